From an optimization exercise on the open Yosys and OpenROAD flow, aimed at small area, a short achievable clock period and few clock cycles per item; shortcuts taken in it are not production practice. Where RTL was checked, it was by simulation tests only, not by an equivalence proof against the original. The runs stand in the order in which they began. Some may have run side by side, so a run need not build on the results above it, and the first need not be the original design. Some runs may be left out. An edit can pass the tests and still lose a function that they never use. Only the layout flow was run in runs 2 to 4 and 6; the RTL was not checked for function there. Power figures rest on the tool's default switching activity, not on a simulated workload.

[design.v]
package sle_pkg;
    localparam int IDX_BITS = 9;
    typedef enum logic [1:0] {
        ACT_INSERT = 2'd0,
        ACT_GET    = 2'd1,
        ACT_LOCATE = 2'd2
    } action_t;
    typedef enum logic [1:0] {
        ST_DONE  = 2'd0,
        ST_RANGE = 2'd1,
        ST_FULL  = 2'd2
    } status_t;
    typedef struct packed {
        logic [1:0]         action;
        logic [4:0]         position;
        logic signed [31:0] item_value;
    } req_t;
    typedef struct packed {
        logic [1:0]         status;
        logic signed [31:0] read_value;
        logic [4:0]         found_position;
        logic [4:0]         count_now;
    } rsp_t;
    typedef struct packed {
        logic       insert_en;
        logic [4:0] slot;
    } cell_cmd_t;
endpackage
module sle_cell #(
    parameter int VALUE_BITS = 32,
    parameter int CNT_W      = 5,
    parameter int CELL_INDEX = 0
) (
    input  logic                  clk,
    input  sle_pkg::cell_cmd_t    cmd,
    input  logic [CNT_W-1:0]      count,
    input  logic [VALUE_BITS-1:0] key,
    input  logic [VALUE_BITS-1:0] prev,
    output logic [VALUE_BITS-1:0] value,
    output logic                  hit,
    output logic [VALUE_BITS-1:0] rd
);
    localparam logic [sle_pkg::IDX_BITS-1:0] IDX = sle_pkg::IDX_BITS'(CELL_INDEX);
    logic [VALUE_BITS-1:0]         value_reg;
    logic [sle_pkg::IDX_BITS-1:0]  slot_w;
    logic                          sel;
    logic                          live;
    assign slot_w = sle_pkg::IDX_BITS'(cmd.slot);
    assign sel    = (IDX == slot_w);
    assign live   = (IDX < sle_pkg::IDX_BITS'(count));
    always_ff @(posedge clk)
    begin
        if (cmd.insert_en)
        begin
            if (sel)
                value_reg <= key;
            else if (IDX > slot_w)
                value_reg <= prev;
        end
    end
    assign value = value_reg;
    assign hit   = live && (value_reg == key);
    assign rd    = sel ? value_reg : '0;
endmodule
module sequential_list_engine #(
    parameter int MAX_ENTRIES = 16,
    parameter int VALUE_BITS  = 32
) (
    input  logic          clk,
    input  logic          rst_n,
    input  logic          req_valid,
    output logic          req_stall,
    input  sle_pkg::req_t req,
    output logic          rsp_valid,
    input  logic          rsp_stall,
    output sle_pkg::rsp_t rsp
);
    localparam int CNT_W = $clog2(MAX_ENTRIES + 1);
    localparam int CMP_W = 10;
    logic [CNT_W-1:0]       count_reg, count_next;
    logic                   rsp_valid_reg, rsp_valid_next;
    sle_pkg::rsp_t          rsp_reg, rsp_next;
    logic                   accept;
    logic [CMP_W-1:0]       pos_w, cnt_w;
    logic                   insert_ok;
    logic [VALUE_BITS-1:0]  key;
    sle_pkg::cell_cmd_t     cmd;
    logic [VALUE_BITS-1:0]  cell_value [MAX_ENTRIES];
    logic [VALUE_BITS-1:0]  cell_rd    [MAX_ENTRIES];
    logic [MAX_ENTRIES-1:0] hit;
    logic [MAX_ENTRIES-1:0] first_hit;
    logic [VALUE_BITS-1:0]  rd_any;
    logic [sle_pkg::IDX_BITS-1:0] found_idx;
    assign req_stall = rsp_valid_reg && rsp_stall;
    assign accept    = req_valid && !req_stall;
    assign pos_w = CMP_W'(req.position);
    assign cnt_w = CMP_W'(count_reg);
    assign key   = VALUE_BITS'($unsigned(req.item_value));
    assign insert_ok = (req.action == sle_pkg::ACT_INSERT) && (pos_w != '0) &&
                       (pos_w <= cnt_w + CMP_W'(1)) && (cnt_w < CMP_W'(MAX_ENTRIES));
    assign cmd.insert_en = accept && insert_ok;
    assign cmd.slot      = req.position - 5'd1;
    genvar k;
    generate
        for (k = 0; k < MAX_ENTRIES; k++)
        begin : g_cell
            logic [VALUE_BITS-1:0] prev;
            if (k == 0)
            begin : g_head
                assign prev = key;
            end
            else
            begin : g_body
                assign prev = cell_value[k-1];
            end
            sle_cell #(
                .VALUE_BITS (VALUE_BITS),
                .CNT_W      (CNT_W),
                .CELL_INDEX (k)
            ) u_cell (
                .clk   (clk),
                .cmd   (cmd),
                .count (count_reg),
                .key   (key),
                .prev  (prev),
                .value (cell_value[k]),
                .hit   (hit[k]),
                .rd    (cell_rd[k])
            );
        end
    endgenerate
    assign first_hit = hit & (~hit + MAX_ENTRIES'(1));
    always_comb
    begin
        rd_any    = '0;
        found_idx = '0;
        for (int i = 0; i < MAX_ENTRIES; i++)
        begin
            rd_any = rd_any | cell_rd[i];
            if (first_hit[i])
                found_idx = found_idx | sle_pkg::IDX_BITS'(i + 1);
        end
    end
    always_comb
    begin
        count_next            = count_reg;
        rsp_next              = rsp_reg;
        rsp_valid_next        = rsp_valid_reg && rsp_stall;
        if (accept)
        begin
            rsp_valid_next         = 1'b1;
            rsp_next.status        = sle_pkg::ST_DONE;
            rsp_next.read_value    = '0;
            rsp_next.found_position = '0;
            case (req.action)
                sle_pkg::ACT_INSERT:
                begin
                    if ((pos_w == '0) || (pos_w > cnt_w + CMP_W'(1)))
                        rsp_next.status = sle_pkg::ST_RANGE;
                    else if (cnt_w >= CMP_W'(MAX_ENTRIES))
                        rsp_next.status = sle_pkg::ST_FULL;
                    else
                        count_next = count_reg + CNT_W'(1);
                end
                sle_pkg::ACT_GET:
                begin
                    if ((pos_w == '0) || (pos_w > cnt_w))
                        rsp_next.status = sle_pkg::ST_RANGE;
                    else
                        rsp_next.read_value = $signed(32'(rd_any));
                end
                sle_pkg::ACT_LOCATE:
                begin
                    rsp_next.found_position = found_idx[4:0];
                end
                default:
                begin
                    rsp_next.status = sle_pkg::ST_RANGE;
                end
            endcase
            rsp_next.count_now = 5'(count_next);
        end
    end
    always_ff @(posedge clk or negedge rst_n)
    begin
        if (!rst_n)
        begin
            count_reg     <= '0;
            rsp_valid_reg <= 1'b0;
        end
        else
        begin
            count_reg     <= count_next;
            rsp_valid_reg <= rsp_valid_next;
        end
    end
    always_ff @(posedge clk)
    begin
        rsp_reg <= rsp_next;
    end
    assign rsp_valid = rsp_valid_reg;
    assign rsp       = rsp_reg;
endmodule
module sle_top (
    input  logic        clk,
    input  logic        rst_n,
    input  logic        req_valid,
    output logic        req_stall,
    input  logic [1:0]  req_action,
    input  logic [4:0]  req_position,
    input  logic [31:0] req_item_value,
    output logic        rsp_valid,
    input  logic        rsp_stall,
    output logic [1:0]  rsp_status,
    output logic [31:0] rsp_read_value,
    output logic [4:0]  rsp_found_position,
    output logic [4:0]  rsp_count_now
);
    sle_pkg::req_t req;
    sle_pkg::rsp_t rsp;
    assign req.action     = req_action;
    assign req.position   = req_position;
    assign req.item_value = req_item_value;
    sequential_list_engine #(
        .MAX_ENTRIES (16),
        .VALUE_BITS  (32)
    ) u_engine (
        .clk       (clk),
        .rst_n     (rst_n),
        .req_valid (req_valid),
        .req_stall (req_stall),
        .req       (req),
        .rsp_valid (rsp_valid),
        .rsp_stall (rsp_stall),
        .rsp       (rsp)
    );
    assign rsp_status         = rsp.status;
    assign rsp_read_value     = rsp.read_value;
    assign rsp_found_position = rsp.found_position;
    assign rsp_count_now      = rsp.count_now;
endmodule
[run.sh]
#!/bin/bash
# synth_recipe.tcl (not shown) runs the flow's synth.tcl, then flattens the netlist and writes it again
# the make line also repeats each setting of config.mk as NAME=value (left out here)
make -C /OpenROAD-flow-scripts/flow DESIGN_CONFIG=/design/flow/config.mk WORK_HOME=/design/flow/orfs CLKGATE_MAP_FILE= SYNTH_SCRIPT=/design/flow/synth_recipe.tcl finish
[config.mk]
export PLATFORM = sky130hd
export DESIGN_NAME = sle_top
export DESIGN_NICKNAME = sle_top
export VERILOG_FILES = /design/flow/design.v
export SDC_FILE = /design/flow/constraint.sdc
export NUM_CORES = 4
export LEC_CHECK = 0
export CAP_MARGIN = 20
export CORE_MARGIN = 2
export CORE_UTILIZATION = 40
export PLACE_DENSITY = 0.6
export SLEW_MARGIN = 20
[constraint.sdc]
create_clock -name core_clock -period 3.9 [get_ports {clk}]
set_input_delay 0.7800 -clock core_clock [delete_from_list [all_inputs] [get_ports {clk}]]
set_output_delay 0.7800 -clock core_clock [all_outputs]
set_load 0.01 [all_outputs]
==> results of run 1 <==
-- through the flow --
step	instances	area (µm²)	setup TNS, ps	total power, mW	hold slack (ps)
2_1_floorplan	2623	33040	0	8.013	484.4
3_3_place_gp	3835	37200	-3517	8.983	578.4
3_5_place_dp	3835	37200	-5814	9.011	587.3
4_1_cts	3955	39290	0	15.13	392.7
5_1_grt	3957	39290	0	15.49	418.5
6_report	3957	39290	0	15.12	418.2
-- power by group through the flow --
stage	Sequential (mW)	Clock [mW]	Combinational, mW
floorplan	6.94	0	1.08
global placement	6.97	0	2.01
detailed placement	6.97	0	2.04
CTS	6.85	6.24	2.04
global route	6.86	6.47	2.16
finish	6.85	6.18	2.08
-- logic make-up (layout without fill, tap and decap cells) --
group                      after synthesis  after routing  synth area share
other                                    0              2                 0
AOI/OAI and AO/OA                      334            334           0.07843
muxes                                  447            447            0.1525
adders and majority gates               15             15          0.005689
and+or+nand+nor                        477            477           0.07578
DFF                                    562            562            0.5107
buffers and inverters                  271            533           0.03967
xor gates and xnor gates               517            517            0.1373
-- layout by cell type (no fill, tap or decap), types with 15 or more instances in the layout --
master,count
clkdlybuf4s50_1,64
mux2_2,441
nor4_1,71
nor3_1,20
nor2_1,23
edfxtp_1,556
clkbuf_16,70
o21a_1,16
buf_2,24
nand3_1,35
nand2_1,163
ha_1,15
xor2_1,254
a22oi_1,186
inv_1,19
o31a_1,20
buf_4,236
a221oi_1,19
clkinv_1,21
buf_12,70
xnor2_1,263
nand4_1,108
a22o_1,25
-- per-layer routing --
metal / vias up / share of wire / global-route usage
met3: 273 / 0.092 / 0.05062
met1: 12280 / 0.40 / 0.3924
met5: - / 0.00011 / 0
met2: 1447 / 0.45 / 0.4473
li1: 10320 / - / -
met4: 2 / 0.064 / 0.1721
-- cell type report --
class / count / area, µm² / area share
flip-flops and latches: 562 / 16850 / 0.4287
multi-input cells: 1790 / 15010 / 0.3820
repair buffers: 394 / 3934 / 0.1001
clock buffers: 82 / 1797 / 0.04573
well taps: 1070 / 1339 / 0.03407
clock inverters: 38 / 292.8 / 0.007451
inverters: 19 / 71.32 / 0.001815
diodes: 2 / 5.005 / 0.0001274
-- path summary, 6_finish.rpt --
check	cells past startpoint	end	from
hold / removal	1	u_engine.count_reg[0]	rst_n
max in group asynchronous	1	u_engine.count_reg[2]	rst_n
setup / recovery	14	u_engine.rsp_reg[20]	req_position[0]
setup reg to reg	14	u_engine.g_cell[14].u_cell.value_reg[29]	u_engine.count_reg[1]
min in group core_clock	1	u_engine.g_cell[0].u_cell.value_reg[3]	req_item_value[3]
hold reg to reg	2	u_engine.g_cell[14].u_cell.value_reg[25]	u_engine.g_cell[13].u_cell.value_reg[25]
==> out/metrics.yaml, run 1 <==
status: "complete, no violations"
ant_nets: 0
hp-class: "input port to asynchronous set/reset pin"
die_w_um: 291.2
cp_top_family: "compound AO/OA/AOI/OAI gates"
p_seq_frac: 0.453
relSlewSlack: 0.2505
sw_frac_of_total: 0.2678
fin_nets: 2893
coreArea_mm2: 0.08185
fin_crit_sh: 0.9394
fin_skew_ps: 28.14
maxCapViolCount: 0
hold_buffers: 0
reg2reg_setup_slack_ps: 420
setup_violations: 0
area_growth_pct: 19.11
cts_root_buf: "clkbuf_16"
leakagePower_nw: 13.22
cp_max_fo: 18
p_per_area_mw_per_mm2: 384.8
gp_congestion: 1.052
numCtsBuffers: 68
p_comb_frac: 0.138
io_pins: 89
drtPass1Iterations: 8
grt_pass1_wl_um: 177700
drt-total-wl_um: 127100
crit_path_end_kind: "register"
crit_type: "input port to register"
synth_area_leader_cell: "edfxtp_1"
vdd_drop_max_mv: 0.2614
cts.sinks: 562
ys.flop_type: "edfxtp_1"
cp.arrival_ps: 4030
synth_top_area_frac: 0.5061
drc: 0
worstPathCellList: "clkdlybuf4s50_1 -> inv_1 -> ha_1 -> or2b_4 -> o21ai_1 -> a31oi_4 -> buf_4 -> nor2b_4 -> buf_12 -> buf_4 -> a22o_1 -> a221oi_1 -> nand4_1 -> o31a_1"
slowest_delay_ps: 480
hpwlAfterDp_um: 96710
routed_via_density: 6.147
grt.total_usage: 0.2932
fmax_mhz: 272.9
rsz0062_at_grt: "no"
cts_resized: 0
crit_top_cell: "buf_4"
initial_core_util: 0.4031
placementRows: 105
cts_buffer_depth: 3
cts_tree: "done"
overflow: 0
required_ps: 4260
tightest_slew_ps: 1124
synth_commonest_cells: "edfxtp_1 (556), mux2_2 (441), xnor2_1 (263)"
p_int_mw: 11.07
chipHeight_um: 291.2
drt_iter0_drc: 3482
wl_per_cell_um: 32.12
synth_area_mm2: 0.03299
min_period_ps: 3664
yosys-top-cells-area: "edfxtp_1 (51%), mux2_2 (15%), xnor2_1 (7.0%)"
yosysWarnings: 19
synth_most_common_cell: "edfxtp_1"
final_layout_size_suffix_gt1_frac: 0.3113
fp.dieArea_mm2: 0.08479
post_cts_buffers: 0
critPathSlowestCell: "clkdlybuf4s50_1"
fillCellCount: 7221
clk_pin_slew_ps: 60
port_buffers: 88
grt_pass1_vias: 23830
synth_edf_count: 556
final.setup.worst_slack_ps: 236.2
dp_slack_ps: -308.0
ys_seq_area_frac: 0.5107
crit_buf_inv: 5
yosysUniqueCellTypes: 64
ys_ff_latch: 562
vias: 24330
async_flop_share: 0.01068
syn_inst: 2623
largest_reg_flops: 512
slew_violations: 0
syn_area_per_cell_um2: 12.58
grt_max_degree: 37
clk_latency_ps: 620
critPathLaunchType: "input port"
clockPowerShare: 0.409
cts_max_level: 3
hold_viol: 0
synth_nets: 2681
p_sw_mw: 4.049
antenna_found_initial: 3
fin_util: 0.4801
Testbench counts, summed over its fixed seeds: cycles 9,648, items 9,600.
==> inputs of run 2 (changes only) <==
==> design.v (replaced) <==
package sle_pkg;
    localparam int IDX_BITS = 9;
    typedef enum logic [1:0] {
        ACT_INSERT = 2'd0,
        ACT_GET    = 2'd1,
        ACT_LOCATE = 2'd2
    } action_t;
    typedef enum logic [1:0] {
        ST_DONE  = 2'd0,
        ST_RANGE = 2'd1,
        ST_FULL  = 2'd2
    } status_t;
    typedef struct packed {
        logic [1:0]         action;
        logic [4:0]         position;
        logic signed [31:0] item_value;
    } req_t;
    typedef struct packed {
        logic [1:0]         status;
        logic signed [31:0] read_value;
        logic [4:0]         found_position;
        logic [4:0]         count_now;
    } rsp_t;
    typedef struct packed {
        logic       insert_en;
        logic [4:0] slot;
    } cell_cmd_t;
endpackage
module sle_cell #(
    parameter int VALUE_BITS = 32
) (
    input  logic                  clk,
    input  logic                  hold,     
    input  logic                  shift,    
    input  logic                  load,     
    input  logic                  live,     
    input  logic                  rsel,     
    input  logic [VALUE_BITS-1:0] key,
    input  logic [VALUE_BITS-1:0] prev,
    output logic [VALUE_BITS-1:0] value,
    output logic                  hit,
    output logic [VALUE_BITS-1:0] rd
);
    logic [VALUE_BITS-1:0] value_reg;
    always_ff @(posedge clk)
    begin
        value_reg <= ({VALUE_BITS{hold}}  & value_reg) |
                     ({VALUE_BITS{shift}} & prev) |
                     ({VALUE_BITS{load}}  & key);
    end
    assign value = value_reg;
    assign hit   = live && (value_reg == key);
    assign rd    = {VALUE_BITS{rsel}} & value_reg;
endmodule
module sequential_list_engine #(
    parameter int MAX_ENTRIES = 16,
    parameter int VALUE_BITS  = 32
) (
    input  logic          clk,
    input  logic          rst_n,
    input  logic          req_valid,
    output logic          req_stall,
    input  sle_pkg::req_t req,
    output logic          rsp_valid,
    input  logic          rsp_stall,
    output sle_pkg::rsp_t rsp
);
    localparam int CNT_W = $clog2(MAX_ENTRIES + 1);
    logic [CNT_W-1:0]       count_reg;
    logic                   rsp_valid_reg;
    sle_pkg::rsp_t          rsp_reg;
    logic                   rsp_hold;
    logic                   accept;
    assign rsp_hold  = rsp_valid_reg && rsp_stall;
    assign req_stall = rsp_hold;
    assign accept    = req_valid && !rsp_hold;
    logic                   is_ins, is_get, is_loc;
    logic                   pos_zero;
    logic                   ins_range, ins_full, ins_ok, get_ok, ins_go;
    logic [MAX_ENTRIES-1:0] live, at, from;
    logic [VALUE_BITS-1:0]  key;
    logic [VALUE_BITS-1:0]  cell_value [MAX_ENTRIES];
    logic [VALUE_BITS-1:0]  cell_rd    [MAX_ENTRIES];
    logic [MAX_ENTRIES-1:0] hit;
    logic [VALUE_BITS-1:0]  rd_any;
    logic [4:0]             found;
    assign key      = VALUE_BITS'($unsigned(req.item_value));
    assign is_ins   = (req.action == sle_pkg::ACT_INSERT);
    assign is_get   = (req.action == sle_pkg::ACT_GET);
    assign is_loc   = (req.action == sle_pkg::ACT_LOCATE);
    assign pos_zero = (req.position == 5'd0);
    assign ins_range = pos_zero || ({1'b0, req.position} > {1'b0, count_reg} + 6'd1);
    assign ins_full  = count_reg[CNT_W-1];
    assign ins_ok    = is_ins && !ins_range && !ins_full;
    assign get_ok    = is_get && !pos_zero && (req.position <= count_reg);
    assign ins_go    = accept && ins_ok;
    genvar k;
    generate
        for (k = 0; k < MAX_ENTRIES; k++)
        begin : g_cell
            logic [VALUE_BITS-1:0] prev;
            if (k == 0)
            begin : g_head
                assign prev = '0;
            end
            else
            begin : g_body
                assign prev = cell_value[k-1];
            end
            assign live[k] = (k < count_reg);
            assign at[k]   = (req.position == 5'(k + 1));
            assign from[k] = (req.position <= 5'(k + 1)) && !pos_zero;
            sle_cell #(
                .VALUE_BITS (VALUE_BITS)
            ) u_cell (
                .clk   (clk),
                .hold  (!(ins_go && from[k])),
                .shift (ins_go && from[k] && !at[k]),
                .load  (ins_go && at[k]),
                .live  (live[k]),
                .rsel  (at[k] && is_get),
                .key   (key),
                .prev  (prev),
                .value (cell_value[k]),
                .hit   (hit[k]),
                .rd    (cell_rd[k])
            );
        end
    endgenerate
    always_comb
    begin
        rd_any = '0;
        found  = '0;
        for (int i = 0; i < MAX_ENTRIES; i++)
            rd_any = rd_any | cell_rd[i];
        for (int i = MAX_ENTRIES - 1; i >= 0; i--)
            if (hit[i])
                found = 5'(i + 1);
    end
    logic [CNT_W-1:0] count_next;
    assign count_next = count_reg + CNT_W'(ins_ok);
    always_ff @(posedge clk or negedge rst_n)
    begin
        if (!rst_n)
        begin
            count_reg     <= '0;
            rsp_valid_reg <= 1'b0;
        end
        else
        begin
            if (ins_go)
                count_reg <= count_next;
            if (!rsp_hold)
                rsp_valid_reg <= req_valid;
        end
    end
    always_ff @(posedge clk)
    begin
        if (!rsp_hold)
        begin
            rsp_reg.status         <= (ins_ok || is_loc || get_ok) ? sle_pkg::ST_DONE :
                                      (is_ins && !ins_range) ? sle_pkg::ST_FULL : sle_pkg::ST_RANGE;
            rsp_reg.read_value     <= get_ok ? $signed(rd_any) : '0;
            rsp_reg.found_position <= is_loc ? found : 5'd0;
            rsp_reg.count_now      <= 5'(count_next);
        end
    end
    assign rsp_valid = rsp_valid_reg;
    assign rsp       = rsp_reg;
endmodule
module sle_top (
    input  logic        clk,
    input  logic        rst_n,
    input  logic        req_valid,
    output logic        req_stall,
    input  logic [1:0]  req_action,
    input  logic [4:0]  req_position,
    input  logic [31:0] req_item_value,
    output logic        rsp_valid,
    input  logic        rsp_stall,
    output logic [1:0]  rsp_status,
    output logic [31:0] rsp_read_value,
    output logic [4:0]  rsp_found_position,
    output logic [4:0]  rsp_count_now
);
    sle_pkg::req_t req;
    sle_pkg::rsp_t rsp;
    assign req.action     = req_action;
    assign req.position   = req_position;
    assign req.item_value = req_item_value;
    sequential_list_engine #(
        .MAX_ENTRIES (16),
        .VALUE_BITS  (32)
    ) u_engine (
        .clk       (clk),
        .rst_n     (rst_n),
        .req_valid (req_valid),
        .req_stall (req_stall),
        .req       (req),
        .rsp_valid (rsp_valid),
        .rsp_stall (rsp_stall),
        .rsp       (rsp)
    );
    assign rsp_status         = rsp.status;
    assign rsp_read_value     = rsp.read_value;
    assign rsp_found_position = rsp.found_position;
    assign rsp_count_now      = rsp.count_now;
endmodule
==> run 2 against run 1 <==
Against the previous run:
- combinational power shrank about 50%
- largest cell class is now multi-input combinational cells
- global-route usage grew 10 points
- critical endpoint is now u_engine.rsp_reg[5]
- cell area shrank 8.1%
- clock-buffer cell count increased by 21
- sequential power decreased by 15%
- total power is 9.8% lower
- still clean
- routed wire length up 24%
- critical path type is now register to register
==> out/metrics.yaml, run 2 <==
slew_violations: 0  # unchanged
ys_ff_latch: 562  # unchanged
setup_violations: 0  # unchanged
antenna_found_initial: 6  # +3
numCtsBuffers: 68  # unchanged
drc: 0  # unchanged
drtPass1Iterations: 14  # +6
clk_pin_slew_ps: 60  # about the same
leakagePower_nw: 14.11  # +6.7%
synth_area_leader_cell: "dfxtp_1"
final_common_cell: "dfxtp_1"
cts.sinks: 562  # unchanged
io_pins: 89  # unchanged
fin_crit_sh: 0.9121  # -0.02735
overflow: 0  # unchanged
largest_reg_flops: 512  # unchanged
hpwlAfterDp_um: 114200  # +18%
p_seq_frac: 0.429  # -0.024
cp.arrival_ps: 4040  # about the same
status: "complete, no violations"
synth_most_common_cell: "dfxtp_1"
cts_max_level: 3  # unchanged
register_area_mm2: 0.01172  # -30%
cts_tree: "done"
busiest_layer: "met2"
tightest_slew_ps: 1154  # +29.31 ps
fp.dieArea_mm2: 0.07782  # -8.2%
ys.flop_type: "dfxtp_1"
fin_setup_tns_ps: 0  # unchanged
drt-total-wl_um: 157400  # +24%
grt_pass1_wl_um: 220000  # +24%
fillCellCount: 7159  # -0.86%
fin_nets: 3567  # +23%
clockPowerShare: 0.494  # +0.085
port_buffers: 88  # unchanged
cts_buffer_depth: 3  # unchanged
cts_root_buf: "clkbuf_16"
p_per_area_mw_per_mm2: 377.5  # -1.9%
syn_inst: 3412  # +30%
cts_resized: 0  # unchanged
async_flop_share: 0.01068  # unchanged
grt.total_usage: 0.3931  # +0.09986
min_period_ps: 3557  # -106.7 ps
yosysUniqueCellTypes: 51  # -20%
hold_buffers: 0  # unchanged
synth_edf_count: 44  # -92%
grt_max_degree: 55  # +49%
die_w_um: 279.0  # -4.2%
vdd_drop_max_mv: 0.3154  # +21%
initial_core_util: 0.4048  # +0.001783
grt_util_met1: 0.5265  # +0.1342
critPathLaunchType: "register"
reg2reg_setup_slack_ps: 340  # -80 ps
diodes: 0  # -2
chipHeight_um: 279.0  # -4.2%
synth_area_mm2: 0.03024  # -8.3%
fmax_mhz: 281.1  # +3.0%
final_layout_size_suffix_gt1_frac: 0.1282  # -0.1831
grt_pass1_vias: 28220  # +18%
yosysWarnings: 4  # -15
crit_type: "register to register"
sw_frac_of_total: 0.2573  # -0.01048
rsz0062_at_grt: "no"
placementRows: 100  # -4.8%
maxCapViolCount: 0  # unchanged
multiInputGateArea_mm2: 0.01717  # +14%
fin_skew_ps: 38.42  # +10.27 ps
p_int_mw: 10.12  # -8.5%
crit_path_end_kind: "register"
synth_nets: 3470  # +29%
required_ps: 4380  # +120 ps
cp_max_fo: 13  # -5
vias: 31100  # +28%
coreArea_mm2: 0.07470  # -8.7%
ant_nets: 0  # unchanged
ys_seq_area_frac: 0.3876  # -0.1231
p_sw_mw: 3.508  # -13%
grt_util_met2: 0.5747  # +0.1274
relSlewSlack: 0.2309  # -0.01954
syn_area_per_cell_um2: 8.863  # -30%
routed_via_density: 6.860  # +12%
synth_commonest_cells: "dfxtp_1 (512), nand2_1 (306), xor2_1 (285)"
hold_viol: 0  # unchanged
final_cell_mix: "dfxtp_1 (512), nand2_1 (305), xor2_1 (285)"
gp_congestion: 1.060  # +0.79%
post_cts_buffers: 0  # unchanged
fin_util: 0.4834  # +0.003261
drt_iter0_drc: 6069  # +74%
global_route.usage.met3: 0.09790  # +0.04728
area_growth_pct: 19.39
hp-class: "input port to asynchronous set/reset pin"
p_comb_frac: 0.077  # -0.061
clk_latency_ps: 640  # +20 ps
yosys-top-cells-area: "dfxtp_1 (34%), xor2_1 (8.3%), xnor2_1 (6.8%)"
wl_per_cell_um: 34.72  # +8.1%
synth_top_area_frac: 0.3389  # -0.1672
-- run 2: changes by cell type after synthesis, moves of 144 or more --
| cell | change |
|---|---|
| clkbuf_1 | +144 |
| dfxtp_1 | +512 |
| o21ai_0 | +150 |
| mux2_2 | -441 |
| a221o_1 | +190 |
| edfxtp_1 | -512 |
-- run 2: kinds of logic (layout without fill, tap and decap cells) --
| kind of cell | Yosys count | count (layout) | synth area share |
|---|---|---|---|
| mux | 23 | 23 | 0.007613 |
| buf+inv | 390 | 543 | 0.05077 |
| flops | 562 | 562 | 0.3876 |
| fa+ha+maj | 15 | 15 | 0.006206 |
| xor+xnor | 520 | 520 | 0.1506 |
| compound gates | 943 | 943 | 0.2408 |
| simple gates | 959 | 959 | 0.1564 |
-- run 2: area by class of cell --
type	count	area share
repair buffers	355	0.09551
multi-input cells	2460	0.4757
flip-flops and latches	562	0.3246
well taps	969	0.03358
clock inverters	23	0.007728
clock buffers	103	0.05642
inverters	62	0.006446
-- run 2: final timing paths --
kind,startpoint,end,cells after the start
hold / removal,rst_n,u_engine.count_reg[4],1
min in group core_clock,req_item_value[30],u_engine.g_cell[13].u_cell.value_reg[30],3
max in group asynchronous,rst_n,u_engine.count_reg[3],1
hold reg to reg,u_engine.g_cell[13].u_cell.value_reg[5],u_engine.g_cell[13].u_cell.value_reg[5],2
setup reg to reg,u_engine.count_reg[2],u_engine.rsp_reg[5],13
setup / recovery,u_engine.count_reg[2],u_engine.rsp_reg[5],13
-- run 2: metal layers --
metal  vias up  routed length (µm)
li1      12850                   -
met1     15230               61060
met2      2493               65180
met3       517               19260
met4        10               11850
met5         -                  57
-- run 2: worst max-delay path, cell delays in order, from the launching register on --
cell and delay, ps:
dfrtp_1 480, buf_4 350, a21oi_1 200, nor3_1 260
nand4_1 120, nor4_1 340, buf_4 190, a21oi_1 40
o21ai_0 150, buf_4 160, a21oi_1 70, o211a_1 220
o41ai_1 610, buf_4 220
-- run 2: metrics by stage --
stage / setup slack [ps] / total power [mW] / instances / hold slack, ps / instance area [µm²]
finish: 342.9 / 13.63 / 4534 / 423.9 / 36100
global route: 195.0 / 13.88 / 4534 / 431.7 / 36100
CTS: 451.2 / 13.60 / 4533 / 409.7 / 36100
detailed placement: -111.9 / 6.965 / 4407 / 475.0 / 33780
global placement: -55.35 / 6.968 / 4407 / 472.3 / 33780
floorplan: 117.5 / 6.473 / 3412 / 454.5 / 30240
-- run 2: power by group through the flow --
stage	Clock, mW	Sequential [mW]	Combinational [mW]
2_1_floorplan	0	5.98	0.489
3_3_place_gp	0	5.97	0.998
5_1_grt	6.97	5.84	1.07
6_report	6.74	5.84	1.05
4_1_cts	6.75	5.84	1.00
3_5_place_dp	0	5.97	0.994
==> inputs of run 3 (changes only) <==
--- a/config.mk
+++ b/config.mk
@@ -5,8 +5,10 @@
 export SDC_FILE = /design/flow/constraint.sdc
 export NUM_CORES = 4
 export LEC_CHECK = 0
+export ABC_CLOCK_PERIOD_IN_PS = 2000
 export CAP_MARGIN = 20
 export CORE_MARGIN = 2
 export CORE_UTILIZATION = 40
 export PLACE_DENSITY = 0.6
+export SETUP_SLACK_MARGIN = 1.8
 export SLEW_MARGIN = 20
==> run 3 against run 2 <==
Against the previous run:
- still clean
- synthesized cell count is the same
- cell area increased by 20%
- hold slack lost 16 ps
- via count rose by 11%
- area after synthesis unchanged
- fmax up 2.0%
- worst setup slack better by 68 ps
==> out/metrics.yaml, run 3 <==
vdd_drop_max_mv: 0.3454  # +9.5%
initial_core_util: 0.4048  # unchanged
fin_nets: 3810  # +6.8%
cts_max_level: 3  # unchanged
yosys-top-cells-area: "dfxtp_1 (34%), xor2_1 (8.3%), xnor2_1 (6.8%)"
fillCellCount: 6217  # -13%
syn_inst: 3412  # unchanged
yosysUniqueCellTypes: 51  # unchanged
yosysWarnings: 4  # unchanged
drt_iter0_drc: 7429  # +22%
synth_comb_area_leader: "compound AO/OA/AOI/OAI gates"
placementRows: 100  # unchanged
grt_pass1_vias: 29960  # +6.1%
synth_area_leader_cell: "dfxtp_1"
worstPathCellList: "buf_12 -> nand3_1 -> xnor2_1 -> ha_1 -> nand3_1 -> nor2_1 -> a221oi_4 -> or4_4 -> a31oi_4 -> buf_12 -> nor2b_1 -> a221o_1"
grt.total_usage: 0.4228  # +0.02976
hold_buffers: 0  # unchanged
io_pins: 89  # unchanged
synth_nets: 3470  # unchanged
coreArea_mm2: 0.07470  # unchanged
ys_seq_area_frac: 0.3876  # unchanged
synth_top_area_frac: 0.3389  # unchanged
cp.arrival_ps: 3980  # -60 ps
cts_root_buf: "clkbuf_16"
stdcell_area_mm2: 0.04339  # +20%
clk_latency_ps: 630  # about the same
cp_top_family: "simple AND/OR/NAND/NOR gates"
drtPass1Iterations: 12  # -2
ys.flop_type: "dfxtp_1"
synth_fa_ha_area_frac: 0.006206  # unchanged
syn_area_per_cell_um2: 8.863  # unchanged
cts_buffer_depth: 3  # unchanged
ant_nets: 0  # unchanged
hold_viol: 0  # unchanged
setup_violations: 0  # unchanged
crit_path_end_kind: "register"
chipHeight_um: 279.0  # unchanged
overflow: 0  # unchanged
synth_edf_count: 44  # unchanged
die_w_um: 279.0  # unchanged
slew_violations: 0  # unchanged
ys_ff_latch: 562  # unchanged
final_common_cell: "dfxtp_1"
rsz0062_at_grt: "yes"
async_flop_share: 0.01068  # unchanged
dpl_cell_area_mm2: 0.03405  # +0.77%
synth_commonest_cells: "dfxtp_1 (512), nand2_1 (306), xor2_1 (285)"
synth_xor_area_frac: 0.1506  # unchanged
crit_type: "register to register"
cp_max_fo: 39  # +26
hp-class: "input port to asynchronous set/reset pin"
synth_compound_area_frac: 0.2408  # unchanged
drc: 0  # unchanged
fmax_mhz: 286.6  # +2.0%
tightest_slew_ps: 1052  # -101.6 ps
status: "complete, no violations"
cts_tree: "done"
required_ps: 4390  # about the same
wl_per_cell_um: 38.38  # +11%
final_cell_mix: "dfxtp_1 (500), xor2_1 (275), buf_4 (233)"
vias: 34660  # +11%
fin_crit_sh: 0.8946  # -0.01751
gp_congestion: 1.050  # -0.94%
port_buffers: 88  # unchanged
hpwlAfterDp_um: 113500  # -0.55%
synth_area_mm2: 0.03024  # unchanged
largest_reg_flops: 512  # unchanged
leakagePower_nw: 16.99  # +20%
final_layout_size_suffix_gt1_frac: 0.3058  # +0.1776
finalPower_mw: 13.63  # about the same
critPathSlowestCell: "or4_4"
antenna_found_initial: 7  # +1
cts.sinks: 562  # unchanged
routed_via_density: 7.261  # +5.8%
maxCapViolCount: 0  # unchanged
fin_skew_ps: 19.28  # -19.14 ps
grt_pass1_wl_um: 235800  # +7.2%
slowest_delay_ps: 650  # +40 ps
drt-total-wl_um: 183200  # +16%
crit_buf_inv: 2  # -2
multiInputGateArea_mm2: 0.02002  # +17%
clk_pin_slew_ps: 60  # about the same
area_growth_pct: 43.49
synth_most_common_cell: "dfxtp_1"
min_period_ps: 3489  # -68.30 ps
grt_max_degree: 54  # -1.8%
fp.dieArea_mm2: 0.07782  # unchanged
synth_mux_area_frac: 0.007613  # unchanged
critPathLaunchType: "register"
whs_ps: 407.9  # -16.01 ps
register_area_mm2: 0.01175  # +0.20%
p_per_area_mw_per_mm2: 314.1  # -17%
yosys.area_share.simple: 0.1564  # unchanged
numCtsBuffers: 67  # -1.5%
relSlewSlack: 0.2987  # +0.06770
==> run 3: cell counts after synthesis <==
No cell type changed its count.
==> run 3: metal layers <==
metal | routed length [µm] | part of all wire | vias up | GRT usage
met5 | 258 | 0.0014 | - | 0
met4 | 17470 | 0.095 | 10 | 0.2586
met3 | 29540 | 0.16 | 932 | 0.1460
met2 | 70440 | 0.38 | 3480 | 0.6029
met1 | 65510 | 0.36 | 16840 | 0.5464
li1 | - | - | 13400 | -
==> run 3: worst paths after layout <==
path | startpoint | end | slack (ps) | depth (start not counted)
min in group core_clock | req_item_value[25] | u_engine.g_cell[7].u_cell.value_reg[25] | 450 | 3
max | u_engine.count_reg[2] | u_engine.g_cell[11].u_cell.value_reg[13] | 410 | 12
max reg2reg | u_engine.count_reg[2] | u_engine.g_cell[11].u_cell.value_reg[13] | 410 | 12
min | rst_n | u_engine.rsp_valid_reg | 410 | 1
min reg2reg | u_engine.g_cell[13].u_cell.value_reg[27] | u_engine.g_cell[13].u_cell.value_reg[27] | 490 | 2
max in group asynchronous | rst_n | u_engine.count_reg[2] | 3240 | 1
==> run 3: through the flow <==
step / instances / util / setup slack, ps / setup TNS [ps]
CTS: 4669 / 0.5313 / 596.9 / 0
detailed placement: 4409 / 0.4558 / -130.2 / -729.9
floorplan: 3412 / - / 573.5 / 0
global placement: 4409 / 0.4558 / -162.7 / -162.7
finish: 4774 / 0.5809 / 411.2 / 0
global route: 4772 / 0.5808 / 373.4 / 0
==> run 3: area by class of cell <==
cell class                      instances  share of cell area
Antenna cell                            2           0.0001153
Clock buffer                           99             0.04582
Clock inverter                         21            0.004642
Inverter                               62            0.005709
Multi-Input combinational cell       2461              0.4614
Sequential cell                       562              0.2707
Tap cell                              969             0.02794
Timing Repair Buffer                  598              0.1837
==> run 3: power by group <==
group	internal [mW]	leakage (nW)	switching (mW)	total, mW
clock	3.79	1.08	2.71	6.51
combinational	0.422	11.3	0.861	1.28
sequential	5.83	4.65	0.00623	5.84
==> run 3: what timing repair did <==
action / 4_1_cts / 5_1_grt
setup endpoints to repair: 607 / 566
cloned: 40 / 45
hold endpoints to repair: 0 / 0
pin swaps: 100 / 151
setup buffers: 100 / 58
resized for setup: 471 / 522
==> run 3: worst reg2reg max path, stage by stage, from the launching register on <==
cell	delay, ps
dfrtp_2	410
buf_12	220
nand3_1	130
xnor2_1	340
ha_1	250
nand3_1	130
nor2_1	240
a221oi_4	70
or4_4	650
a31oi_4	230
buf_12	270
nor2b_1	120
a221o_1	290
==> run 3: logic make-up after synthesis <==
family	after synthesis
DFF	562
AOI/OAI and AO/OA	943
xor gates and xnor gates	520
and+or+nand+nor	959
muxes	23
buffers and inverters	390
adders and majority gates	15
==> inputs of run 4 (changes only) <==
--- a/design.v
+++ b/design.v
@@ -67,6 +67,7 @@
 );
     localparam int CNT_W = $clog2(MAX_ENTRIES + 1);
     logic [CNT_W-1:0]       count_reg;
+    logic [MAX_ENTRIES-1:0] live;
     logic                   rsp_valid_reg;
     sle_pkg::rsp_t          rsp_reg;
     logic                   rsp_hold;
@@ -75,25 +76,39 @@
     assign req_stall = rsp_hold;
     assign accept    = req_valid && !rsp_hold;
     logic                   is_ins, is_get, is_loc;
-    logic                   pos_zero;
-    logic                   ins_range, ins_full, ins_ok, get_ok, ins_go;
-    logic [MAX_ENTRIES-1:0] live, at, from;
+    logic [MAX_ENTRIES:0]   at;        
+    logic [MAX_ENTRIES-1:0] upto;      
+    logic                   ins_in, ins_full, ins_ok, get_ok, go;
     logic [VALUE_BITS-1:0]  key;
     logic [VALUE_BITS-1:0]  cell_value [MAX_ENTRIES];
     logic [VALUE_BITS-1:0]  cell_rd    [MAX_ENTRIES];
     logic [MAX_ENTRIES-1:0] hit;
     logic [VALUE_BITS-1:0]  rd_any;
-    logic [4:0]             found;
-    assign key      = VALUE_BITS'($unsigned(req.item_value));
-    assign is_ins   = (req.action == sle_pkg::ACT_INSERT);
-    assign is_get   = (req.action == sle_pkg::ACT_GET);
-    assign is_loc   = (req.action == sle_pkg::ACT_LOCATE);
-    assign pos_zero = (req.position == 5'd0);
-    assign ins_range = pos_zero || ({1'b0, req.position} > {1'b0, count_reg} + 6'd1);
-    assign ins_full  = count_reg[CNT_W-1];
-    assign ins_ok    = is_ins && !ins_range && !ins_full;
-    assign get_ok    = is_get && !pos_zero && (req.position <= count_reg);
-    assign ins_go    = accept && ins_ok;
+    assign key    = VALUE_BITS'($unsigned(req.item_value));
+    assign is_ins = (req.action == sle_pkg::ACT_INSERT);
+    assign is_get = (req.action == sle_pkg::ACT_GET);
+    assign is_loc = (req.action == sle_pkg::ACT_LOCATE);
+    always_comb
+    begin
+        for (int i = 0; i <= MAX_ENTRIES; i++)
+            at[i] = (req.position == 5'(i + 1));
+        for (int i = 0; i < MAX_ENTRIES; i++)
+            upto[i] = (req.position != 5'd0) && (req.position <= 5'(i + 1));
+    end
+    always_comb
+    begin
+        ins_in = at[0];
+        get_ok = 1'b0;
+        for (int i = 0; i < MAX_ENTRIES; i++)
+        begin
+            ins_in = ins_in | (at[i+1] & live[i]);
+            get_ok = get_ok | (at[i] & live[i]);
+        end
+        get_ok = get_ok & is_get;
+    end
+    assign ins_full = live[MAX_ENTRIES-1];
+    assign ins_ok   = is_ins && ins_in && !ins_full;
+    assign go       = accept && ins_ok;
     genvar k;
     generate
         for (k = 0; k < MAX_ENTRIES; k++)
@@ -107,16 +122,13 @@
             begin : g_body
                 assign prev = cell_value[k-1];
             end
-            assign live[k] = (k < count_reg);
-            assign at[k]   = (req.position == 5'(k + 1));
-            assign from[k] = (req.position <= 5'(k + 1)) && !pos_zero;
             sle_cell #(
                 .VALUE_BITS (VALUE_BITS)
             ) u_cell (
                 .clk   (clk),
-                .hold  (!(ins_go && from[k])),
-                .shift (ins_go && from[k] && !at[k]),
-                .load  (ins_go && at[k]),
+                .hold  (!(go && upto[k])),
+                .shift (go && upto[k] && !at[k]),
+                .load  (go && at[k]),
                 .live  (live[k]),
                 .rsel  (at[k] && is_get),
                 .key   (key),
@@ -130,26 +142,39 @@
     always_comb
     begin
         rd_any = '0;
-        found  = '0;
         for (int i = 0; i < MAX_ENTRIES; i++)
             rd_any = rd_any | cell_rd[i];
-        for (int i = MAX_ENTRIES - 1; i >= 0; i--)
-            if (hit[i])
-                found = 5'(i + 1);
+    end
+    logic [MAX_ENTRIES-1:0] seen;      
+    logic [MAX_ENTRIES-1:0] first;
+    logic [4:0]             found;
+    always_comb
+    begin
+        seen[0] = 1'b0;
+        for (int i = 1; i < MAX_ENTRIES; i++)
+            seen[i] = seen[i-1] | hit[i-1];
+        first = hit & ~seen;
+        found = '0;
+        for (int i = 0; i < MAX_ENTRIES; i++)
+            found = found | ({5{first[i]}} & 5'(i + 1));
     end
     logic [CNT_W-1:0] count_next;
-    assign count_next = count_reg + CNT_W'(ins_ok);
+    assign count_next = ins_ok ? count_reg + CNT_W'(1) : count_reg;
     always_ff @(posedge clk or negedge rst_n)
     begin
         if (!rst_n)
         begin
             count_reg     <= '0;
+            live          <= '0;
             rsp_valid_reg <= 1'b0;
         end
         else
         begin
-            if (ins_go)
-                count_reg <= count_next;
+            if (go)
+            begin
+                count_reg <= count_reg + CNT_W'(1);
+                live      <= {live[MAX_ENTRIES-2:0], 1'b1};
+            end
             if (!rsp_hold)
                 rsp_valid_reg <= req_valid;
         end
@@ -159,7 +184,8 @@
         if (!rsp_hold)
         begin
             rsp_reg.status         <= (ins_ok || is_loc || get_ok) ? sle_pkg::ST_DONE :
-                                      (is_ins && !ins_range) ? sle_pkg::ST_FULL : sle_pkg::ST_RANGE;
+                                      (is_ins && (ins_in || (at[MAX_ENTRIES] && ins_full))) ? sle_pkg::ST_FULL :
+                                      sle_pkg::ST_RANGE;
             rsp_reg.read_value     <= get_ok ? $signed(rd_any) : '0;
             rsp_reg.found_position <= is_loc ? found : 5'd0;
             rsp_reg.count_now      <= 5'(count_next);
==> flow/run.sh (new file) <==
#!/bin/bash
# Standard synthesis, then the standard ORFS layout with port buffers of a
# plain buffer cell and gate sizing not restricted to the cell's footprint.
set -euo pipefail
bash standard.sh synth > synth.log 2>&1
bash standard.sh MATCH_CELL_FOOTPRINT=0 "BUFFER_PORTS_ARGS=-buffer_cell sky130_fd_sc_hd__buf_2" finish > layout.log 2>&1
==> standard.sh (new file) <==
#!/bin/bash
# synth_recipe.tcl (not shown) runs the flow's synth.tcl, then flattens the netlist and writes it again
# the make line also repeats each setting of config.mk as NAME=value (left out here)
make -C /OpenROAD-flow-scripts/flow DESIGN_CONFIG=/design/flow/config.mk WORK_HOME=/design/flow/orfs CLKGATE_MAP_FILE= SYNTH_SCRIPT=/design/flow/synth_recipe.tcl "${@:-finish}"
==> config.mk (replaced) <==
export PLATFORM = sky130hd
export DESIGN_NAME = sle_top
export DESIGN_NICKNAME = sle_top
export VERILOG_FILES = /design/flow/design.v
export SDC_FILE = /design/flow/constraint.sdc
export NUM_CORES = 4
export LEC_CHECK = 0
export CAP_MARGIN = 20
export CORE_MARGIN = 2
export CORE_UTILIZATION = 65
export PLACE_DENSITY = 0.8
export SETUP_SLACK_MARGIN = 1.5
export SLEW_MARGIN = 20
removed: run.sh
==> run 4 against run 3 <==
Against the previous run:
- the flow now stops in 5_1_grt
- synthesized cell count increased by 9.4%
- area after synthesis increased by 3.7%
==> out/metrics.yaml, run 4 <==
chipHeight_um: 223.6  # -20%
synth_nets: 3778  # +8.9%
cts_buffer_depth: 3  # unchanged
grt_pass1_vias: 40690
ys_ff_latch: 578  # +2.8%
synth_top_area_frac: 0.3269  # -0.01205
port_buffers: 88  # unchanged
ys_seq_area_frac: 0.3866  # -0.001012
hold_buffers: 0  # unchanged
synth_area_mm2: 0.03136  # +3.7%
synth_commonest_cells: "nand2_1 (871), dfxtp_1 (512), a22oi_1 (477)"
synth_edf_count: 44  # unchanged
synth_most_common_cell: "nand2_1"
initial_core_util: 0.6581  # +0.2532
yosysUniqueCellTypes: 68  # +33%
yosysWarnings: 4  # unchanged
overflow: 390
die_w_um: 223.6  # -20%
place_inst: 4301  # -2.4%
yosys-top-cells-area: "dfxtp_1 (33%), a22oi_1 (11%), nand2_1 (10%)"
status: "did not finish"
grt_max_degree: 61
placementRows: 80  # -20%
gp_congestion: 1.293  # +23%
cts_root_buf: "clkbuf_16"
hpwlAfterDp_um: 111800  # -1.5%
syn_inst: 3734  # +9.4%
numCtsBuffers: 59  # -12%
stop_stage: "5_1_grt"
syn_area_per_cell_um2: 8.397  # -5.3%
ys.flop_type: "dfxtp_1"
cts_max_level: 2  # -1
grt_pass1_wl_um: 322200
dp_slack_ps: 39.98  # +170.1 ps
synth_area_leader_cell: "dfxtp_1"
io_pins: 89  # unchanged
async_flop_share: 0.03806  # +0.02739
cts.sinks: 578  # +2.8%
firstError: "[ERROR GRT-0116] Global routing finished with congestion. Check the congestion regions in the DRC Viewer."
grt.total_usage: 0.8812
run 4: changes by cell type after synthesis, sizes merged, moves of 29 or more:
cell	delta
nand3	-42
nor2b	-104
mux2	+34
inv	-48
a31oi	+49
nor2	-76
a22o	+29
a22oi	+271
a222oi	-111
a221o	-189
a221oi	+60
a21oi	-90
nand2	+566
run 4: metal layers:
layer	overflow	global-route usage
met3	25	0.8089
met5	7	0.5797
met1	19	0.8998
met2	186	0.9660
met4	153	0.8370
run 4: how the worst max path moves through the flow:
stage	startpoint	to	slack, ps	cells past startpoint
after CTS	u_engine.live[6]	u_engine.g_cell[0].u_cell.value_reg[12]	1180	9
after detailed placement	req_position[0]	u_engine.g_cell[8].u_cell.value_reg[25]	40	10
after global placement	req_item_value[20]	u_engine.rsp_reg[9]	140	9
after floorplan	req_position[4]	u_engine.g_cell[5].u_cell.value_reg[23]	900	11
run 4: cell families after synthesis:
group / count (synthesis) / share of synthesized area
AOI/OAI and AO/OA: 913 / 0.2148
xor gates and xnor gates: 512 / 0.1430
adders and majority gates: 1 / 0.0003990
buffers and inverters: 376 / 0.05116
DFF: 578 / 0.3866
muxes: 70 / 0.02370
and+or+nand+nor: 1284 / 0.1803
run 4: timing repair:
item                                   4_1_cts
endpoints found under the hold margin        0
setup buffers                               82
pin swaps                                  214
setup endpoints to repair                  573
gates cloned                                60
resized for setup                          565
run 4: per-stage QoR:
stage	area [µm²]	hold WS [ps]
after CTS	41200	100.1
after detailed placement	34750	470.7
after global placement	34750	467.3
after floorplan	33950	455.2
run 4: power groups by stage:
stage	clock network [mW]	logic [mW]	registers, mW
floorplan	0	0.630	6.15
global placement	0	1.06	6.14
detailed placement	0	1.07	6.14
CTS	5.75	1.21	6.01
==> inputs of run 5 (changes only) <==
--- a/design.v
+++ b/design.v
@@ -109,6 +109,8 @@
     assign ins_full = live[MAX_ENTRIES-1];
     assign ins_ok   = is_ins && ins_in && !ins_full;
     assign go       = accept && ins_ok;
+    logic go_cells;
+    assign go_cells = accept && is_ins && !ins_full;
     genvar k;
     generate
         for (k = 0; k < MAX_ENTRIES; k++)
@@ -126,9 +128,9 @@
                 .VALUE_BITS (VALUE_BITS)
             ) u_cell (
                 .clk   (clk),
-                .hold  (!(go && upto[k])),
-                .shift (go && upto[k] && !at[k]),
-                .load  (go && at[k]),
+                .hold  (!(go_cells && upto[k])),
+                .shift (go_cells && upto[k] && !at[k]),
+                .load  (go_cells && at[k]),
                 .live  (live[k]),
                 .rsel  (at[k] && is_get),
                 .key   (key),
==> run 5 against run 4 <==
Against the previous run:
- the flow again stops in 5_1_grt
- area after synthesis fell by 4.2%
- synthesized cell count fell by 12%
==> out/metrics.yaml, run 5 <==
syn_area_per_cell_um2: 9.173  # +9.2%
gp_congestion: 1.351  # +4.5%
synth_top_area_frac: 0.3411  # +0.01418
syn_inst: 3276  # -12%
chipHeight_um: 219.0  # -2.1%
synth_commonest_cells: "dfxtp_1 (512), a222oi_1 (394), inv_1 (336)"
cts_buffer_depth: 3  # unchanged
cts_max_level: 2  # unchanged
ys_ff_latch: 578  # unchanged
stop_stage: "5_1_grt"
synth_area_mm2: 0.03005  # -4.2%
dp_slack_ps: -660.4  # -700.4 ps
ys_seq_area_frac: 0.4034  # +0.01677
grt_max_degree: 34
synth_nets: 3320  # -12%
cts_root_buf: "clkbuf_16"
async_flop_share: 0.03806  # unchanged
cts.sinks: 578  # unchanged
yosysWarnings: 4  # unchanged
io_pins: 89  # unchanged
numCtsBuffers: 58  # -1.7%
overflow: 4
yosysUniqueCellTypes: 62  # -8.8%
synth_most_common_cell: "dfxtp_1"
port_buffers: 88  # unchanged
status: "did not finish"
initial_core_util: 0.6608  # +0.002691
hold_buffers: 0  # unchanged
ys.flop_type: "dfxtp_1"
placementRows: 78  # -2.5%
synth_area_leader_cell: "dfxtp_1"
hpwlAfterDp_um: 103100  # -7.8%
dpl_cell_area_mm2: 0.03191  # -8.2%
die_w_um: 219.0  # -2.1%
yosys-top-cells-area: "dfxtp_1 (34%), a222oi_1 (13%), xnor2_1 (8.9%)"
firstError: "[ERROR GRT-0232] Routing congestion too high. Check the congestion heatmap in the GUI."
synth_edf_count: 44  # unchanged
grt.total_usage: 0.7913
place_inst: 3787  # -12%
[run 5: timing repair]
action / in CTS
setup endpoints to repair: 490
gates resized for setup: 214
gates cloned: 9
setup buffers: 48
pin swaps: 46
[run 5: metal layers]
layer	GRT overflow	global-route usage
met1	0	0.8271
met2	3	0.8834
met3	0	0.7102
met4	1	0.7047
met5	0	0.4719
[run 5: power groups by stage]
stage	combinational [mW]	sequential, mW	clock, mW
2_1_floorplan	1.58	7.23	0
3_3_place_gp	2.50	7.47	0
3_5_place_dp	2.54	7.50	0
4_1_cts	2.73	7.39	5.57
[run 5: how the worst min path moves through the flow]
stage / start / to / slack, ps / cells past startpoint
after global placement: u_engine.g_cell[15].u_cell.value_reg[20] / u_engine.g_cell[15].u_cell.value_reg[20] / 460 / 2
after CTS: rst_n / u_engine.live[0] / 130 / 1
after floorplan: u_engine.g_cell[15].u_cell.value_reg[7] / u_engine.g_cell[15].u_cell.value_reg[7] / 450 / 2
after detailed placement: u_engine.g_cell[15].u_cell.value_reg[3] / u_engine.g_cell[15].u_cell.value_reg[3] / 470 / 2
[run 5: cells by family after synthesis]
kind of cell,count (synthesis),synth area share
AND/OR/NAND/NOR,663,0.1081
adder cells (fa/ha/maj),1,0.0004163
multiplexers,19,0.006995
buffers and inverters,685,0.09164
XOR/XNOR,521,0.1518
flip-flops,578,0.4034
AO/OA/AOI/OAI,809,0.2377
Testbench counts for the RTL of run 5, summed over its fixed seeds: cycles 9,648, items 9,600.
==> inputs of run 6 (changes only) <==
--- a/design.v
+++ b/design.v
@@ -72,9 +72,12 @@
     sle_pkg::rsp_t          rsp_reg;
     logic                   rsp_hold;
     logic                   accept;
+    logic                   mid_valid;
+    logic                   mid_hold;
     assign rsp_hold  = rsp_valid_reg && rsp_stall;
-    assign req_stall = rsp_hold;
-    assign accept    = req_valid && !rsp_hold;
+    assign mid_hold  = mid_valid && rsp_hold;
+    assign req_stall = mid_hold;
+    assign accept    = req_valid && !mid_hold;
     logic                   is_ins, is_get, is_loc;
     logic [MAX_ENTRIES:0]   at;        
     logic [MAX_ENTRIES-1:0] upto;      
@@ -147,20 +150,11 @@
         for (int i = 0; i < MAX_ENTRIES; i++)
             rd_any = rd_any | cell_rd[i];
     end
-    logic [MAX_ENTRIES-1:0] seen;      
-    logic [MAX_ENTRIES-1:0] first;
-    logic [4:0]             found;
-    always_comb
-    begin
-        seen[0] = 1'b0;
-        for (int i = 1; i < MAX_ENTRIES; i++)
-            seen[i] = seen[i-1] | hit[i-1];
-        first = hit & ~seen;
-        found = '0;
-        for (int i = 0; i < MAX_ENTRIES; i++)
-            found = found | ({5{first[i]}} & 5'(i + 1));
-    end
-    logic [CNT_W-1:0] count_next;
+    logic [CNT_W-1:0]      count_next;
+    logic [1:0]            mid_status;
+    logic [4:0]            mid_count;
+    logic                  mid_loc;
+    logic [VALUE_BITS-1:0] mid_data;
     assign count_next = ins_ok ? count_reg + CNT_W'(1) : count_reg;
     always_ff @(posedge clk or negedge rst_n)
     begin
@@ -168,6 +162,7 @@
         begin
             count_reg     <= '0;
             live          <= '0;
+            mid_valid     <= 1'b0;
             rsp_valid_reg <= 1'b0;
         end
         else
@@ -177,20 +172,48 @@
                 count_reg <= count_reg + CNT_W'(1);
                 live      <= {live[MAX_ENTRIES-2:0], 1'b1};
             end
+            if (!mid_hold)
+                mid_valid <= req_valid;
             if (!rsp_hold)
-                rsp_valid_reg <= req_valid;
+                rsp_valid_reg <= mid_valid;
         end
     end
     always_ff @(posedge clk)
     begin
+        if (!mid_hold)
+        begin
+            mid_status <= (ins_ok || is_loc || get_ok) ? sle_pkg::ST_DONE :
+                          (is_ins && (ins_in || (at[MAX_ENTRIES] && ins_full))) ? sle_pkg::ST_FULL :
+                          sle_pkg::ST_RANGE;
+            mid_loc    <= is_loc;
+            mid_data   <= get_ok ? rd_any :
+                          is_loc ? VALUE_BITS'(hit) : '0;
+            mid_count  <= 5'(count_next);
+        end
+    end
+    logic [MAX_ENTRIES-1:0] mhit;
+    logic [MAX_ENTRIES-1:0] seen;      
+    logic [MAX_ENTRIES-1:0] first;
+    logic [4:0]             found;
+    assign mhit = mid_data[MAX_ENTRIES-1:0] & {MAX_ENTRIES{mid_loc}};
+    always_comb
+    begin
+        seen[0] = 1'b0;
+        for (int i = 1; i < MAX_ENTRIES; i++)
+            seen[i] = seen[i-1] | mhit[i-1];
+        first = mhit & ~seen;
+        found = '0;
+        for (int i = 0; i < MAX_ENTRIES; i++)
+            found = found | ({5{first[i]}} & 5'(i + 1));
+    end
+    always_ff @(posedge clk)
+    begin
         if (!rsp_hold)
         begin
-            rsp_reg.status         <= (ins_ok || is_loc || get_ok) ? sle_pkg::ST_DONE :
-                                      (is_ins && (ins_in || (at[MAX_ENTRIES] && ins_full))) ? sle_pkg::ST_FULL :
-                                      sle_pkg::ST_RANGE;
-            rsp_reg.read_value     <= get_ok ? $signed(rd_any) : '0;
-            rsp_reg.found_position <= is_loc ? found : 5'd0;
-            rsp_reg.count_now      <= 5'(count_next);
+            rsp_reg.status         <= mid_status;
+            rsp_reg.read_value     <= mid_loc ? '0 : $signed(mid_data);
+            rsp_reg.found_position <= found;
+            rsp_reg.count_now      <= mid_count;
         end
     end
     assign rsp_valid = rsp_valid_reg;
--- a/config.mk
+++ b/config.mk
@@ -9,5 +9,5 @@
 export CORE_MARGIN = 2
 export CORE_UTILIZATION = 65
 export PLACE_DENSITY = 0.8
-export SETUP_SLACK_MARGIN = 1.5
+export SETUP_SLACK_MARGIN = 1.8
 export SLEW_MARGIN = 20
==> run 6 against run 5 <==
Against the previous run:
- the run again fails in 5_1_grt
- area after synthesis is 8.1% higher
- synthesized cell count is 8.0% higher
==> out/metrics.yaml, run 6 <==
synth_commonest_cells: "dfxtp_1 (512), nand2_1 (346), inv_1 (328)"
status: "did not finish"
async_flop_share: 0.03716  # -0.0009056
ys.flop_type: "dfxtp_1"
synth_nets: 3582  # +7.9%
firstError: "[ERROR GRT-0116] Global routing finished with congestion. Check the congestion regions in the DRC Viewer."
synth_most_common_cell: "dfxtp_1"
initial_core_util: 0.6610  # about the same
hpwlAfterDp_um: 114600  # +11%
synth_area_leader_cell: "dfxtp_1"
yosysUniqueCellTypes: 78  # +26%
grt_pass1_wl_um: 284800
overflow: 197
cts_root_buf: "clkbuf_16"
grt_pass1_vias: 38050
synth_area_mm2: 0.03249  # +8.1%
gp_congestion: 1.224  # -9.4%
syn_inst: 3538  # +8.0%
die_w_um: 227.6  # +3.9%
grt_max_degree: 66
ys_ff_latch: 619  # +7.1%
yosys-top-cells-area: "dfxtp_1 (32%), a222oi_1 (10%), xor2_1 (8.8%)"
stop_stage: "5_1_grt"
syn_area_per_cell_um2: 9.183  # +0.11%
port_buffers: 88  # unchanged
numCtsBuffers: 67  # +16%
placementRows: 81  # +3.8%
yosysWarnings: 4  # unchanged
cts.sinks: 619  # +7.1%
grt.total_usage: 0.7632
io_pins: 89  # unchanged
cts_buffer_depth: 3  # unchanged
synth_top_area_frac: 0.3155  # -0.02560
synth_edf_count: 84  # +91%
ys_seq_area_frac: 0.4108  # +0.007465
chipHeight_um: 227.6  # +3.9%
cts_max_level: 3  # +1
## run 6: cells by family after synthesis
logic type                 count (synthesis)  share of synthesized area
xor gates and xnor gates                 520                     0.1402
adders and majority gates                  1                  0.0003850
and+or+nand+nor                          754                     0.1152
muxes                                     71                    0.02576
buffers and inverters                    696                    0.08399
DFF                                      619                     0.4108
AOI/OAI and AO/OA                        877                     0.2237
## run 6: per-layer routing
layer,overflow,GRT usage
met3,1,0.6305
met1,1,0.8070
met5,0,0.2808
met4,94,0.7023
met2,101,0.8903
## run 6: how the worst max path moves through the flow
stage,from,endpoint,cells after the start
after detailed placement,req_position[2],u_engine.mid_data[14],9
after floorplan,req_position[3],u_engine.live[10],7
after CTS,u_engine.live[4],u_engine.mid_count[2],8
after global placement,req_position[2],u_engine.mid_data[14],9
## run 6: timing repair
action	4_1_cts
hold endpoints to repair	0
resized for setup	509
pin swaps	188
setup buffers	158
gates cloned	48
hold buffers	0
setup endpoints to repair	573
## run 6: power groups by stage
stage	combinational [mW]	sequential (mW)	clock, mW
after detailed placement	2.63	8.51	0
after CTS	3.01	8.39	6.48
after global placement	2.56	8.48	0
after floorplan	1.80	7.92	0
## run 6: metrics by stage
| step | std cells | hold slack [ps] | utilization | area (µm²) | worst slack, ps |
|---|---|---|---|---|---|
| global placement | 4078 | 402.7 | 0.6984 | 34330 | 150.0 |
| floorplan | 3538 | 400.3 | - | 33940 | 1193 |
| CTS | 4404 | 140.2 | 0.8305 | 40820 | 1514 |
| detailed placement | 4078 | 408.3 | 0.6985 | 34330 | 162.8 |
==> inputs of run 7 (changes only) <==
==> design.v: back to that of run 5 <==
--- a/config.mk
+++ b/config.mk
@@ -7,7 +7,7 @@
 export LEC_CHECK = 0
 export CAP_MARGIN = 20
 export CORE_MARGIN = 2
-export CORE_UTILIZATION = 65
-export PLACE_DENSITY = 0.8
-export SETUP_SLACK_MARGIN = 1.8
+export CORE_UTILIZATION = 55
+export PLACE_DENSITY = 0.7
+export SETUP_SLACK_MARGIN = 1.5
 export SLEW_MARGIN = 20
==> run 7 against run 6 <==
Against the previous run:
- synthesized cell count fell by 7.4%
- area after synthesis decreased by 7.5%
- the run again fails in 5_1_grt
==> out/metrics.yaml, run 7 <==
syn_area_per_cell_um2: 9.173  # -0.11%
yosysWarnings: 4  # unchanged
yosysUniqueCellTypes: 62  # -21%
grt_max_degree: 33
overflow: 10
grt.total_usage: 0.7983
hold_buffers: 0  # unchanged
dp_slack_ps: 132.9  # -29.92 ps
io_pins: 89  # unchanged
synth_area_mm2: 0.03005  # -7.5%
gp_congestion: 1.200  # -2.0%
synth_most_common_cell: "dfxtp_1"
dpl_cell_area_mm2: 0.03274  # -4.7%
synth_top_area_frac: 0.3411  # +0.02560
synth_area_leader_cell: "dfxtp_1"
ys.flop_type: "dfxtp_1"
port_buffers: 88  # unchanged
cts_max_level: 3  # unchanged
async_flop_share: 0.03806  # +0.0009056
synth_edf_count: 44  # -48%
yosys-top-cells-area: "dfxtp_1 (34%), a222oi_1 (13%), xnor2_1 (8.9%)"
synth_fa_ha_area_frac: 0.0004164  # +0.00003125
chipHeight_um: 237.8  # +4.5%
synth_commonest_cells: "dfxtp_1 (512), a222oi_1 (394), inv_1 (336)"
firstError: "[ERROR GRT-0232] Routing congestion too high. Check the congestion heatmap in the GUI."
synth_compound_area_frac: 0.2377  # +0.01399
cts.sinks: 578  # -6.6%
stop_stage: "5_1_grt"
status: "did not finish"
ys_ff_latch: 578  # -6.6%
synth_comb_area_leader: "compound AO/OA/AOI/OAI gates"
yosys.area_share.simple: 0.1081  # -0.007099
cts_buffer_depth: 3  # unchanged
synth_xor_area_frac: 0.1518  # +0.01167
die_w_um: 237.8  # +4.5%
synth_mux_area_frac: 0.006995  # -0.01877
initial_core_util: 0.5573  # -0.1037
placementRows: 85  # +4.9%
ys_seq_area_frac: 0.4034  # -0.007465
synth_nets: 3320  # -7.3%
cts_root_buf: "clkbuf_16"
hpwlAfterDp_um: 120100  # +4.8%
numCtsBuffers: 67  # unchanged
syn_inst: 3276  # -7.4%
[run 7: worst max path at each step]
stage	slack, ps	to	cells after the start	startpoint
after floorplan	1200	u_engine.g_cell[0].u_cell.value_reg[10]	10	req_position[2]
after global placement	180	u_engine.rsp_reg[6]	10	req_item_value[14]
after detailed placement	130	u_engine.count_reg[3]	9	req_position[3]
after CTS	1380	u_engine.rsp_reg[6]	10	u_engine.g_cell[5].u_cell.value_reg[28]
[run 7: metal layers]
| layer | overflow | track usage |
|---|---|---|
| met5 | 0 | 0.4961 |
| met4 | 4 | 0.7360 |
| met3 | 1 | 0.7107 |
| met2 | 5 | 0.8931 |
| met1 | 0 | 0.8250 |
[run 7: logic make-up after synthesis]
| family | Yosys count |
|---|---|
| xor gates and xnor gates | 521 |
| DFF | 578 |
| buffers and inverters | 685 |
| and+or+nand+nor | 663 |
| muxes | 19 |
| adders and majority gates | 1 |
| AOI/OAI and AO/OA | 809 |
[run 7: metrics by stage]
| step | instances | utilization |
|---|---|---|
| 2_1_floorplan | 3276 | - |
| 3_3_place_gp | 3968 | 0.6061 |
| 3_5_place_dp | 3970 | 0.6071 |
| 4_1_cts | 4166 | 0.6945 |
[run 7: power by group through the flow]
stage / Clock [mW] / Sequential [mW] / Combinational, mW
after CTS: 6.58 / 7.41 / 3.02
after detailed placement: 0 / 7.50 / 2.79
after global placement: 0 / 7.47 / 2.75
after floorplan: 0 / 7.23 / 1.58
[run 7: repair_timing]
action,CTS
resized for setup,323
setup buffers,50
pin swaps,77
gates cloned,24
endpoints found under the setup margin,554
Testbench counts for the RTL of run 7, summed over its fixed seeds: cycles 9,648, items 9,600.
==> inputs of run 8 (changes only) <==
--- a/config.mk
+++ b/config.mk
@@ -8,6 +8,8 @@
 export CAP_MARGIN = 20
 export CORE_MARGIN = 2
 export CORE_UTILIZATION = 55
+export CTS_CLUSTER_DIAMETER = 80
+export CTS_CLUSTER_SIZE = 30
 export PLACE_DENSITY = 0.7
 export SETUP_SLACK_MARGIN = 1.5
 export SLEW_MARGIN = 20
==> run 8 against run 7 <==
Against the previous run:
- the run again fails in 5_1_grt
- area after synthesis unchanged
- synthesized cell count unchanged
==> out/metrics.yaml, run 8 <==
status: "did not finish"
stop_stage: "5_1_grt"
firstError: "[ERROR GRT-0232] Routing congestion too high. Check the congestion heatmap in the GUI."
chipHeight_um: 237.8  # unchanged
yosys.area_share.simple: 0.1081  # unchanged
syn_area_per_cell_um2: 9.173  # unchanged
yosysUniqueCellTypes: 62  # unchanged
cts_buffer_depth: 3  # unchanged
numCtsBuffers: 36  # -46%
synth_most_common_cell: "dfxtp_1"
dp_slack_ps: 132.9  # unchanged
synth_xor_area_frac: 0.1518  # unchanged
dpl_cell_area_mm2: 0.03274  # unchanged
synth_area_leader_cell: "dfxtp_1"
place_inst: 3970  # unchanged
placementRows: 85  # unchanged
synth_edf_count: 44  # unchanged
die_w_um: 237.8  # unchanged
ys_seq_area_frac: 0.4034  # unchanged
yosys-top-cells-area: "dfxtp_1 (34%), a222oi_1 (13%), xnor2_1 (8.9%)"
synth_area_mm2: 0.03005  # unchanged
ys.flop_type: "dfxtp_1"
overflow: 26
synth_fa_ha_area_frac: 0.0004164  # unchanged
grt_max_degree: 33
async_flop_share: 0.03806  # unchanged
gp_congestion: 1.200  # unchanged
synth_comb_area_leader: "compound AO/OA/AOI/OAI gates"
synth_compound_area_frac: 0.2377  # unchanged
grt.total_usage: 0.7966
port_buffers: 88  # unchanged
synth_top_area_frac: 0.3411  # unchanged
hpwlAfterDp_um: 120100  # unchanged
cts_max_level: 2  # -1
hold_buffers: 0  # unchanged
cts.sinks: 578  # unchanged
ys_ff_latch: 578  # unchanged
initial_core_util: 0.5573  # unchanged
synth_nets: 3320  # unchanged
syn_inst: 3276  # unchanged
yosysWarnings: 4  # unchanged
synth_commonest_cells: "dfxtp_1 (512), a222oi_1 (394), inv_1 (336)"
synth_mux_area_frac: 0.006995  # unchanged
io_pins: 89  # unchanged
cts_root_buf: "clkbuf_16"
-- run 8: kinds of logic after synthesis --
kind of cell               Yosys count
AOI/OAI and AO/OA                  809
buffers and inverters              685
and+or+nand+nor                    663
DFF                                578
xor gates and xnor gates           521
muxes                               19
adders and majority gates            1
-- run 8: layer usage --
metal / overflow / GRT usage
met1: 0 / 0.8154
met2: 10 / 0.8950
met3: 1 / 0.7140
met4: 15 / 0.7343
met5: 0 / 0.5143
-- run 8: repair_timing --
action / 4_1_cts
pin swaps: 57
setup endpoints to repair: 550
gates cloned: 21
endpoints found under the hold margin: 0
gates resized for setup: 289
setup buffers: 39
-- run 8: how the worst max path moves through the flow --
stage	from	endpoint	slack (ps)	depth (start not counted)
CTS	u_engine.g_cell[5].u_cell.value_reg[28]	u_engine.rsp_reg[6]	1360	10
detailed placement	req_position[3]	u_engine.count_reg[3]	130	9
floorplan	req_position[2]	u_engine.g_cell[0].u_cell.value_reg[10]	1200	10
global placement	req_item_value[14]	u_engine.rsp_reg[6]	180	10
-- run 8: power groups by stage --
stage	Clock (mW)	Combinational [mW]	Sequential [mW]
global placement	0	2.75	7.47
CTS	4.53	3.01	7.40
detailed placement	0	2.79	7.50
floorplan	0	1.58	7.23
-- run 8: per-stage QoR --
step / total power [mW] / util
after detailed placement: 10.29 / 0.6071
after CTS: 14.93 / 0.6716
after global placement: 10.22 / 0.6061
after floorplan: 8.814 / -
==> inputs of run 9 (changes only) <==
--- a/config.mk
+++ b/config.mk
@@ -7,9 +7,7 @@
 export LEC_CHECK = 0
 export CAP_MARGIN = 20
 export CORE_MARGIN = 2
-export CORE_UTILIZATION = 55
-export CTS_CLUSTER_DIAMETER = 80
-export CTS_CLUSTER_SIZE = 30
-export PLACE_DENSITY = 0.7
+export CORE_UTILIZATION = 40
+export PLACE_DENSITY = 0.6
 export SETUP_SLACK_MARGIN = 1.5
 export SLEW_MARGIN = 20
==> run 9 against run 8 <==
Against the previous run:
- synthesized cell count is the same
- area after synthesis is the same
- now clean on timing, DRC and antenna
==> out/metrics.yaml, run 9 <==
status: "complete, no violations"
largest_reg_flops: 512
crit_buf_inv: 0
worstPathCellList: "xor2_1 -> nor4_4 -> nand4_1 -> or4_4 -> nor3b_4 -> nand2_2 -> o311ai_2"
grt_pass1_wl_um: 266500
synth_most_common_cell: "dfxtp_1"
synth_commonest_cells: "dfxtp_1 (512), a222oi_1 (394), inv_1 (336)"
numCtsBuffers: 67  # +86%
wl_met1_um: 70900
whs_ps: 121.7
synth_nets: 3320  # unchanged
final_common_cell: "dfxtp_1"
coreArea_mm2: 0.07445
tightest_slew_ps: 1098
overflow: 0
vias: 33090
fmax_mhz: 379.1
area_growth_pct: 28.91
cp_top_family: "simple AND/OR/NAND/NOR gates"
final_layout_size_suffix_gt1_frac: 0.2421
cts_max_level: 3  # +1
die_w_um: 278.1  # +17%
cts_root_buf: "clkbuf_16"
grt_pass1_vias: 29420
relSlewSlack: 0.2653
crit_path_end_kind: "register"
synth_area_leader_cell: "dfxtp_1"
fillCellCount: 6783
synth_top_area_frac: 0.3411  # unchanged
initial_core_util: 0.4037  # -0.1537
drtPass1Iterations: 15
ys_ff_latch: 578  # unchanged
chipHeight_um: 278.1  # +17%
fin_crit_sh: 0.6763
fin_setup_tns_ps: 0
cts_tree: "done"
ys.flop_type: "dfxtp_1"
top_layer: "met5"
slew_violations: 0
fin_skew_ps: 26.35
yosysUniqueCellTypes: 62  # unchanged
clk_latency_ps: 640
critPathSlowestCell: "or4_4"
syn_inst: 3276  # unchanged
placementRows: 100  # +18%
dr_wl_met3_um: 33010
grt_max_degree: 47
drt_iter0_drc: 9421
antenna_found_initial: 33
clk_pin_slew_ps: 60
p_per_area_mw_per_mm2: 453.6
routed_via_density: 7.339
vdd_drop_max_mv: 0.3686
hpwlAfterDp_um: 131000  # +9.1%
ys_seq_area_frac: 0.4034  # unchanged
grt.total_usage: 0.5044
leakagePower_nw: 17.08
drc: 0
slowest_delay_ps: 570
port_buffers: 88  # unchanged
cts_buffer_depth: 3  # unchanged
setup_violations: 0
yosys-top-cells-area: "dfxtp_1 (34%), a222oi_1 (13%), xnor2_1 (8.9%)"
ant_nets: 0
synth_area_mm2: 0.03005  # unchanged
io_pins: 89  # unchanged
yosysWarnings: 4  # unchanged
cts.sinks: 578  # unchanged
hold_viol: 0
fin_nets: 3512
hp-class: "input port to asynchronous set/reset pin"
fp.dieArea_mm2: 0.07734
cp_max_fo: 4
required_ps: 4250
rsz0062_at_grt: "yes"
min_period_ps: 2638
met2_length_um: 80430
maxCapViolCount: 0
cp.arrival_ps: 2990
gp_congestion: 1.128  # -6.0%
hold_buffers: 0  # unchanged
async_flop_share: 0.03806  # unchanged
wl_per_cell_um: 45.45
crit_type: "register to register"
synth_edf_count: 44  # unchanged
critPathLaunchType: "register"
syn_area_per_cell_um2: 9.173  # unchanged
drt-total-wl_um: 204900
final_cell_mix: "dfxtp_1 (478), a222oi_1 (394), inv_1 (336)"
run 9: report_power, final:
group	leakage [nW]	internal (mW)	switching (mW)	total (mW)
sequential	4.94	6.59	0.989	7.58
combinational	11.0	1.32	2.14	3.45
clock	1.09	3.75	2.79	6.54
run 9: final cells by class:
cell class | count | area, µm² | area share
multi-input cells | 2013 | 16990 | 0.4385
flip-flops and latches | 578 | 12180 | 0.3143
repair buffers | 471 | 4835 | 0.1248
clock buffers | 92 | 1933 | 0.04990
inverters | 337 | 1265 | 0.03265
well taps | 969 | 1212 | 0.03130
clock inverters | 28 | 280.3 | 0.007235
diodes | 20 | 50.05 | 0.001292
run 9: logic make-up (layout without fill, tap and decap cells):
logic type      after synthesis  after routing  synth area share
fa+ha+maj                     1              1         0.0004163
xor+xnor                    521            521            0.1518
other cells                   0             20                 0
flops                       578            578            0.4034
buf+inv                     685            928           0.09164
mux                          19             19          0.006995
simple gates                663            663            0.1081
compound gates              809            809            0.2377
run 9: what timing repair did:
item / CTS / global route
endpoints found under the setup margin: 575 / 238
resized for setup: 305 / 92
gates cloned: 13 / 7
pin swaps: 57 / 30
setup buffers: 42 / 31
run 9: metal layers:
layer,GRT usage,up-vias
met5,0.009381,-
met4,0.3590,30
met3,0.2161,1045
met2,0.7110,3413
li1,-,12670
met1,0.6128,15930
run 9: worst reg2reg max path, delay by kind of cell (launching register included):
family / cells / cell delay, ps
AO/OA/AOI/OAI: 1 / 110
XOR/XNOR: 1 / 350
flip-flops: 1 / 410
AND/OR/NAND/NOR: 5 / 1480
run 9: path summary, 6_finish.rpt:
kind,startpoint,end,slack (ps),cells after the start
worst max-delay path,u_engine.g_cell[5].u_cell.value_reg[0],u_engine.rsp_reg[6],1260,7
worst min-delay path,rst_n,u_engine.live[3],120,1
worst max register to register,u_engine.g_cell[5].u_cell.value_reg[0],u_engine.rsp_reg[6],1260,7
worst min register to register,u_engine.g_cell[9].u_cell.value_reg[5],u_engine.g_cell[9].u_cell.value_reg[5],480,2
max in group asynchronous,rst_n,u_engine.rsp_valid_reg,3390,1
min in group core_clock,req_valid,u_engine.rsp_valid_reg,400,2
run 9: per-stage QoR:
stage / power, mW / setup WS (ps) / utilization / instance area [µm²] / std cells
2_1_floorplan: 8.814 / 1199 / - / 31100 / 3276
3_3_place_gp: 10.51 / -145.9 / 0.4499 / 33500 / 4275
3_5_place_dp: 10.51 / 63.74 / 0.4499 / 33500 / 4275
4_1_cts: 17.16 / 1376 / 0.5073 / 37770 / 4450
5_1_grt: 17.79 / 1247 / 0.5198 / 38700 / 4492
6_report: 17.57 / 1262 / 0.5204 / 38740 / 4508
==> inputs of run 10 (changes only) <==
==> config.mk (replaced) <==
export PLATFORM = sky130hd
export DESIGN_NAME = sle_top
export DESIGN_NICKNAME = sle_top
export VERILOG_FILES = /design/flow/design.v
export SDC_FILE = /design/flow/constraint.sdc
export NUM_CORES = 4
export LEC_CHECK = 0
export CAP_MARGIN = 10
export CORE_MARGIN = 2
export CORE_UTILIZATION = 40
export PLACE_DENSITY = 0.6
export SETUP_SLACK_MARGIN = 1.3
export SLEW_MARGIN = 10
==> run 10 against run 9 <==
Against the previous run:
- hold slack improved by 5.1 ps
- non-clock buffer count is 26 lower
- via count shrank 0.55%
- global-route usage fell by 3.2 points
- clock skew grew 5.6 ps
- fmax is 6.0% lower
- combinational power down 6.7%
- clock-buffer cell count increased by 2
==> out/metrics.yaml, run 10 <==
yosysWarnings: 4  # unchanged
fillCellCount: 6847  # +0.94%
io_pins: 89  # unchanged
placementRows: 100  # unchanged
synth_area_mm2: 0.03005  # unchanged
ys_seq_area_frac: 0.4034  # unchanged
area_growth_pct: 26.46
synth_area_leader_cell: "dfxtp_1"
drtPass1Iterations: 13  # -2
critPathSlowestCell: "xnor2_1"
crit_buf_inv: 2  # +2
status: "complete, no violations"
r2r_start: "u_engine.g_cell[4].u_cell.value_reg[21]"
drc: 0  # unchanged
grt_pass1_vias: 29160  # -0.88%
fmax_mhz: 356.3  # -6.0%
final_layout_size_suffix_gt1_frac: 0.2255  # -0.01658
cts_max_level: 3  # unchanged
required_ps: 4240  # about the same
hp-class: "input port to asynchronous set/reset pin"
cp.arrival_ps: 3150  # +160 ps
synth_nets: 3320  # unchanged
ant_nets: 0  # unchanged
async_flop_share: 0.03806  # unchanged
reg2reg_setup_slack_ps: 1130  # -130 ps
fin_util: 0.5105  # -0.009866
gp_congestion: 1.187  # +5.2%
vdd_drop_max_mv: 0.3103  # -16%
numCtsBuffers: 67  # unchanged
path_depth: 9  # +2
port_buffers: 88  # unchanged
slowest_delay_ps: 460  # -110 ps
fp.dieArea_mm2: 0.07734  # unchanged
cp_top_family: "simple AND/OR/NAND/NOR gates"
drt-total-wl_um: 190000  # -7.2%
grt_max_degree: 33  # -30%
stdcell_count: 4476  # -0.71%
cts_root_buf: "clkbuf_16"
hold_viol: 0  # unchanged
yosysUniqueCellTypes: 62  # unchanged
synth_most_common_cell: "dfxtp_1"
critPathLaunchType: "input port"
min_period_ps: 2807  # +169.0 ps
routed_via_density: 7.351  # +0.16%
crit_path_end_kind: "register"
timing.rr.end: "u_engine.rsp_reg[6]"
vias: 32900  # -0.55%
tightest_slew_ps: 1091  # -7.257 ps
chipHeight_um: 278.1  # unchanged
place_inst: 4272  # -0.070%
maxCapViolCount: 0  # unchanged
ys.flop_type: "dfxtp_1"
clk_latency_ps: 640  # about the same
wl_per_cell_um: 42.45  # -6.6%
dp_slack_ps: -80.31  # -144.1 ps
antenna_found_initial: 21  # -36%
final_common_cell: "dfxtp_1"
fin_crit_sh: 0.7196  # +0.04332
syn_inst: 3276  # unchanged
final_cell_mix: "dfxtp_1 (485), a222oi_1 (394), inv_1 (336)"
rsz0062_at_grt: "yes"
grt_pass1_wl_um: 253100  # -5.0%
initial_core_util: 0.4037  # unchanged
die_w_um: 278.1  # unchanged
ys_ff_latch: 578  # unchanged
fin_nets: 3486  # -0.74%
crit_type: "input port to register"
slew_violations: 0  # unchanged
synth_top_area_frac: 0.3411  # unchanged
rr_worst_depth: 9  # +2
p_per_area_mw_per_mm2: 462.7  # +2.0%
final.setup.worst_slack_ps: 1093  # -169.0 ps
leakagePower_nw: 16.72  # -2.1%
cts_buffer_depth: 3  # unchanged
drt_iter0_drc: 9586  # +1.8%
synth_edf_count: 44  # unchanged
worstPathCellList: "clkbuf_4 -> buf_4 -> xnor2_1 -> nand4_1 -> nor4_1 -> nand3_1 -> a21boi_0 -> o21bai_1 -> o211ai_1"
fin_skew_ps: 31.97  # +5.622 ps
syn_area_per_cell_um2: 9.173  # unchanged
largest_reg_flops: 512  # unchanged
grt.total_usage: 0.4721  # -0.03226
cts.sinks: 578  # unchanged
yosys-top-cells-area: "dfxtp_1 (34%), a222oi_1 (13%), xnor2_1 (8.9%)"
synth_commonest_cells: "dfxtp_1 (512), a222oi_1 (394), inv_1 (336)"
relSlewSlack: 0.2699  # +0.004566
setup_violations: 0  # unchanged
coreArea_mm2: 0.07445  # unchanged
cts_tree: "done"
clk_pin_slew_ps: 60  # about the same
overflow: 0  # unchanged
cp_max_fo: 12  # +8
hpwlAfterDp_um: 129400  # -1.2%
[run 10: stage by stage]
| step | hold slack (ps) | power (mW) | cell area (µm²) | setup TNS, ps |
|---|---|---|---|---|
| CTS | 128.9 | 17.08 | 36580 | 0 |
| global placement | 460.5 | 10.32 | 33360 | -164.0 |
| floorplan | 446.8 | 8.758 | 30530 | 0 |
| detailed placement | 463.7 | 10.31 | 33360 | -135.7 |
| global route | 166.9 | 17.81 | 37980 | 0 |
| finish | 126.8 | 17.58 | 38000 | 0 |
[run 10: worst reg2reg max path: cells and delay by family (launching register included)]
kind                   cells  cell delay, ps
AND/OR/NAND/NOR            5            1460
flip-flops                 1             420
AO/OA/AOI/OAI              2             220
XOR/XNOR                   1             190
buffers and inverters      1             190
[run 10: timing repair]
action / CTS / global route
endpoints found under the setup margin: 454 / 162
setup buffers: 13 / 46
gates resized for setup: 161 / 174
gates cloned: 3 / 7
pin swaps: 31 / 36
hold buffers: 0 / 0
[run 10: worst max-delay path by stage]
stage / startpoint / to / slack [ps]
CTS: req_item_value[29] / u_engine.rsp_reg[7] / 1190
global placement: req_item_value[26] / u_engine.rsp_reg[5] / -80
floorplan: req_position[2] / u_engine.g_cell[0].u_cell.value_reg[10] / 1200
detailed placement: req_item_value[26] / u_engine.rsp_reg[7] / -80
finish: req_item_value[14] / u_engine.rsp_reg[5] / 1090
global route: req_item_value[20] / u_engine.rsp_reg[6] / 1150
[run 10: report_power, final]
group	switching, mW	internal (mW)
clock	2.78	4.01
combinational	2.00	1.22
sequential	0.987	6.59
total	5.77	11.8
[run 10: routing by layer]
layer,vias up,share of wire,track usage
met4,20,0.099,0.3361
li1,12580,-,-
met1,15740,0.35,0.5737
met3,1005,0.16,0.2098
met2,3566,0.39,0.6577
met5,-,0.0015,0.02376
[run 10: kinds of logic (layout without fill, tap and decap cells)]
group,Yosys count,in the layout,synth area share
adders and majority gates,1,1,0.0004163
and+or+nand+nor,663,663,0.1081
muxes,19,19,0.006995
other,0,13,0
DFF,578,578,0.4034
buffers and inverters,685,903,0.09164
AOI/OAI and AO/OA,809,809,0.2377
xor gates and xnor gates,521,521,0.1518
[run 10: area by class of cell]
type	count	area, µm²	area share
sequential	578	12170	0.3202
clock buffer	94	1974	0.05195
antenna	13	32.53	0.0008560
multi-input combinational	2013	16760	0.4411
clock inverter	27	329.1	0.008659
tap	969	1212	0.03190
inverter	337	1265	0.03329
timing repair buffer	445	4260	0.1121
==> inputs of run 11 (changes only) <==
--- a/design.v
+++ b/design.v
@@ -147,6 +147,7 @@
         for (int i = 0; i < MAX_ENTRIES; i++)
             rd_any = rd_any | cell_rd[i];
     end
+    logic [MAX_ENTRIES-1:0] dup;
     logic [MAX_ENTRIES-1:0] seen;      
     logic [MAX_ENTRIES-1:0] first;
     logic [4:0]             found;
@@ -155,10 +156,20 @@
         seen[0] = 1'b0;
         for (int i = 1; i < MAX_ENTRIES; i++)
             seen[i] = seen[i-1] | hit[i-1];
-        first = hit & ~seen;
+        first = hit & ~dup;
         found = '0;
         for (int i = 0; i < MAX_ENTRIES; i++)
             found = found | ({5{first[i]}} & 5'(i + 1));
+    end
+    always_ff @(posedge clk)
+    begin
+        for (int i = 0; i < MAX_ENTRIES; i++)
+        begin
+            if (go_cells && at[i])
+                dup[i] <= seen[i];
+            else if (go_cells && upto[i] && i > 0)
+                dup[i] <= dup[(i > 0) ? i - 1 : 0] | hit[(i > 0) ? i - 1 : 0];
+        end
     end
     logic [CNT_W-1:0] count_next;
     assign count_next = ins_ok ? count_reg + CNT_W'(1) : count_reg;
==> config.mk (replaced) <==
export PLATFORM = sky130hd
export DESIGN_NAME = sle_top
export DESIGN_NICKNAME = sle_top
export VERILOG_FILES = /design/flow/design.v
export SDC_FILE = /design/flow/constraint.sdc
export NUM_CORES = 4
export LEC_CHECK = 0
export CAP_MARGIN = 20
export CORE_MARGIN = 2
export CORE_UTILIZATION = 40
export PLACE_DENSITY = 0.6
export SETUP_SLACK_MARGIN = 1.5
export SLEW_MARGIN = 20
==> run 11 against run 10 <==
Against the previous run:
- combinational power increased by 4%
- synthesized cell count increased by 4.2%
- cell count increased by 4.9%
- sequential power increased by 2%
- critical path type is now register to register
- still clean on timing, DRC and antenna
- flip-flop and latch count increased by 15
- largest power group unchanged
- non-clock buffer count increased by 14
- area after synthesis increased by 5.0%
- first-iteration DRC count decreased by 3.8%
- clock power increased by 4.1%
==> out/metrics.yaml, run 11 <==
port_buffers: 88  # unchanged
routed_via_density: 7.305  # -0.63%
syn_inst: 3415  # +4.2%
placementRows: 102  # +2.0%
fp.dieArea_mm2: 0.08115  # +4.9%
relSlewSlack: 0.2531  # -0.01670
whs_ps: 124.0  # -2.801 ps
critPathLaunchType: "register"
cts_buffer_depth: 3  # unchanged
initial_core_util: 0.4060  # +0.002354
clk_pin_slew_ps: 60  # about the same
grt_pass1_vias: 30690  # +5.2%
coreArea_mm2: 0.07772  # +4.4%
overflow: 0  # unchanged
syn_area_per_cell_um2: 9.241  # +0.73%
synth_top_area_frac: 0.3248  # -0.01627
setup_violations: 0  # unchanged
final_common_cell: "dfxtp_1"
final_layout_size_suffix_gt1_frac: 0.2619  # +0.03640
ys.flop_type: "dfxtp_1"
largest_reg_flops: 512  # unchanged
ys_ff_latch: 593  # +2.6%
cp.arrival_ps: 3130  # -20 ps
leakagePower_nw: 17.92  # +7.2%
cts_root_buf: "clkbuf_16"
grt.total_usage: 0.4868  # +0.01471
r2r_start: "u_engine.g_cell[13].u_cell.value_reg[26]"
p_per_area_mw_per_mm2: 447.5  # -3.3%
finalPower_mw: 18.15  # +3.2%
cp_max_fo: 4  # -8
io_pins: 89  # unchanged
ant_nets: 0  # unchanged
chipHeight_um: 284.9  # +2.4%
yosys-top-cells-area: "dfxtp_1 (32%), xor2_1 (9.6%), a222oi_1 (9.1%)"
synth_edf_count: 59  # +34%
area_growth_pct: 28.54
numCtsBuffers: 70  # +4.5%
synth_most_common_cell: "dfxtp_1"
tightest_slew_ps: 1120  # +29.04 ps
async_flop_share: 0.03710  # -0.0009628
drtPass1Iterations: 14  # +1
yosysUniqueCellTypes: 70  # +13%
crit_type: "register to register"
yosysWarnings: 4  # unchanged
drt_iter0_drc: 9217  # -3.8%
vias: 34300  # +4.2%
wl_per_cell_um: 43.85  # +3.3%
fin_setup_tns_ps: 0  # unchanged
cts.sinks: 593  # +2.6%
synth_area_mm2: 0.03156  # +5.0%
required_ps: 4350  # +110 ps
hp-class: "input port to asynchronous set/reset pin"
rsz0062_at_grt: "yes"
cts_tree: "done"
fin_crit_sh: 0.6879  # -0.03177
vdd_drop_max_mv: 0.3745  # +21%
fmax_mhz: 372.8  # +4.6%
ys_seq_area_frac: 0.3984  # -0.004966
timing.rr.end: "u_engine.rsp_reg[7]"
fin_nets: 3637  # +4.3%
drc: 0  # unchanged
clk_latency_ps: 640  # about the same
hpwlAfterDp_um: 136600  # +5.6%
synth_area_leader_cell: "dfxtp_1"
final_cell_mix: "dfxtp_1 (476), nand2_1 (315), xor2_1 (306)"
die_w_um: 284.9  # +2.4%
grt_pass1_wl_um: 272500  # +7.7%
synth_commonest_cells: "dfxtp_1 (512), xor2_1 (346), nand2_1 (337)"
status: "complete, no violations"
fin_skew_ps: 28.79  # -3.180 ps
synth_nets: 3461  # +4.2%
maxCapViolCount: 0  # unchanged
hold_viol: 0  # unchanged
crit_path_end_kind: "register"
drt-total-wl_um: 205900  # +8.3%
cts_max_level: 3  # unchanged
rr_worst_depth: 9  # unchanged
reg2reg_setup_slack_ps: 1220  # +90 ps
gp_congestion: 1.116  # -6.0%
min_period_ps: 2683  # -123.9 ps
grt_max_degree: 40  # +21%
antenna_found_initial: 18  # -14%
slew_violations: 0  # unchanged
[run 11: changes by cell type after synthesis, sizes merged, moves of 36 or more]
cell    delta
a222oi   -106
a22o      +38
a22oi     +36
and3      +46
inv       -44
nor2      +36
o21ai     +51
xnor2    -132
xor2     +131
[run 11: area by class of cell]
class / count / area (µm²)
Fill cell: 7090 / 37160
Clock inverter: 32 / 397.9
Inverter: 293 / 1104
Sequential cell: 593 / 12630
Timing Repair Buffer: 459 / 4710
Antenna cell: 9 / 22.52
Tap cell: 1040 / 1301
Clock buffer: 95 / 2011
Multi-Input combinational cell: 2174 / 18390
[run 11: how the worst max path moves through the flow]
stage | from | to | slack [ps]
after detailed placement | req_item_value[0] | u_engine.dup[12] | 70
after floorplan | req_position[2] | u_engine.rsp_reg[1] | 1210
after global placement | req_item_value[0] | u_engine.dup[11] | 90
final | u_engine.g_cell[13].u_cell.value_reg[26] | u_engine.rsp_reg[7] | 1220
after CTS | u_engine.g_cell[13].u_cell.value_reg[29] | u_engine.rsp_reg[7] | 1280
after global routing | u_engine.g_cell[13].u_cell.value_reg[26] | u_engine.rsp_reg[6] | 1240
[run 11: through the flow]
step | instance area [µm²] | worst slack (ps) | cells | util
after floorplan | 32670 | 1206 | 3415 | -
after global placement | 34780 | 86.09 | 4462 | 0.4475
after detailed placement | 34780 | 74.20 | 4462 | 0.4475
after CTS | 39120 | 1278 | 4645 | 0.5033
after global routing | 40550 | 1238 | 4689 | 0.5217
final | 40560 | 1217 | 4695 | 0.5219
[run 11: repair_timing]
| action | 4_1_cts | 5_1_grt |
|---|---|---|
| setup buffers | 46 | 36 |
| gates cloned | 10 | 5 |
| gates resized for setup | 283 | 194 |
| hold buffers | 0 | 0 |
| endpoints found under the setup margin | 462 | 367 |
| pin swaps | 46 | 73 |
[run 11: per-layer routing]
metal | vias up | share of wire | global-route usage | wire length (µm)
met4 | 18 | 0.098 | 0.3359 | 20100
met5 | - | 0.0018 | 0.02733 | 377
met1 | 16440 | 0.35 | 0.5881 | 71360
li1 | 13060 | - | - | -
met3 | 987 | 0.17 | 0.2406 | 34860
met2 | 3793 | 0.38 | 0.6690 | 79170
[run 11: kinds of logic after synthesis]
family	Yosys count	share of synthesized area
buf+inv	650	0.09326
compound gates	887	0.2383
xor+xnor	520	0.1450
fa+ha+maj	3	0.001190
mux	22	0.007692
flops	593	0.3984
simple gates	740	0.1161
[run 11: power breakdown]
part           total, mW  internal [mW]  leakage [nW]  switching (mW)
Sequential          7.72           6.74          5.09           0.981
Clock               7.07           4.17          1.17            2.91
Combinational       3.36           1.23          11.7            2.13
Total               18.2           12.1          17.9            6.01
[run 11: worst max-delay path, stage by stage, from the launching register on]
cell and delay (ps):
dfxtp_4 370, xnor2_4 230, nand4_1 290, nor4_4 390, nand4_1 220, buf_4 200, or4_4 450, nor2_4 120
nor3_2 60, a31oi_1 160
Testbench counts for the RTL of run 11, summed over its fixed seeds: cycles 9,648, items 9,600.
==> inputs of run 12 (changes only) <==
--- a/design.v
+++ b/design.v
@@ -147,7 +147,6 @@
         for (int i = 0; i < MAX_ENTRIES; i++)
             rd_any = rd_any | cell_rd[i];
     end
-    logic [MAX_ENTRIES-1:0] dup;
     logic [MAX_ENTRIES-1:0] seen;      
     logic [MAX_ENTRIES-1:0] first;
     logic [4:0]             found;
@@ -156,20 +155,10 @@
         seen[0] = 1'b0;
         for (int i = 1; i < MAX_ENTRIES; i++)
             seen[i] = seen[i-1] | hit[i-1];
-        first = hit & ~dup;
+        first = hit & ~seen;
         found = '0;
         for (int i = 0; i < MAX_ENTRIES; i++)
             found = found | ({5{first[i]}} & 5'(i + 1));
-    end
-    always_ff @(posedge clk)
-    begin
-        for (int i = 0; i < MAX_ENTRIES; i++)
-        begin
-            if (go_cells && at[i])
-                dup[i] <= seen[i];
-            else if (go_cells && upto[i] && i > 0)
-                dup[i] <= dup[(i > 0) ? i - 1 : 0] | hit[(i > 0) ? i - 1 : 0];
-        end
     end
     logic [CNT_W-1:0] count_next;
     assign count_next = ins_ok ? count_reg + CNT_W'(1) : count_reg;
--- a/config.mk
+++ b/config.mk
@@ -8,6 +8,8 @@
 export CAP_MARGIN = 20
 export CORE_MARGIN = 2
 export CORE_UTILIZATION = 40
+export CTS_CLUSTER_DIAMETER = 60
+export CTS_CLUSTER_SIZE = 20
 export PLACE_DENSITY = 0.6
 export SETUP_SLACK_MARGIN = 1.5
 export SLEW_MARGIN = 20
==> run 12 against run 11 <==
Against the previous run:
- still clean on timing, DRC and antenna
- global-route usage increased by 0.95 points
- area after synthesis decreased by 4.8%
- register-to-register slack improved by 80 ps
- critical path depth increased by 1
- utilization decreased by 1.2 points
- routed wire length decreased by 1.7%
- fmax increased by 2.3%
- cell count decreased by 4.7%
- critical path type is now input port to register
==> out/metrics.yaml, run 12 <==
hold_viol: 0  # unchanged
clk_pin_slew_ps: 80  # +20 ps
grt.total_usage: 0.4963  # +0.009480
cts_buffer_depth: 3  # unchanged
synth_mux_area_frac: 0.006995  # -0.0006972
synth_nets: 3320  # -4.1%
p_int_mw: 10.80  # -11%
synth_top_area_frac: 0.3411  # +0.01627
fin_nets: 3487  # -4.1%
area_growth_pct: 26.36
synth_commonest_cells: "dfxtp_1 (512), a222oi_1 (394), inv_1 (336)"
sw_frac_of_total: 0.3599  # +0.02859
p_per_area_mw_per_mm2: 444.5  # -0.66%
p_comb_frac: 0.201  # +0.016
rsz0062_at_grt: "yes"
final_layout_size_suffix_gt1_frac: 0.2362  # -0.02576
ant_nets: 0  # unchanged
vias: 32610  # -4.9%
ys_ff_latch: 578  # -2.5%
fin_skew_ps: 40.74  # +11.95 ps
finalPower_mw: 16.88  # -7.0%
synth_compound_area_frac: 0.2377  # -0.0006780
coreArea_mm2: 0.07445  # -4.2%
cts_root_buf: "clkbuf_16"
port_buffers: 88  # unchanged
reg2reg_setup_slack_ps: 1300  # +80 ps
clockPowerShare: 0.351  # -0.039
hp-class: "input port to asynchronous set/reset pin"
fin_setup_tns_ps: 0  # unchanged
fmax_mhz: 381.2  # +2.3%
ys_seq_area_frac: 0.4034  # +0.004966
drt-total-wl_um: 202400  # -1.7%
largest_reg_flops: 512  # unchanged
ys.flop_type: "dfxtp_1"
relSlewSlack: 0.3927  # +0.1395
wl_per_cell_um: 45.27  # +3.2%
min_period_ps: 2624  # -59.13 ps
hpwlAfterDp_um: 131000  # -4.1%
yosysWarnings: 4  # unchanged
p_sw_mw: 6.076  # +1.0%
synth_fa_ha_area_frac: 0.0004164  # -0.0007731
cts_max_level: 2  # -1
routed_via_density: 7.293  # -0.17%
placementRows: 100  # -2.0%
fin_util: 0.5101  # -0.01186
synth_edf_count: 44  # -25%
status: "complete, no violations"
cts_tree: "done"
vdd_drop_max_mv: 0.4014  # +7.2%
yosys.area_share.simple: 0.1081  # -0.008008
slew_violations: 0  # unchanged
hold_buffers: 0  # unchanged
syn_inst: 3276  # -4.1%
dpl_cell_area_mm2: 0.03350  # -3.7%
cp.arrival_ps: 3000  # -130 ps
final_common_cell: "dfxtp_1"
yosysUniqueCellTypes: 62  # -11%
fp.dieArea_mm2: 0.07734  # -4.7%
dp_slack_ps: 63.74  # -10.46 ps
chipHeight_um: 278.1  # -2.4%
leakagePower_nw: 16.73  # -6.6%
synth_area_leader_cell: "dfxtp_1"
overflow: 0  # unchanged
p_seq_frac: 0.448  # +0.023
cp_max_fo: 17  # +13
yosys-top-cells-area: "dfxtp_1 (34%), a222oi_1 (13%), xnor2_1 (8.9%)"
gp_congestion: 1.128  # +1.1%
die_w_um: 278.1  # -2.4%
synth_area_mm2: 0.03005  # -4.8%
critPathLaunchType: "input port"
drtPass1Iterations: 13  # -1
synth_most_common_cell: "dfxtp_1"
stdcell_area_mm2: 0.03797  # -6.4%
crit_path_end_kind: "register"
grt_pass1_wl_um: 262800  # -3.5%
crit_type: "input port to register"
syn_area_per_cell_um2: 9.173  # -0.73%
final.setup.worst_slack_ps: 1276  # +59.13 ps
setup_violations: 0  # unchanged
drt_iter0_drc: 9465  # +2.7%
initial_core_util: 0.4037  # -0.002354
grt_pass1_vias: 29070  # -5.3%
cts.sinks: 578  # -2.5%
final_cell_mix: "dfxtp_1 (481), a222oi_1 (394), inv_1 (336)"
async_flop_share: 0.03806  # +0.0009628
io_pins: 89  # unchanged
required_ps: 4280  # -70 ps
clk_latency_ps: 660  # +20 ps
grt_max_degree: 34  # -15%
synth_xor_area_frac: 0.1518  # +0.006807
tightest_slew_ps: 907.9  # -212.2 ps
antenna_found_initial: 27  # +9
synth_comb_area_leader: "compound AO/OA/AOI/OAI gates"
numCtsBuffers: 55  # -21%
maxCapViolCount: 0  # unchanged
fin_crit_sh: 0.6727  # -0.01516
drc: 0  # unchanged
run 12: changes by cell type after synthesis, moves of 21 or more:
| cell | change |
|---|---|
| buf_6 | -47 |
| and3_1 | -45 |
| xor2_1 | -131 |
| a221oi_1 | -34 |
| a222oi_1 | +106 |
| a22oi_1 | -36 |
| nor4_1 | -21 |
| a22o_1 | -38 |
| inv_1 | +44 |
| buf_2 | +48 |
| nor2_1 | -31 |
| a221o_1 | -33 |
| o21ai_0 | -48 |
| xnor2_1 | +135 |
run 12: area by class of cell:
class	count	area [µm²]
inverter	337	1265
sequential	578	12180
timing repair buffer	458	4466
antenna	14	35.03
clock inverter	45	493.0
multi-input combinational	2013	16870
tap	969	1212
fill	6894	36480
clock buffer	58	1451
run 12: through the flow:
stage | instances | hold WS (ps)
3_3_place_gp | 4275 | 462.7
5_1_grt | 4464 | 140.6
4_1_cts | 4429 | 99.18
2_1_floorplan | 3276 | 446.8
3_5_place_dp | 4275 | 465.0
6_report | 4472 | 97.50
run 12: path summary, 6_finish.rpt:
path,start,to,cells after the start
worst max-delay path,req_item_value[3],u_engine.rsp_reg[7],10
worst min-delay path,rst_n,u_engine.live[3],1
worst max register to register,u_engine.g_cell[10].u_cell.value_reg[17],u_engine.rsp_reg[7],9
worst min register to register,u_engine.g_cell[15].u_cell.value_reg[17],u_engine.g_cell[15].u_cell.value_reg[17],2
max in group asynchronous,rst_n,u_engine.rsp_valid_reg,1
min in group core_clock,req_item_value[23],u_engine.g_cell[13].u_cell.value_reg[23],3
run 12: logic make-up (layout without fill, tap and decap cells):
| kind of cell | Yosys count | after routing |
|---|---|---|
| compound gates | 809 | 809 |
| buf+inv | 685 | 898 |
| simple gates | 663 | 663 |
| flops | 578 | 578 |
| xor+xnor | 521 | 521 |
| mux | 19 | 19 |
| fa+ha+maj | 1 | 1 |
| other cells | 0 | 14 |
run 12: per-layer routing:
layer / share of wire / track usage / vias to the layer above
met4: 0.097 / 0.3332 / 32
met3: 0.16 / 0.2053 / 964
li1: - / - / 12610
met5: 0.0014 / 0.001876 / -
met2: 0.39 / 0.7099 / 3370
met1: 0.35 / 0.6073 / 15640
run 12: critical path: stages:
cell and delay (ps):
buf_4 230, buf_12 200, xor2_1 620, nor4_1 180, nand4_1 170, nor4_2 50, buf_4 150, nand3b_1 260
a211oi_2 270, nor2_1 60
run 12: what timing repair did:
action	4_1_cts	5_1_grt
gates cloned	7	7
pin swaps	47	17
setup buffers	44	22
setup endpoints to repair	575	266
resized for setup	284	69
run 12: power groups by stage:
stage	clock network, mW	registers (mW)	logic [mW]
2_1_floorplan	0	7.23	1.58
3_3_place_gp	0	7.58	2.93
3_5_place_dp	0	7.57	2.93
4_1_cts	5.90	7.47	3.16
5_1_grt	6.10	7.56	3.41
6_report	5.93	7.56	3.39
Testbench counts for the RTL of run 12, summed over its fixed seeds: cycles 9,648, items 9,600.

## re-timing with driven ports
The flow's constraints put no driver on any port. The routed layouts listed below were extracted and timed again, unchanged, in two steps.
Step 1 (the two cells are an assumption about what drives the block):
set clk [get_ports {clk}]
set_driving_cell -lib_cell sky130_fd_sc_hd__clkbuf_16 $clk
set_driving_cell -lib_cell sky130_fd_sc_hd__buf_2 [delete_from_list [all_inputs] $clk]
Step 2 also shifts input and output timing later by t, the mid clock arrival at the registers, as if the neighbouring blocks saw the same clock.
Three values: no drivers, after step 1, after step 2; two values: the first two.
run	t, ns	slack for setup (ns)	clock arrival spread, ns
run 1	0.671	0.236 / 0.266 / -0.405	0.028 / 0.029
run 2	0.695	0.343 / 0.343 / -0.237	0.039 / 0.038
run 3	0.691	0.411 / 0.411 / 0.101	0.021 / 0.021
run 9	0.700	1.262 / 1.262 / 0.622	0.028 / 0.028
run 10	0.694	1.093 / 1.134 / 0.451	0.035 / 0.035
run 11	0.687	1.217 / 1.217 / 0.585	0.030 / 0.030
run 12	0.708	1.276 / 1.300 / 0.608	0.040 / 0.041
With both steps, setup timing fails in run 1 and run 2, where it was met with ideal ports. For run 12, which loses most, drivers alone change the setup slack by +0.024 ns; drivers and shift together by -0.668 ns.
